From an optimization exercise on the open Yosys and OpenROAD flow, aimed at small area and a short achievable clock period; shortcuts taken in it are not production practice.
At most, simulation tests tie the RTL to the original design; equivalence was not proved.
Order is by start time. A run may have started before the one above it ended, and the first run may already hold edits.
Some runs may be left out. An edit can pass the tests and still lose a function that they never use.
Only the layout flow was run in run 6; the RTL was not checked for function there.

### design/flow/run.sh
#!/bin/bash
# synth_recipe.tcl (not shown) runs the flow's synth.tcl, then flattens the netlist and writes it again
# the make line also repeats each setting of config.mk as NAME=value (left out here)
make -C /OpenROAD-flow-scripts/flow DESIGN_CONFIG=/design/flow/config.mk WORK_HOME=/design/flow/orfs CLKGATE_MAP_FILE= SYNTH_SCRIPT=/design/flow/synth_recipe.tcl finish
### design/flow/config.mk
export PLATFORM = sky130hd
export DESIGN_NAME = md_unit
export DESIGN_NICKNAME = md_unit
export VERILOG_FILES = /design/flow/design.v
export SDC_FILE = /design/flow/constraint.sdc
export NUM_CORES = 4
export LEC_CHECK = 0
export CAP_MARGIN = 20
export CORE_MARGIN = 2
export CORE_UTILIZATION = 40
export SLEW_MARGIN = 20
### design/flow/constraint.sdc
create_clock -name core_clock -period 80.0 [get_ports {clk}]
set_input_delay 16.0000 -clock core_clock [delete_from_list [all_inputs] [get_ports {clk}]]
set_output_delay 16.0000 -clock core_clock [all_outputs]
set_load 0.01 [all_outputs]
### design/flow/design.v
module md_unit #(
  parameter int WIDTH       = 32,
  parameter int MULT_CYCLES = 5,
  parameter int DIV_CYCLES  = 10
) (
  input  logic             clk,
  input  logic             reset,
  input  logic             start,
  input  logic [2:0]       op,
  input  logic [WIDTH-1:0] a,
  input  logic [WIDTH-1:0] b,
  input  logic             hi_we,
  input  logic             lo_we,
  input  logic             cancel,
  output logic [WIDTH-1:0] hi,
  output logic [WIDTH-1:0] lo,
  output logic             busy,
  output logic             done
);
  localparam int MAXC = (MULT_CYCLES > DIV_CYCLES) ? MULT_CYCLES : DIV_CYCLES;
  localparam int CW   = $clog2(MAXC + 1);
  localparam int W2   = 2 * WIDTH;
  typedef enum logic {IDLE, RUN} state_t;
  state_t           state_q, state_d;
  logic [CW-1:0]    cnt_q, cnt_d;
  logic [WIDTH-1:0] a_q, a_d, b_q, b_d;
  logic [2:0]       op_q, op_d;
  logic [W2-1:0]    acc_q, acc_d;
  logic [WIDTH-1:0] hi_q, hi_d, lo_q, lo_d;
  logic             done_q, done_d;
  logic [W2-1:0]    a_ext, b_ext, prod, mul_res;
  logic             a_neg, b_neg;
  logic [WIDTH-1:0] a_mag, b_mag, q_mag, r_mag, quot, rem;
  always_comb begin
    a_ext = op_q[0] ? {{WIDTH{1'b0}}, a_q} : {{WIDTH{a_q[WIDTH-1]}}, a_q};
    b_ext = op_q[0] ? {{WIDTH{1'b0}}, b_q} : {{WIDTH{b_q[WIDTH-1]}}, b_q};
    prod  = a_ext * b_ext;
    if (!op_q[2])
      mul_res = prod;
    else if (op_q[1])
      mul_res = acc_q - prod;
    else
      mul_res = acc_q + prod;
    a_neg = ~op_q[0] & a_q[WIDTH-1];
    b_neg = ~op_q[0] & b_q[WIDTH-1];
    a_mag = a_neg ? -a_q : a_q;
    b_mag = b_neg ? -b_q : b_q;
    q_mag = '0;
    r_mag = '0;
    if (b_q == '0) begin
      quot = '1;
      rem  = a_q;
    end else begin
      q_mag = a_mag / b_mag;
      r_mag = a_mag % b_mag;
      quot  = (a_neg ^ b_neg) ? -q_mag : q_mag;
      rem   = a_neg ? -r_mag : r_mag;
    end
  end
  always_comb begin
    state_d = state_q;
    cnt_d   = cnt_q;
    a_d     = a_q;
    b_d     = b_q;
    op_d    = op_q;
    acc_d   = acc_q;
    hi_d    = hi_q;
    lo_d    = lo_q;
    done_d  = 1'b0;
    case (state_q)
      IDLE: begin
        if (start) begin
          a_d     = a;
          b_d     = b;
          op_d    = op;
          acc_d   = op[2] ? {hi_q, lo_q} : '0;
          cnt_d   = (op[2:1] == 2'b01) ? CW'(DIV_CYCLES) : CW'(MULT_CYCLES);
          state_d = RUN;
        end else begin
          if (hi_we) hi_d = a;
          if (lo_we) lo_d = a;
        end
      end
      RUN: begin
        cnt_d = cnt_q - CW'(1);
        if (cancel) begin
          state_d = IDLE;
        end else if (cnt_q == CW'(1)) begin
          if (op_q[2:1] == 2'b01) begin
            hi_d = rem;
            lo_d = quot;
          end else begin
            hi_d = mul_res[W2-1:WIDTH];
            lo_d = mul_res[WIDTH-1:0];
          end
          done_d  = 1'b1;
          state_d = IDLE;
        end
      end
      default: state_d = IDLE;
    endcase
  end
  always_ff @(posedge clk or negedge reset) begin
    if (!reset) begin
      state_q <= IDLE;
      cnt_q   <= '0;
      a_q     <= '0;
      b_q     <= '0;
      op_q    <= '0;
      acc_q   <= '0;
      hi_q    <= '0;
      lo_q    <= '0;
      done_q  <= 1'b0;
    end else begin
      state_q <= state_d;
      cnt_q   <= cnt_d;
      a_q     <= a_d;
      b_q     <= b_d;
      op_q    <= op_d;
      acc_q   <= acc_d;
      hi_q    <= hi_d;
      lo_q    <= lo_d;
      done_q  <= done_d;
    end
  end
  assign hi   = hi_q;
  assign lo   = lo_q;
  assign busy = (state_q == RUN);
  assign done = done_q;
endmodule
==> flow_summary.rst, run 1 <==
.. list-table::
   :header-rows: 1

   * - Metric
     - Value
   * - Number of design-rule violations left by the first detailed-router iteration
     - 9,676
   * - WP data required
     - 80,470 ps
   * - Total of warnings raised by yosys
     - 1
   * - Share of cells above drive strength 1
     - 0.2008
   * - Sequential cell area fraction in the yosys report
     - 0.05220
   * - Overall via count from detail_route
     - 101.3k
   * - Global Route Usage Sum
     - 0.4087
   * - Area occupied by registers
     - 5101 um^2
   * - Number of cells on the worst reg-to-reg path
     - 359
   * - Cell count after synthesis
     - 12.02k
   * - Number of port buffers
     - 138
   * - Setup skew after layout
     - 35.39 ps
   * - Number of hold buffers added after CTS
     - 0
   * - Final hold slack
     - 491.2 ps
   * - Pin count of the biggest net entering global routing
     - 85
   * - Area share of the largest cell type after synthesis
     - 0.2998
   * - First-pass GRT wire length
     - 725,700 um
   * - Reg2reg setup slack
     - 3380 ps
   * - H-Tree Depth
     - 1
   * - DR WL/cell
     - 29.48 um
   * - Fraction of the mapped netlist area in compound gates
     - 0.1799
   * - Delay of the slowest critical-path stage
     - 600 ps
   * - Global placement routability congestion
     - 1.096
   * - Number of primary I/O pins
     - 139
   * - Highest Clock Rate
     - 0.01305 GHz
   * - Leading cell type in the layout, fill and taps excluded
     - sky130_fd_sc_hd__buf_4
   * - Area of the multi-input gates
     - 84,450 um^2
   * - Overall die width
     - 494.8 um
   * - Standard-cell row count
     - 180
   * - Post-DP HPWL
     - 422,000 um
   * - CTS clk-pin slew, worst paths
     - 70 ps
   * - Number of nets in the synthesized netlist
     - 14.43k
   * - Crit path launch type
     - flip-flop
   * - CP Launch Point
     - b_q[1]
   * - CTS Buf Count
     - 25
   * - Worst min-delay path category
     - flip-flop to flip-flop
   * - Filler cell count
     - 23.62k
   * - Biggest area contributors in the synthesized netlist
     - sky130_fd_sc_hd__fa_1, sky130_fd_sc_hd__ha_1, sky130_fd_sc_hd__nand2_1
   * - Critical path peak fanout
     - 19
   * - Crit path max-delay cell type
     - sky130_fd_sc_hd__or4_1
   * - End point of the critical path
     - lo_q[30]
   * - Classification of the worst setup path
     - flip-flop to flip-flop
   * - Most used flip-flop cell after synthesis
     - sky130_fd_sc_hd__dfrtp_1
   * - Worst reg2reg path endpoint
     - lo_q[30]
   * - Pins Over Slew Limit
     - 0
   * - Grt ovf
     - 0
   * - Dominant combinational cell family by area after synthesis
     - adder cells
   * - Synth Register Bits
     - 201
   * - Final setup violating endpoints
     - 0
   * - Final hold violations
     - 0
   * - Endpoint class of the critical path
     - flip-flop
   * - Status
     - complete, no violations
   * - Area Growth Syn to Fin
     - 23.54%
   * - Number of global-route vias before repair
     - 102.6k
   * - Synth Cell Area
     - 96,360 um^2
   * - First-pass iteration count of the detailed router
     - 8
   * - Vias per cell
     - 5.899
   * - Number of synthesized flops with an enable pin
     - 0
   * - Adder and majority gate portion of the synthesized area
     - 0.4161
   * - Initial cell density of the core
     - 0.4014
   * - Reg-to-reg startpoint
     - b_q[1]
   * - Root buffer selected by CTS
     - sky130_fd_sc_hd__clkbuf_16
   * - Max clock buf depth
     - 3
   * - Die Footprint
     - 244,800 um^2
   * - Simple-Gate Fraction of Synth Area
     - 0.1936
   * - Number of antenna violations at the first check in global routing
     - 47
   * - Standard cell core area
     - 240,100 um^2
   * - CTS tree
     - built
   * - Height of the chip
     - 494.8 um
   * - Async set-reset flop share out of synthesis
     - 1.000
   * - Total wire length
     - 506,500 um
   * - Post-synthesis share of cell area spent on xor and xnor gates
     - 0.06008
   * - Mean cell area of the mapped netlist
     - 8.017 um^2
   * - Most frequent cells in the layout
     - sky130_fd_sc_hd__buf_4, sky130_fd_sc_hd__nand2_1, sky130_fd_sc_hd__inv_1
   * - Number of remaining DRC errors
     - 0
   * - Worst slew pin tran
     - 1301 ps
   * - Count of maximum capacitance violations
     - 0
   * - Layout net count
     - 16.36k
   * - Min Tclk post-route
     - 76,620 ps
   * - Headroom to the max-slew limit
     - 0.1264
   * - Final period util
     - 0.9577
   * - Unique masters post-synth
     - 112
   * - ANT nets after route
     - 0
   * - Most frequent CP cell
     - sky130_fd_sc_hd__buf_4
   * - Skew-Pair Late Insertion Delay
     - 600 ps
   * - Number of sinks on the clock net
     - 201
   * - Data arrival, critical path
     - 77,090 ps
   * - Multiplexer fraction of the synthesized cell area
     - 0.01766
   * - Post-synth top area cell
     - sky130_fd_sc_hd__fa_1
timing repair:
| item | CTS | global route |
|---|---|---|
| gates resized for setup | 7 | 135 |
| setup buffers | 0 | 23 |
| setup endpoints to repair | 35 | 64 |
| pin swaps | 0 | 17 |
cells in the mapped netlist (all sizes together) (31+ instances only):
cell,count
a211o,42
a211oi,107
a21boi,32
a21o,209
a21oi,689
a31o,37
a31oi,120
and2,401
and3,93
and4,31
buf,104
clkbuf,432
dfrtp,201
fa,1443
ha,896
inv,1512
mux2,112
mux2i,44
nand2,1579
nand2b,79
nand3,208
nand4,84
nor2,849
nor2b,77
nor3,235
nor4,66
o211ai,101
o21a,164
o21ai,601
o21bai,57
o221ai,31
o22ai,42
o31ai,59
or2,49
or3,101
xnor2,420
xor2,241
routing by layer:
metal | GRT usage | part of all wire | vias to the layer above
li1 | - | - | 44330
met1 | 0.5031 | 0.38 | 50480
met2 | 0.6553 | 0.45 | 5078
met3 | 0.06541 | 0.075 | 1421
met4 | 0.2831 | 0.085 | 16
met5 | 0 | 0.00020 | -
kinds of logic (layout without fill, tap and decap cells):
kind of cell	count (synthesis)	after routing
flip-flops	201	201
multiplexers	156	156
adder cells (fa/ha/maj)	2339	2339
XOR/XNOR	661	661
AO/OA/AOI/OAI	2649	2649
buffers and inverters	2050	3993
other	0	30
AND/OR/NAND/NOR	3964	3964
final cells by class:
cell class / instances / area share
tap: 3185 / 0.03348
multi-input combinational: 9769 / 0.7094
clock inverter: 12 / 0.001020
clock buffer: 34 / 0.005707
antenna: 30 / 0.0006306
inverter: 1514 / 0.04777
sequential: 201 / 0.04285
timing repair buffer: 2433 / 0.1591
critical path, delay by kind of cell (launching register included):
| family | cells | cell delay (ps) |
|---|---|---|
| flip-flops | 1 | 510 |
| AO/OA/AOI/OAI | 155 | 31700 |
| XOR/XNOR | 1 | 420 |
| AND/OR/NAND/NOR | 102 | 21140 |
| adder cells (fa/ha/maj) | 33 | 9840 |
| buffers and inverters | 61 | 10600 |
| multiplexers | 7 | 2080 |
sequential cells by signal, summed over array words and instances (netlist names):
register	count
op_q	3
cnt_q	4
a_q	32
done_q	1
state_q	1
acc_q	64
b_q	32
lo_q	32
hi_q	32
stage by stage:
step / cells / util / TNS [ps] / setup slack, ps / instance area, um^2
detailed placement: 17080 / 0.4890 / -943.8 / -512.9 / 117400
CTS: 17120 / 0.4924 / 0 / 24.85 / 118200
finish: 17180 / 0.4958 / 0 / 3380 / 119000
global placement: 17080 / 0.4889 / -897.7 / -496.1 / 117400
global route: 17150 / 0.4956 / -252.7 / -91.55 / 119000
floorplan: 12020 / - / 0 / 22.95 / 96360
how the worst min path moves through the flow:
stage               startpoint   endpoint  slack, ps  cells after the start
floorplan             acc_q[0]   acc_q[0]        450                      2
global placement     acc_q[11]  acc_q[11]        470                      2
detailed placement   acc_q[44]  acc_q[44]        480                      2
CTS                  acc_q[44]  acc_q[44]        490                      2
global route         acc_q[13]  acc_q[13]        530                      2
finish               acc_q[44]  acc_q[44]        490                      2
Power of run 1 is not shown: default switching activity piles up to over one toggle a cycle in this logic, so the estimate is an artifact.
==> run 2: changes to the inputs <==
==> design/flow/design.v (replaced) <==
module md_unit #(
  parameter int WIDTH       = 32,
  parameter int MULT_CYCLES = 5,
  parameter int DIV_CYCLES  = 10
) (
  input  logic             clk,
  input  logic             reset,
  input  logic             start,
  input  logic [2:0]       op,
  input  logic [WIDTH-1:0] a,
  input  logic [WIDTH-1:0] b,
  input  logic             hi_we,
  input  logic             lo_we,
  input  logic             cancel,
  output logic [WIDTH-1:0] hi,
  output logic [WIDTH-1:0] lo,
  output logic             busy,
  output logic             done
);
  localparam int UW = 35;    
  logic        busy_q, done_q;
  logic [3:0]  cnt_q;
  logic [2:0]  op_q;
  logic        aneg_q;
  logic [31:0] A_q, L_q;
  logic [UW-1:0] U_q;
  logic [31:0] hi_q, lo_q;
  wire idle   = ~busy_q;
  wire is_div = ~op_q[2] & op_q[1];
  wire sgn    = ~op_q[0];
  wire acc    = op_q[2];
  wire sub    = op_q[2] & op_q[1];
  wire m_last = (cnt_q == 4'd4);
  wire d_first = (cnt_q == 4'd0);
  wire d_last = (cnt_q == 4'd9);
  wire last   = is_div ? d_last : m_last;
  logic [32:0]   A33;
  logic [UW-1:0] X [0:7];
  logic [UW-1:0] S [0:6];
  logic [UW-1:0] pp [0:6];
  logic [UW:0]   cy [0:6];
  logic [6:0]    ret;
  logic [6:0]    bb;
  logic          neg3;
  logic [31:0]   hi_row;
  assign A33    = {sgn & A_q[31], A_q};
  assign neg3   = m_last & sgn & L_q[3];
  assign hi_row = {32{acc}} & (hi_q ^ {32{sub}});
  always_comb begin
    bb = L_q[6:0];
    if (m_last) bb[6:4] = 3'b000;
    for (int r = 0; r < 7; r++) begin
      logic [32:0] p;
      p = A33 & {33{bb[r]}};
      if (r == 3) p = p ^ {33{neg3}};
      if (r == 4) p = p | ({33{m_last}} & {1'b0, hi_row});
      pp[r] = {{(UW-33){p[32]}}, p};
    end
  end
  assign X[0] = U_q;
  genvar r, i;
  generate
    for (r = 0; r < 7; r++) begin : g_row
      assign cy[r][0] = (r == 3) ? neg3 : 1'b0;
      for (i = 0; i < UW; i++) begin : g_bit
        assign S[r][i]    = X[r][i] ^ pp[r][i] ^ cy[r][i];
        assign cy[r][i+1] = (X[r][i] & pp[r][i]) | (X[r][i] & cy[r][i]) | (pp[r][i] & cy[r][i]);
      end
      assign ret[r]  = S[r][0];
      assign X[r+1]  = {S[r][UW-1], S[r][UW-1:1]};
    end
  endgenerate
  wire [63:0] m_res = {X[7][28:0], ret, L_q[31:4]} ^ {64{sub}};
  wire        dneg = sgn & A_q[31];
  wire        d_nz = |A_q;
  wire        negq = (aneg_q ^ dneg) & d_nz;
  wire [31:0] dx   = A_q ^ {32{~dneg}};    
  logic [31:0] R [0:4];
  logic [31:0] Q [0:4];
  always_comb begin
    R[0] = U_q[31:0];
    Q[0] = L_q;
    for (int s = 0; s < 4; s++) begin
      logic [32:0] t;
      logic [33:0] df;
      t  = {R[s], Q[s][31]};
      df = {1'b0, t} + {2'b11, dx} + {33'd0, ~dneg};
      if (!df[33]) R[s+1] = df[31:0];
      else         R[s+1] = t[31:0];
      Q[s+1] = {Q[s][30:0], ~df[33]};
    end
  end
  function automatic logic [31:0] cneg(input logic [31:0] x, input logic n);
    logic c;
    c = n;
    for (int k = 0; k < 32; k++) begin
      cneg[k] = (x[k] ^ n) ^ c;
      c       = (x[k] ^ n) & c;
    end
  endfunction
  wire        n1_ctl = d_first ? (sgn & L_q[31]) : negq;
  wire [31:0] n1     = cneg(L_q, n1_ctl);
  wire [31:0] n2     = cneg(U_q[31:0], aneg_q);
  wire finish = busy_q & ~cancel & last;
  always_ff @(posedge clk or negedge reset) begin
    if (!reset) begin
      busy_q <= 1'b0;
      done_q <= 1'b0;
      hi_q   <= '0;
      lo_q   <= '0;
    end else begin
      done_q <= finish;
      if (idle) busy_q <= start;
      else if (cancel | last) busy_q <= 1'b0;
      if (idle) begin
        if (!start && hi_we) hi_q <= a;
        if (!start && lo_we) lo_q <= a;
      end else if (finish) begin
        if (is_div) begin
          hi_q <= n2;
          lo_q <= n1;
        end else begin
          hi_q <= m_res[63:32];
          lo_q <= m_res[31:0];
        end
      end
    end
  end
  always_ff @(posedge clk) begin
    if (idle) begin
      cnt_q <= 4'd0;
      op_q  <= op;
      A_q   <= b;
      L_q   <= a;
      U_q   <= {{(UW-32){1'b0}}, ({32{op[2]}} & lo_q) ^ {32{op[2] & op[1]}}};
    end else begin
      cnt_q <= cnt_q + 4'd1;
      if (is_div) begin
        if (d_first) begin
          aneg_q <= sgn & L_q[31];
          L_q    <= n1;
        end else begin
          L_q <= Q[4];
          U_q <= {{(UW-32){1'b0}}, R[4]};
        end
      end else begin
        L_q <= {ret, L_q[31:7]};
        U_q <= X[7];
      end
    end
  end
  assign hi   = hi_q;
  assign lo   = lo_q;
  assign busy = busy_q;
  assign done = done_q;
endmodule
==> flow_summary.rst, run 2 <==
.. list-table::
   :header-rows: 1

   * - Metric
     - Value
   * - Pin count of the biggest net entering global routing
     - 67
   * - Leading cell types by count after synthesis
     - sky130_fd_sc_hd__nand2_1, sky130_fd_sc_hd__fa_1, sky130_fd_sc_hd__inv_1
   * - Utilization after layout
     - 0.4484
   * - CTS tree
     - built
   * - Final setup violating endpoints
     - 0
   * - Filler cell count
     - 6,252
   * - Async set-reset flop share out of synthesis
     - 0.3837
   * - Status
     - complete, no violations
   * - Number of remaining DRC errors
     - 0
   * - Sequential cell area fraction in the yosys report
     - 0.1740
   * - Most used flip-flop cell after synthesis
     - sky130_fd_sc_hd__edfxtp_1
   * - Vias per cell
     - 5.975
   * - Final hold slack
     - 483.3 ps
   * - Cell area after layout
     - 28,330 um^2
   * - Grt ovf
     - 0
   * - Height of the chip
     - 257.0 um
   * - Overall die width
     - 257.0 um
   * - First-pass iteration count of the detailed router
     - 6
   * - Hold Path Stages
     - 1
   * - Number of port buffers
     - 138
   * - Unique masters post-synth
     - 79
   * - Number of cells on the worst reg-to-reg path
     - 57
   * - Share of cells above drive strength 1
     - 0.05188
   * - Number of sinks on the clock net
     - 172
   * - Cell count after synthesis
     - 3,042
   * - Most frequent cells in the layout
     - sky130_fd_sc_hd__nand2_1, sky130_fd_sc_hd__fa_1, sky130_fd_sc_hd__inv_1
   * - CTS clk-pin slew, worst paths
     - 100 ps
   * - Endpoint class of the critical path
     - flip-flop
   * - Pins Over Slew Limit
     - 0
   * - Layout net count
     - 3,556
   * - Area occupied by registers
     - 4457 um^2
   * - Biggest area contributors in the synthesized netlist
     - sky130_fd_sc_hd__fa_1, sky130_fd_sc_hd__ha_1, sky130_fd_sc_hd__edfxtp_1
   * - Min Tclk post-route
     - 22,940 ps
   * - Startpoint of the lowest-slack hold path
     - cnt_q[0]
   * - Final total negative setup slack
     - 0 ps
   * - Worst min-delay path category
     - flip-flop to flip-flop
   * - Delay of the slowest critical-path stage
     - 570 ps
   * - Number of primary I/O pins
     - 139
   * - ANT nets after route
     - 0
   * - Antenna Diode Count
     - 0
   * - Die Footprint
     - 66,050 um^2
   * - Standard cell core area
     - 63,200 um^2
   * - Highest Clock Rate
     - 0.04360 GHz
   * - Number of hold buffers added after CTS
     - 0
   * - Number of nets in the synthesized netlist
     - 3,546
   * - Cell with the most instances after synthesis
     - sky130_fd_sc_hd__nand2_1
   * - Total of warnings raised by yosys
     - 7
   * - Global placement routability congestion
     - 0.9597
   * - Reg-to-reg startpoint
     - A_q[0]
   * - Number of antenna violations at the first check in global routing
     - 0
   * - Crit path launch type
     - flip-flop
   * - H-Tree Depth
     - 4
   * - Crit path max-delay cell type
     - sky130_fd_sc_hd__fa_1
   * - DR WL/cell
     - 24.39 um
   * - Skew-Pair Late Insertion Delay
     - 490 ps
   * - Synth Cell Area
     - 25,600 um^2
   * - Setup skew after layout
     - 23.22 ps
   * - Leading cell type in the layout, fill and taps excluded
     - sky130_fd_sc_hd__nand2_1
   * - Worst Hold Endpoint
     - cnt_q[0]
   * - Number of synthesized flops with an enable pin
     - 68
   * - Count of maximum capacitance violations
     - 0
   * - Root buffer selected by CTS
     - sky130_fd_sc_hd__clkbuf_16
   * - Number of flip-flops in the largest register
     - 34
   * - Initial cell density of the core
     - 0.4052
   * - RSZ-0062 raised after global routing
     - no
   * - Reg2reg setup slack
     - 57,060 ps
   * - Global Route Usage Sum
     - 0.2864
   * - Area Growth Syn to Fin
     - 10.66%
   * - Cells resized by post-CTS repair
     - 0
   * - Max clock buf depth
     - 2
   * - Headroom to the max-slew limit
     - 0.3356
   * - CTS Buf Count
     - 17
   * - Final hold violations
     - 0
   * - Most frequent CP cell
     - sky130_fd_sc_hd__fa_1
   * - Post-synth top area cell
     - sky130_fd_sc_hd__fa_1
   * - Final period util
     - 0.2867
   * - Number of design-rule violations left by the first detailed-router iteration
     - 2,074
   * - Data arrival, critical path
     - 23,260 ps
   * - Classification of the worst setup path
     - flip-flop to flip-flop
   * - Area share of the largest cell type after synthesis
     - 0.1845
   * - Top reg by flops
     - U_q
   * - First-pass GRT wire length
     - 144,500 um
   * - Worst slew pin tran
     - 996.6 ps
   * - Critical path peak fanout
     - 19
   * - Number of setup buffers added after CTS
     - 0
   * - Total wire length
     - 95,380 um
   * - Number of global-route vias before repair
     - 23.09k
   * - Standard-cell row count
     - 92
   * - Worst reg2reg path endpoint
     - U_q[32]
   * - Overall via count from detail_route
     - 23.37k
   * - Mean cell area of the mapped netlist
     - 8.417 um^2
   * - Area of the multi-input gates
     - 19,610 um^2
   * - Synth Register Bits
     - 172
   * - Placement-stage cell area
     - 27,690 um^2
   * - WP data required
     - 80,320 ps
   * - Post-DP HPWL
     - 75,160 um
## run 2: cell types whose count changed after synthesis, sizes merged, moves of 356 or more
cell	delta
o21ai	-422
fa	-1207
ha	-701
nand2	-1221
inv	-1280
and2	-356
a21oi	-473
nor2	-620
## run 2: cell type report
type | count | area share
clock inverters | 14 | 0.006447
clock buffers | 18 | 0.01590
inverters | 232 | 0.03082
flip-flops and latches | 172 | 0.1573
well taps | 846 | 0.03736
multi-input cells | 2447 | 0.6921
repair buffers | 182 | 0.06005
## run 2: worst max-delay path: cells and delay by family (launching register included)
kind / cells / cell delay, ps
buf+inv: 8 / 950
compound gates: 1 / 80
fa+ha+maj: 46 / 21140
flops: 1 / 330
simple gates: 2 / 250
## run 2: per-stage QoR
step | std cells | worst slack, ps
final | 3911 | 57060
after global routing | 3911 | 56240
after CTS | 3911 | 57020
after detailed placement | 3879 | 57070
after global placement | 3879 | 56750
after floorplan | 3042 | 58110
## run 2: layer usage
metal,routed length [um],GRT usage,up-vias
li1,-,-,10540
met1,41200,0.3937,11630
met2,43750,0.4597,1030
met3,6803,0.03576,167
met4,3628,0.1095,0
met5,0,0,-
## run 2: worst max path at each step
stage / cells after the start / start / endpoint
after CTS: 57 / A_q[0] / U_q[32]
after floorplan: 58 / A_q[0] / U_q[32]
after global placement: 56 / L_q[0] / U_q[32]
after detailed placement: 57 / A_q[0] / U_q[32]
after global routing: 57 / A_q[0] / U_q[32]
final: 57 / A_q[0] / U_q[32]
## run 2: cells by family after synthesis
group | synth area share
compound gates | 0.1864
xor+xnor | 0.09338
fa+ha+maj | 0.2798
buf+inv | 0.06250
flops | 0.1740
mux | 0.05194
simple gates | 0.1520
Power of run 2 is left out for the same reason.
==> run 3: changes to the inputs <==
==> design/flow/design.v (replaced) <==
module md_unit #(
  parameter int WIDTH       = 32,
  parameter int MULT_CYCLES = 5,
  parameter int DIV_CYCLES  = 10
) (
  input  logic             clk,
  input  logic             reset,
  input  logic             start,
  input  logic [2:0]       op,
  input  logic [WIDTH-1:0] a,
  input  logic [WIDTH-1:0] b,
  input  logic             hi_we,
  input  logic             lo_we,
  input  logic             cancel,
  output logic [WIDTH-1:0] hi,
  output logic [WIDTH-1:0] lo,
  output logic             busy,
  output logic             done
);
  localparam int W = 35;
  logic        busy_q, done_q;
  logic [3:0]  cnt_q;
  logic [2:0]  op_q;
  logic        aneg_q, bprev_q;
  logic [31:0] A_q;
  logic [35:0] L_q;
  logic [W-1:0] U_q;
  logic [31:0] hi_q, lo_q;
  wire idle   = ~busy_q;
  wire is_div = ~op_q[2] & op_q[1];
  wire is_mul = ~is_div;
  wire sgn    = ~op_q[0];
  wire acc    = op_q[2];
  wire sub    = op_q[2] & op_q[1];
  wire m5     = is_mul & (cnt_q == 4'd4);
  wire d10    = is_div & (cnt_q == 4'd9);
  wire last   = is_div ? (cnt_q == 4'd9) : (cnt_q == 4'd4);
  wire        dneg = sgn & A_q[31];
  wire [W-1:0] Ax  = {{(W-32){sgn & A_q[31]}}, A_q};
  wire        dng  = ~(aneg_q ^ dneg);    
  logic [W-1:0] X [0:3];
  logic [W-1:0] Y [0:3];
  logic [W-1:0] S [0:3];
  logic [W-1:0] Rm [0:3];
  logic [3:0]   cin, q;
  logic [1:0]   s2;
  logic         c2;
  always_comb begin
    for (int r = 0; r < 4; r++) begin
      logic b2, b1, b0, p1, p2, ph, ng;
      logic [W-1:0] pre;
      b2 = L_q[2*r+1];
      b1 = L_q[2*r];
      b0 = (r == 0) ? bprev_q : L_q[2*r-1];
      ph = 1'b0;
      if (is_div) begin
        p1 = ~(d10 & (r == 0));
        p2 = d10 & (r == 0);
        ng = dng;
      end else if (m5 && r != 0) begin
        p1 = 1'b0;
        p2 = 1'b0;
        ph = (r == 1) & acc;
        ng = 1'b0;
      end else begin
        p1 = b1 ^ b0;
        p2 = (b2 & ~b1 & ~b0) | (~b2 & b1 & b0);
        ng = b2 ^ sub;
      end
      pre = ({W{p1}} & Ax) | ({W{p2}} & {Ax[W-2:0], 1'b0});
      if (r == 1) pre = pre | ({W{ph}} & {5'd0, hi_q[31:2]});
      Y[r]   = pre ^ {W{ng}};
      cin[r] = (m5 && r == 1) ? c2 : ng;
      if (r == 0) begin
        if (is_div) X[0] = {{(W-33){aneg_q}}, U_q[31:0], L_q[35] & ~d10};
        else        X[0] = U_q;
      end else begin
        if (is_div) X[r] = {{(W-33){aneg_q}}, Rm[r-1][31:0], L_q[35-r]};
        else        X[r] = {{2{S[r-1][W-1]}}, S[r-1][W-1:2]};
      end
      S[r]  = X[r] + Y[r] + {{(W-1){1'b0}}, cin[r]};
      if (d10 && r == 0) q[r] = ~|S[r];
      else               q[r] = ~(S[r][W-1] ^ aneg_q);
      Rm[r] = q[r] ? S[r] : X[r];
      if (r == 0) {c2, s2} = {1'b0, S[0][1:0]} + {1'b0, {2{acc}} & hi_q[1:0]};
    end
  end
  function automatic logic [31:0] cinc(input logic [31:0] x, input logic n, input logic c0);
    logic c;
    c = c0;
    for (int k = 0; k < 32; k++) begin
      cinc[k] = (x[k] ^ n) ^ c;
      c       = (x[k] ^ n) & c;
    end
  endfunction
  wire        d_nz = |A_q;
  wire        negq = (aneg_q ^ dneg) & d_nz;
  wire [31:0] d_lo = cinc(L_q[31:0], negq, (q[0] & aneg_q) ^ negq);
  wire [31:0] d_hi = Rm[0][32:1];
  wire [31:0] m_hi = {S[1][29:0], s2};
  wire [31:0] m_lo = L_q[35:4];
  wire finish = busy_q & ~cancel & last;
  wire aneg_in = a[31] & ~op[0];
  always_ff @(posedge clk or negedge reset) begin
    if (!reset) begin
      busy_q <= 1'b0;
      done_q <= 1'b0;
      hi_q   <= '0;
      lo_q   <= '0;
    end else begin
      done_q <= finish;
      if (idle) busy_q <= start;
      else if (cancel | last) busy_q <= 1'b0;
      if (idle) begin
        if (!start && hi_we) hi_q <= a;
        if (!start && lo_we) lo_q <= a;
      end else if (finish) begin
        hi_q <= is_div ? d_hi : m_hi;
        lo_q <= is_div ? d_lo : m_lo;
      end
    end
  end
  always_ff @(posedge clk) begin
    if (idle) begin
      cnt_q   <= 4'd0;
      op_q    <= op;
      A_q     <= b;
      L_q     <= {{4{aneg_in}}, a};
      U_q     <= {{(W-32){1'b0}}, op[2] ? lo_q : {32{aneg_in & op[1]}}};
      aneg_q  <= aneg_in;
      bprev_q <= 1'b0;
    end else begin
      cnt_q   <= cnt_q + 4'd1;
      bprev_q <= L_q[7];
      if (is_div) begin
        L_q <= {L_q[31:0], q[0], q[1], q[2], q[3]};
        U_q <= {{(W-32){1'b0}}, Rm[3][31:0]};
      end else begin
        L_q <= {S[3][1:0], S[2][1:0], S[1][1:0], S[0][1:0], L_q[35:8]};
        U_q <= {{2{S[3][W-1]}}, S[3][W-1:2]};
      end
    end
  end
  assign hi   = hi_q;
  assign lo   = lo_q;
  assign busy = busy_q;
  assign done = done_q;
endmodule
==> flow_summary.rst, run 3 <==
.. list-table::
   :header-rows: 1

   * - Metric
     - Value
   * - Final setup violating endpoints
     - 0
   * - ANT nets after route
     - 0
   * - Number of nets in the synthesized netlist
     - 3,210
   * - Mean cell area of the mapped netlist
     - 7.411 um^2
   * - Layout net count
     - 3,183
   * - CTS tree
     - built
   * - Number of flip-flops in the largest register
     - 36
   * - Pin count of the biggest net entering global routing
     - 92
   * - Skew-Pair Late Insertion Delay
     - 510 ps
   * - Number of sinks on the clock net
     - 176
   * - Number of synthesized flops with an enable pin
     - 36
   * - Filler cell count
     - 5,500
   * - Post-DP HPWL
     - 84,460 um
   * - Global Route Usage Sum
     - 0.3718
   * - Die Footprint
     - 56,810 um^2
   * - Total of warnings raised by yosys
     - 5
   * - CTS clk-pin slew, worst paths
     - 80 ps
   * - Count of maximum capacitance violations
     - 0
   * - Crit path launch type
     - flip-flop
   * - Critical path peak fanout
     - 91
   * - Setup skew after layout
     - 17.38 ps
   * - Standard-cell row count
     - 85
   * - Standard cell core area
     - 54,030 um^2
   * - Cell with the most instances after synthesis
     - sky130_fd_sc_hd__nand2_1
   * - Number of remaining DRC errors
     - 0
   * - Highest Clock Rate
     - 0.05537 GHz
   * - Endpoint class of the critical path
     - flip-flop
   * - Number of hold buffers added after CTS
     - 0
   * - Global placement routability congestion
     - 1.007
   * - Top reg by flops
     - L_q
   * - Synth Register Bits
     - 176
   * - Biggest area contributors in the synthesized netlist
     - sky130_fd_sc_hd__ha_1, sky130_fd_sc_hd__dfrtp_1, sky130_fd_sc_hd__xnor2_1
   * - Sequential cell area fraction in the yosys report
     - 0.1918
   * - Number of global-route vias before repair
     - 22.44k
   * - Leading cell type in the layout, fill and taps excluded
     - sky130_fd_sc_hd__nand2_1
   * - Final period util
     - 0.2257
   * - DR WL/cell
     - 29.58 um
   * - Unique masters post-synth
     - 113
   * - Min Tclk post-route
     - 18,060 ps
   * - WP data required
     - 80,410 ps
   * - Classification of the worst setup path
     - flip-flop to flip-flop
   * - Cell count after synthesis
     - 2,964
   * - Number of primary I/O pins
     - 139
   * - Worst min-delay path category
     - flip-flop to flip-flop
   * - Area occupied by registers
     - 4215 um^2
   * - Root buffer selected by CTS
     - sky130_fd_sc_hd__clkbuf_16
   * - Total wire length
     - 107,900 um
   * - Synth Cell Area
     - 21,970 um^2
   * - Final total negative setup slack
     - 0 ps
   * - Headroom to the max-slew limit
     - 0.2119
   * - Height of the chip
     - 238.3 um
   * - Crit path max-delay cell type
     - sky130_fd_sc_hd__buf_4
   * - Most frequent CP cell
     - sky130_fd_sc_hd__buf_4
   * - Data arrival, critical path
     - 18,470 ps
   * - Area of the multi-input gates
     - 16,780 um^2
   * - Vias per cell
     - 6.667
   * - Most used flip-flop cell after synthesis
     - sky130_fd_sc_hd__dfxtp_1
   * - Initial cell density of the core
     - 0.4066
   * - Largest registers in the final layout
     - L_q x36, U_q x33
   * - Post-synth top area cell
     - sky130_fd_sc_hd__ha_1
   * - CTS Buf Count
     - 17
   * - Overall die width
     - 238.3 um
   * - Area Growth Syn to Fin
     - 11.22%
   * - Number of port buffers
     - 138
   * - Grt ovf
     - 0
   * - Pins Over Slew Limit
     - 0
   * - H-Tree Depth
     - 4
   * - Area share of the largest cell type after synthesis
     - 0.09512
   * - Number of antenna violations at the first check in global routing
     - 3
   * - Status
     - complete, no violations
   * - Max clock buf depth
     - 2
   * - Number of setup buffers added after CTS
     - 0
   * - First-pass iteration count of the detailed router
     - 7
   * - First-pass GRT wire length
     - 154,300 um
   * - Async set-reset flop share out of synthesis
     - 0.3750
   * - Delay of the slowest critical-path stage
     - 800 ps
   * - Most frequent cells in the layout
     - sky130_fd_sc_hd__nand2_1, sky130_fd_sc_hd__a21oi_1, sky130_fd_sc_hd__nor2_1
   * - Cells resized by post-CTS repair
     - 0
   * - Number of design-rule violations left by the first detailed-router iteration
     - 3,680
   * - Final hold violations
     - 0
   * - Share of cells above drive strength 1
     - 0.05864
   * - Leading cell types by count after synthesis
     - sky130_fd_sc_hd__nand2_1, sky130_fd_sc_hd__a21oi_1, sky130_fd_sc_hd__nor2_1
   * - RSZ-0062 raised after global routing
     - no
   * - Worst slew pin tran
     - 1182 ps
   * - Overall via count from detail_route
     - 24.31k
==> run 3: cell count changes in the layout (fill, tap and decap cells not counted), moves of 41 or more <==
cell | before | now
sky130_fd_sc_hd__fa_1 | 236 | 6
sky130_fd_sc_hd__inv_1 | 231 | 48
sky130_fd_sc_hd__a22oi_1 | 3 | 103
sky130_fd_sc_hd__a21oi_1 | 216 | 303
sky130_fd_sc_hd__mux2i_1 | 76 | 17
sky130_fd_sc_hd__nand2_1 | 357 | 415
sky130_fd_sc_hd__a21o_1 | 47 | 104
sky130_fd_sc_hd__and3_1 | 72 | 20
sky130_fd_sc_hd__o211ai_1 | 67 | 26
==> run 3: logic make-up (layout without fill, tap and decap cells) <==
| group | Yosys count | in the layout | share of synthesized area |
|---|---|---|---|
| flops | 176 | 176 | 0.1918 |
| buf+inv | 280 | 266 | 0.05104 |
| mux | 27 | 27 | 0.01287 |
| xor+xnor | 294 | 294 | 0.1183 |
| simple gates | 906 | 906 | 0.1898 |
| other cells | 0 | 1 | 0 |
| compound gates | 1108 | 1108 | 0.3356 |
| fa+ha+maj | 173 | 173 | 0.1006 |
==> run 3: metal layers <==
metal,up-vias,GRT usage,wire length (um),share of wire
met2,1452,0.5263,43640,0.40
met1,11860,0.5282,46170,0.43
li1,10800,-,-,-
met5,-,0,13,0.00012
met3,204,0.1019,13300,0.12
met4,2,0.1502,4748,0.044
==> run 3: metrics by stage <==
stage               setup slack, ps  hold slack, ps  utilization  cells  instance area, um^2
floorplan                     62610           444.6            -   2964                21970
global placement              61540           458.7       0.4398   3613                23760
detailed placement            61550           469.7       0.4399   3613                23770
CTS                           62100           489.3       0.4520   3645                24420
global route                  60970           515.7       0.4522   3646                24430
finish                        61940           487.0       0.4522   3647                24430
==> run 3: worst paths after layout <==
path,from,endpoint,slack (ps),depth (start not counted)
setup / recovery,op_q[2],U_q[17],61940,60
hold / removal,cnt_q[0],cnt_q[0],490,1
setup reg to reg,op_q[2],U_q[17],61940,60
hold reg to reg,cnt_q[0],cnt_q[0],490,1
max in group asynchronous,reset,busy_q,63640,1
min in group asynchronous,reset,lo_q[13],15620,1
==> run 3: worst max-delay path: cells and delay by family (launching register included) <==
family,cells,cell delay [ps]
compound gates,23,6550
xor+xnor,4,490
fa+ha+maj,4,1690
buf+inv,7,2790
flops,1,520
mux,1,400
simple gates,21,5360
==> run 3: area by class of cell <==
type,instances,area share
antenna,1,0.0001024
clock buffer,17,0.01741
clock inverter,15,0.009321
inverter,50,0.007733
multi-input combinational,2508,0.6867
sequential,176,0.1725
tap,696,0.03564
timing repair buffer,184,0.07057
Power of run 3 is left out for the same reason.
==> run 4: changes to the inputs <==
--- a/design/flow/design.v
+++ b/design/flow/design.v
@@ -27,7 +27,7 @@
   logic [W-1:0] U_q;
   logic [31:0] hi_q, lo_q;
   wire idle   = ~busy_q;
-  wire is_div = ~op_q[2] & op_q[1];
+  logic is_div;
   wire is_mul = ~is_div;
   wire sgn    = ~op_q[0];
   wire acc    = op_q[2];
@@ -37,11 +37,26 @@
   wire last   = is_div ? (cnt_q == 4'd9) : (cnt_q == 4'd4);
   wire        dneg = sgn & A_q[31];
   wire [W-1:0] Ax  = {{(W-32){sgn & A_q[31]}}, A_q};
-  wire        dng  = ~(aneg_q ^ dneg);    
+  function automatic logic [W-1:0] add_bk(input logic [W-1:0] x, input logic [W-1:0] y,
+                                          input logic ci);
+    logic [W:0] g, p;
+    g = {x & y, ci};
+    p = {x ^ y, 1'b0};
+    for (int l = 1; l < 64; l = l * 2)
+      for (int i = 2 * l - 1; i <= W; i = i + 2 * l) begin
+        g[i] = g[i] | (p[i] & g[i-l]);
+        p[i] = p[i] & p[i-l];
+      end
+    for (int l = 32; l >= 1; l = l / 2)
+      for (int i = 3 * l - 1; i <= W; i = i + 2 * l) begin
+        g[i] = g[i] | (p[i] & g[i-l]);
+        p[i] = p[i] & p[i-l];
+      end
+    add_bk = (x ^ y) ^ g[W-1:0];
+  endfunction
   logic [W-1:0] X [0:3];
   logic [W-1:0] Y [0:3];
   logic [W-1:0] S [0:3];
-  logic [W-1:0] Rm [0:3];
   logic [3:0]   cin, q;
   logic [1:0]   s2;
   logic         c2;
@@ -49,6 +64,9 @@
     for (int r = 0; r < 4; r++) begin
       logic b2, b1, b0, p1, p2, ph, ng;
       logic [W-1:0] pre;
+      if (r == 0)      X[0] = {U_q[W-1:1], U_q[0] & ~d10};
+      else if (is_div) X[r] = {S[r-1][W-2:0], L_q[35-r]};
+      else             X[r] = {{2{S[r-1][W-1]}}, S[r-1][W-1:2]};
       b2 = L_q[2*r+1];
       b1 = L_q[2*r];
       b0 = (r == 0) ? bprev_q : L_q[2*r-1];
@@ -56,7 +74,7 @@
       if (is_div) begin
         p1 = ~(d10 & (r == 0));
         p2 = d10 & (r == 0);
-        ng = dng;
+        ng = ~(dneg ^ X[r][W-1]);    
       end else if (m5 && r != 0) begin
         p1 = 1'b0;
         p2 = 1'b0;
@@ -71,32 +89,27 @@
       if (r == 1) pre = pre | ({W{ph}} & {5'd0, hi_q[31:2]});
       Y[r]   = pre ^ {W{ng}};
       cin[r] = (m5 && r == 1) ? c2 : ng;
-      if (r == 0) begin
-        if (is_div) X[0] = {{(W-33){aneg_q}}, U_q[31:0], L_q[35] & ~d10};
-        else        X[0] = U_q;
-      end else begin
-        if (is_div) X[r] = {{(W-33){aneg_q}}, Rm[r-1][31:0], L_q[35-r]};
-        else        X[r] = {{2{S[r-1][W-1]}}, S[r-1][W-1:2]};
-      end
-      S[r]  = X[r] + Y[r] + {{(W-1){1'b0}}, cin[r]};
-      if (d10 && r == 0) q[r] = ~|S[r];
-      else               q[r] = ~(S[r][W-1] ^ aneg_q);
-      Rm[r] = q[r] ? S[r] : X[r];
+      S[r] = add_bk(X[r], Y[r], cin[r]);
+      q[r] = ~S[r][W-1] ^ aneg_q;
       if (r == 0) {c2, s2} = {1'b0, S[0][1:0]} + {1'b0, {2{acc}} & hi_q[1:0]};
     end
   end
-  function automatic logic [31:0] cinc(input logic [31:0] x, input logic n, input logic c0);
+  wire        x0n   = X[0][W-1];
+  wire        use_s = x0n ^ aneg_q;
+  wire        exact = aneg_q & (x0n ? ~|S[0] : ~|X[0]);
+  wire [W-1:0] vc   = use_s ? S[0] : X[0];
+  function automatic logic [31:0] cinc(input logic [31:0] x, input logic c0);
     logic c;
     c = c0;
     for (int k = 0; k < 32; k++) begin
-      cinc[k] = (x[k] ^ n) ^ c;
-      c       = (x[k] ^ n) & c;
+      cinc[k] = x[k] ^ c;
+      c       = x[k] & c;
     end
   endfunction
   wire        d_nz = |A_q;
   wire        negq = (aneg_q ^ dneg) & d_nz;
-  wire [31:0] d_lo = cinc(L_q[31:0], negq, (q[0] & aneg_q) ^ negq);
-  wire [31:0] d_hi = Rm[0][32:1];
+  wire [31:0] d_lo = cinc(L_q[31:0], exact ^ negq);
+  wire [31:0] d_hi = vc[32:1] & {32{~exact}};
   wire [31:0] m_hi = {S[1][29:0], s2};
   wire [31:0] m_lo = L_q[35:4];
   wire finish = busy_q & ~cancel & last;
@@ -124,17 +137,18 @@
     if (idle) begin
       cnt_q   <= 4'd0;
       op_q    <= op;
+      is_div  <= ~op[2] & op[1];
       A_q     <= b;
       L_q     <= {{4{aneg_in}}, a};
-      U_q     <= {{(W-32){1'b0}}, op[2] ? lo_q : {32{aneg_in & op[1]}}};
+      U_q     <= op[2] ? {{(W-32){1'b0}}, lo_q} : {W{aneg_in & op[1]}};
       aneg_q  <= aneg_in;
       bprev_q <= 1'b0;
     end else begin
       cnt_q   <= cnt_q + 4'd1;
       bprev_q <= L_q[7];
       if (is_div) begin
-        L_q <= {L_q[31:0], q[0], q[1], q[2], q[3]};
-        U_q <= {{(W-32){1'b0}}, Rm[3][31:0]};
+        L_q <= {L_q[31:0], {q[0], q[1], q[2], q[3]} ^ {4{negq}}};
+        U_q <= {S[3][W-2:0], L_q[31]};
       end else begin
         L_q <= {S[3][1:0], S[2][1:0], S[1][1:0], S[0][1:0], L_q[35:8]};
         U_q <= {{2{S[3][W-1]}}, S[3][W-1:2]};
--- a/design/flow/config.mk
+++ b/design/flow/config.mk
@@ -5,6 +5,7 @@
 export SDC_FILE = /design/flow/constraint.sdc
 export NUM_CORES = 4
 export LEC_CHECK = 0
+export ABC_AREA = 1
 export CAP_MARGIN = 20
 export CORE_MARGIN = 2
 export CORE_UTILIZATION = 40
==> flow_summary.rst, run 4 <==
.. list-table::
   :header-rows: 1

   * - Metric
     - Value
   * - Status
     - complete, no violations
   * - Area Growth Syn to Fin
     - 13.63%
   * - Endpoint class of the critical path
     - flip-flop
   * - Number of global-route vias before repair
     - 17.74k
   * - CTS tree
     - built
   * - Number of flip-flops in the largest register
     - 36
   * - Setup skew after layout
     - 20.92 ps
   * - Antenna Diode Count
     - 0
   * - CP Cell Sequence
     - clkdlybuf4s50_1, nor3_1, inv_1, nand2_1, buf_4, inv_1, buf_16, a211oi_1, a21oi_1
   * - Async set-reset flop share out of synthesis
     - 0.3687
   * - Global placement routability congestion
     - 1.018
   * - Area share of the largest cell type after synthesis
     - 0.1112
   * - RSZ-0062 raised after global routing
     - no
   * - Startpoint of the lowest-slack hold path
     - cnt_q[0]
   * - DR WL/cell
     - 22.94 um
   * - WP data required
     - 80,360 ps
   * - Top reg by flops
     - L_q
   * - Number of primary I/O pins
     - 139
   * - Final hold slack
     - 493.0 ps
   * - Cells resized by post-CTS repair
     - 0
   * - Skew-Pair Late Insertion Delay
     - 490 ps
   * - Number of synthesized flops with an enable pin
     - 37
   * - Worst reg2reg path endpoint
     - L_q[0]
   * - Total wire length
     - 71,270 um
   * - Cell count after synthesis
     - 2,435
   * - Adder and majority gate portion of the synthesized area
     - 0.1877
   * - Sequential cell area fraction in the yosys report
     - 0.2337
   * - Post-DP HPWL
     - 56,490 um
   * - Synth Cell Area
     - 18,330 um^2
   * - Worst slew pin tran
     - 1023 ps
   * - Data arrival, critical path
     - 18,290 ps
   * - Simple-Gate Fraction of Synth Area
     - 0.1626
   * - Reg2reg setup slack
     - 62,230 ps
   * - Root buffer selected by CTS
     - sky130_fd_sc_hd__clkbuf_16
   * - Count of placed standard cells in the final layout, fillers left out
     - 3,107
   * - H-Tree Depth
     - 4
   * - Delay of the slowest critical-path stage
     - 420 ps
   * - Largest registers in the final layout
     - L_q x36, U_q x35
   * - Post-synth top area cell
     - sky130_fd_sc_hd__ha_1
   * - First-pass iteration count of the detailed router
     - 6
   * - Worst Hold Endpoint
     - cnt_q[0]
   * - Final hold violations
     - 0
   * - Highest Clock Rate
     - 0.05578 GHz
   * - Biggest area contributors in the synthesized netlist
     - sky130_fd_sc_hd__ha_1, sky130_fd_sc_hd__dfrtp_1, sky130_fd_sc_hd__nand2_1
   * - Placed cell count
     - 3,074
   * - Global Route Usage Sum
     - 0.3010
   * - Vias per cell
     - 5.868
   * - Share of cells above drive strength 1
     - 0.03989
   * - Fraction of the mapped netlist area in compound gates
     - 0.2197
   * - Min Tclk post-route
     - 17,930 ps
   * - Crit path max-delay cell type
     - sky130_fd_sc_hd__clkdlybuf4s50_1
   * - Initial cell density of the core
     - 0.4048
   * - Die Footprint
     - 47,560 um^2
   * - Leading cell types by count after synthesis
     - sky130_fd_sc_hd__nand2_1, sky130_fd_sc_hd__inv_1, sky130_fd_sc_hd__ha_1
   * - Number of remaining DRC errors
     - 0
   * - Post-synthesis share of cell area spent on xor and xnor gates
     - 0.09603
   * - Standard-cell row count
     - 78
   * - Number of port buffers
     - 138
   * - Height of the chip
     - 218.1 um
   * - Synth Register Bits
     - 179
   * - ANT nets after route
     - 0
   * - First-pass GRT wire length
     - 107,000 um
   * - Multiplexer fraction of the synthesized cell area
     - 0.001092
   * - Overall die width
     - 218.1 um
   * - Leading cell type in the layout, fill and taps excluded
     - sky130_fd_sc_hd__nand2_1
   * - Pins Over Slew Limit
     - 0
   * - Headroom to the max-slew limit
     - 0.3178
   * - Number of setup buffers added after CTS
     - 0
   * - Most used flip-flop cell after synthesis
     - sky130_fd_sc_hd__dfxtp_1
   * - Number of antenna violations at the first check in global routing
     - 0
   * - Layout net count
     - 2,800
   * - Grt ovf
     - 0
   * - Number of cells on the worst reg-to-reg path
     - 79
   * - Worst min-delay path category
     - flip-flop to flip-flop
   * - Standard cell core area
     - 45,280 um^2
   * - Total of warnings raised by yosys
     - 4
   * - Most frequent CP cell
     - sky130_fd_sc_hd__inv_1
   * - Number of hold buffers added after CTS
     - 0
   * - Filler cell count
     - 4,652
   * - Final setup violating endpoints
     - 0
   * - Final total negative setup slack
     - 0 ps
   * - Count of maximum capacitance violations
     - 0
   * - Cell with the most instances after synthesis
     - sky130_fd_sc_hd__nand2_1
   * - CTS Buf Count
     - 17
   * - Overall via count from detail_route
     - 18.23k
   * - Max clock buf depth
     - 2
   * - Critical path peak fanout
     - 34
   * - Pin count of the biggest net entering global routing
     - 88
   * - Most frequent cells in the layout
     - sky130_fd_sc_hd__nand2_1, sky130_fd_sc_hd__inv_1, sky130_fd_sc_hd__ha_1
   * - Reg-to-reg startpoint
     - is_div
   * - Number of design-rule violations left by the first detailed-router iteration
     - 1,804
   * - CTS clk-pin slew, worst paths
     - 80 ps
   * - Number of sinks on the clock net
     - 179
   * - Hold Path Stages
     - 1
   * - Number of nets in the synthesized netlist
     - 2,741
   * - Crit path launch type
     - primary input
   * - Final period util
     - 0.2241
   * - Mean cell area of the mapped netlist
     - 7.529 um^2
   * - Dominant combinational cell family by area after synthesis
     - compound AO/OA/AOI/OAI gates
   * - Classification of the worst setup path
     - primary input to flip-flop
   * - Unique masters post-synth
     - 48
-- run 4: cell types whose count changed in the layout (fill, tap and decap cells not counted), moves of 34 or more --
cell / before / now
sky130_fd_sc_hd__o21ai_0: 181 / 132
sky130_fd_sc_hd__nor2_1: 210 / 144
sky130_fd_sc_hd__a21oi_1: 303 / 153
sky130_fd_sc_hd__fa_1: 6 / 70
sky130_fd_sc_hd__o221ai_1: 8 / 88
sky130_fd_sc_hd__a31oi_1: 50 / 16
sky130_fd_sc_hd__a21o_1: 104 / 19
sky130_fd_sc_hd__o22ai_1: 11 / 96
sky130_fd_sc_hd__inv_1: 48 / 338
sky130_fd_sc_hd__xnor2_1: 178 / 62
sky130_fd_sc_hd__a22oi_1: 103 / 0
-- run 4: cell type report --
cell class              instances  area (um^2)  share of cell area
clock buffers                  18        450.4             0.02162
repair buffers                165         1599             0.07676
flip-flops and latches        179         4284              0.2057
well taps                     600        750.7             0.03604
multi-input cells            1779        12250              0.5878
clock inverters                14        178.9            0.008589
inverters                     352         1323             0.06349
-- run 4: critical path: cells and delay by family --
kind                   cells  cell delay, ps
AND/OR/NAND/NOR            2             320
AO/OA/AOI/OAI              2             340
buffers and inverters      5            1570
-- run 4: worst max path at each step --
stage          startpoint  endpoint  slack, ps  cells after the start
6_report           cancel   hi_q[2]      62070                      9
5_1_grt            is_div    L_q[0]      60860                     79
4_1_cts            cancel   hi_q[2]      62020                      8
3_5_place_dp       cancel   hi_q[2]      61500                      8
3_3_place_gp       cancel   hi_q[0]      61660                      8
2_1_floorplan      cancel   hi_q[0]      62940                      7
-- run 4: routing by layer --
metal  vias up  track usage  routed length, um
li1       8464            -                  -
met1      8750       0.3773              28540
met2       830       0.4753              32280
met3       187      0.05035               5320
met4         0       0.2018               5136
met5         -            0                  0
-- run 4: kinds of logic (layout without fill, tap and decap cells) --
family                     Yosys count  after routing
DFF                                179            179
xor gates and xnor gates           201            201
buffers and inverters              477            549
muxes                                2              2
AOI/OAI and AO/OA                  624            624
adders and majority gates          233            233
and+or+nand+nor                    719            719
-- run 4: stage by stage --
| step | cell area, um^2 | worst slack [ps] | util |
|---|---|---|---|
| 2_1_floorplan | 18330 | 62940 | - |
| 3_3_place_gp | 20170 | 61660 | 0.4455 |
| 3_5_place_dp | 20170 | 61500 | 0.4455 |
| 4_1_cts | 20800 | 62020 | 0.4594 |
| 5_1_grt | 20830 | 60860 | 0.4600 |
| 6_report | 20830 | 62070 | 0.4600 |
Power of run 4 is left out for the same reason.
==> run 5: changes to the inputs <==
==> design/flow/flow/run.sh (new file) <==
#!/bin/bash
set -e
export BUFFER_PORTS_ARGS="-buffer_cell sky130_fd_sc_hd__buf_1"
bash standard.sh > standard.log 2>&1
==> design/flow/standard.sh (new file) <==
#!/bin/bash
# synth_recipe.tcl (not shown) runs the flow's synth.tcl, then flattens the netlist and writes it again
# the make line also repeats each setting of config.mk as NAME=value (left out here)
make -C /OpenROAD-flow-scripts/flow DESIGN_CONFIG=/design/flow/config.mk WORK_HOME=/design/flow/orfs CLKGATE_MAP_FILE= SYNTH_SCRIPT=/design/flow/synth_recipe.tcl "${@:-finish}"
removed: design/flow/run.sh
==> flow_summary.rst, run 5 <==
.. list-table::
   :header-rows: 1

   * - Metric
     - Value
   * - Final hold violations
     - 0
   * - Final period util
     - 0.2197
   * - Number of sinks on the clock net
     - 179
   * - Overall via count from detail_route
     - 18.23k
   * - Overall die width
     - 218.1 um
   * - Area Growth Syn to Fin
     - 8.661%
   * - Leading cell types by count after synthesis
     - sky130_fd_sc_hd__nand2_1, sky130_fd_sc_hd__inv_1, sky130_fd_sc_hd__ha_1
   * - Worst slew pin tran
     - 1116 ps
   * - DR WL/cell
     - 23.26 um
   * - Leading cell type in the layout, fill and taps excluded
     - sky130_fd_sc_hd__nand2_1
   * - CTS Buf Count
     - 17
   * - Most frequent CP cell
     - sky130_fd_sc_hd__nand2_1
   * - RSZ-0062 raised after global routing
     - no
   * - First-pass iteration count of the detailed router
     - 7
   * - Grt ovf
     - 0
   * - Number of design-rule violations left by the first detailed-router iteration
     - 2,126
   * - Data arrival, critical path
     - 17,900 ps
   * - Final setup violating endpoints
     - 0
   * - ANT nets after route
     - 0
   * - Number of nets in the synthesized netlist
     - 2,741
   * - Worst min-delay path category
     - flip-flop to flip-flop
   * - Synth Cell Area
     - 18,330 um^2
   * - Delay of the slowest critical-path stage
     - 710 ps
   * - Die Footprint
     - 47,560 um^2
   * - Layout net count
     - 2,797
   * - Most frequent cells in the layout
     - sky130_fd_sc_hd__nand2_1, sky130_fd_sc_hd__inv_1, sky130_fd_sc_hd__ha_1
   * - Top reg by flops
     - L_q
   * - Pins Over Slew Limit
     - 0
   * - Number of antenna violations at the first check in global routing
     - 0
   * - Final total negative setup slack
     - 0 ps
   * - Global Route Usage Sum
     - 0.3044
   * - Unique masters post-synth
     - 48
   * - Number of global-route vias before repair
     - 17.59k
   * - Placed cell count
     - 3,071
   * - Biggest area contributors in the synthesized netlist
     - sky130_fd_sc_hd__ha_1, sky130_fd_sc_hd__dfrtp_1, sky130_fd_sc_hd__nand2_1
   * - Initial cell density of the core
     - 0.4048
   * - Skew-Pair Late Insertion Delay
     - 490 ps
   * - Number of setup buffers added after CTS
     - 0
   * - First-pass GRT wire length
     - 107,300 um
   * - Antenna Diode Count
     - 0
   * - Synth Register Bits
     - 179
   * - Root buffer selected by CTS
     - sky130_fd_sc_hd__clkbuf_16
   * - Cell area after layout
     - 19,920 um^2
   * - WP data required
     - 80,330 ps
   * - Count of maximum capacitance violations
     - 0
   * - Standard cell core area
     - 45,280 um^2
   * - Crit-path leading delay family
     - simple AND/OR/NAND/NOR gates
   * - Largest registers in the final layout
     - L_q x36, U_q x35
   * - Share of cells above drive strength 1
     - 0.03914
   * - Count of placed standard cells in the final layout, fillers left out
     - 3,104
   * - Standard-cell row count
     - 78
   * - Global placement routability congestion
     - 0.9782
   * - Cell with the most instances after synthesis
     - sky130_fd_sc_hd__nand2_1
   * - Highest Clock Rate
     - 0.05689 GHz
   * - Pin count of the biggest net entering global routing
     - 91
   * - Critical path buffer and inverter count
     - 15
   * - Classification of the worst setup path
     - flip-flop to flip-flop
   * - Cells resized by post-CTS repair
     - 0
   * - Async set-reset flop share out of synthesis
     - 0.3687
   * - Max clock buf depth
     - 2
   * - Min Tclk post-route
     - 17,580 ps
   * - Number of hold buffers added after CTS
     - 0
   * - Most used flip-flop cell after synthesis
     - sky130_fd_sc_hd__dfxtp_1
   * - Height of the chip
     - 218.1 um
   * - Number of port buffers
     - 138
   * - Headroom to the max-slew limit
     - 0.2550
   * - Post-synth top area cell
     - sky130_fd_sc_hd__ha_1
   * - Crit path max-delay cell type
     - sky130_fd_sc_hd__nor4_1
   * - CTS tree
     - built
   * - Crit path launch type
     - flip-flop
   * - Setup skew after layout
     - 15.65 ps
   * - Post-DP HPWL
     - 57,190 um
   * - Number of remaining DRC errors
     - 0
   * - Number of flip-flops in the largest register
     - 36
   * - Vias per cell
     - 5.873
   * - Total of warnings raised by yosys
     - 4
   * - Area share of the largest cell type after synthesis
     - 0.1112
   * - Placement-stage cell area
     - 19,300 um^2
   * - Total wire length
     - 72,210 um
   * - Cell count after synthesis
     - 2,435
   * - Number of primary I/O pins
     - 139
   * - CTS clk-pin slew, worst paths
     - 80 ps
   * - Mean cell area of the mapped netlist
     - 7.529 um^2
   * - H-Tree Depth
     - 4
   * - Status
     - complete, no violations
   * - Critical path peak fanout
     - 64
   * - Number of synthesized flops with an enable pin
     - 37
   * - Endpoint class of the critical path
     - flip-flop
   * - Sequential cell area fraction in the yosys report
     - 0.2337
==> run 5: cell counts after synthesis <==
Identical to the previous run, type by type.
==> run 5: worst paths after layout <==
path / from / to / slack (ps) / depth (start not counted)
max in group asynchronous: reset / lo_q[3] / 63700 / 1
max: is_div / U_q[31] / 62420 / 73
min: cnt_q[0] / cnt_q[0] / 490 / 1
max reg2reg: is_div / U_q[31] / 62420 / 73
min reg2reg: cnt_q[0] / cnt_q[0] / 490 / 1
min in group asynchronous: reset / lo_q[11] / 15640 / 1
==> run 5: kinds of logic (layout without fill, tap and decap cells) <==
kind of cell,after synthesis,in the layout,synth area share
xor+xnor,201,201,0.09603
buf+inv,477,546,0.09924
compound gates,624,624,0.2197
flops,179,179,0.2337
fa+ha+maj,233,233,0.1877
simple gates,719,719,0.1626
mux,2,2,0.001092
==> run 5: worst reg2reg max path, delay by kind of cell, from the launching register on <==
kind                     cells  cell delay [ps]
flip-flops                   1              570
AO/OA/AOI/OAI               16             3380
adder cells (fa/ha/maj)      8             3110
XOR/XNOR                     5             2130
AND/OR/NAND/NOR             29             4680
buffers and inverters       15             3540
==> run 5: layout make-up <==
cell class              instances  area, um^2
clock inverters                14       171.4
flip-flops and latches        179        4284
fillers                      4718       25360
clock buffers                  18       429.2
inverters                     352        1323
multi-input cells            1779       12250
repair buffers                162       709.4
well taps                     600       750.7
==> run 5: routing by layer <==
layer | global-route usage | up-vias | share of wire
li1 | - | 8441 | -
met1 | 0.3836 | 8863 | 0.41
met2 | 0.4886 | 744 | 0.46
met3 | 0.05258 | 183 | 0.066
met4 | 0.1794 | 0 | 0.067
met5 | 0 | - | 0
==> run 5: per-stage QoR <==
stage	worst slack, ps	hold slack [ps]	util
global placement	61960	469.8	0.4261
CTS	62330	497.5	0.4394
detailed placement	61820	478.8	0.4261
finish	62420	490.3	0.4399
floorplan	62940	441.3	-
global route	60910	540.3	0.4399
Power of run 5 is left out for the same reason.
==> run 6: changes to the inputs <==
--- a/design/flow/design.v
+++ b/design/flow/design.v
@@ -114,6 +114,20 @@
   wire [31:0] m_lo = L_q[35:4];
   wire finish = busy_q & ~cancel & last;
   wire aneg_in = a[31] & ~op[0];
+  logic [31:0] hi_t, lo_t;
+  always_comb begin
+    if (idle) begin
+      hi_t = (!start && hi_we) ? a : hi_q;
+      lo_t = (!start && lo_we) ? a : lo_q;
+    end else if (last) begin
+      hi_t = is_div ? d_hi : m_hi;
+      lo_t = is_div ? d_lo : m_lo;
+    end else begin
+      hi_t = hi_q;
+      lo_t = lo_q;
+    end
+  end
+  wire hold = busy_q & cancel;
   always_ff @(posedge clk or negedge reset) begin
     if (!reset) begin
       busy_q <= 1'b0;
@@ -124,13 +138,8 @@
       done_q <= finish;
       if (idle) busy_q <= start;
       else if (cancel | last) busy_q <= 1'b0;
-      if (idle) begin
-        if (!start && hi_we) hi_q <= a;
-        if (!start && lo_we) lo_q <= a;
-      end else if (finish) begin
-        hi_q <= is_div ? d_hi : m_hi;
-        lo_q <= is_div ? d_lo : m_lo;
-      end
+      hi_q <= hold ? hi_q : hi_t;
+      lo_q <= hold ? lo_q : lo_t;
     end
   end
   always_ff @(posedge clk) begin
==> design/flow/flow/run.sh (replaced) <==
#!/bin/bash
set -e
export BUFFER_PORTS_ARGS="-buffer_cell sky130_fd_sc_hd__buf_1"
export SETUP_SLACK_MARGIN=62.9
bash standard.sh > standard.log 2>&1
==> flow_summary.rst, run 6 <==
.. list-table::
   :header-rows: 1

   * - Metric
     - Value
   * - Antenna Diode Count
     - 0
   * - Number of flip-flops in the largest register
     - 36
   * - Crit path launch type
     - flip-flop
   * - Die Footprint
     - 47,500 um^2
   * - Pins Over Slew Limit
     - 0
   * - Count of maximum capacitance violations
     - 0
   * - RSZ-0062 raised after global routing
     - yes
   * - Leading cell types by count after synthesis
     - sky130_fd_sc_hd__nand2_1, sky130_fd_sc_hd__inv_1, sky130_fd_sc_hd__a21oi_1
   * - Number of cells on the worst reg-to-reg path
     - 82
   * - Number of sinks on the clock net
     - 179
   * - H-Tree Depth
     - 4
   * - Data arrival, critical path
     - 1120 ps
   * - WP data required
     - 64,000 ps
   * - Share of cells above drive strength 1
     - 0.1207
   * - Hold Path Stages
     - 2
   * - Synth Register Bits
     - 179
   * - Initial cell density of the core
     - 0.4043
   * - Biggest area contributors in the synthesized netlist
     - sky130_fd_sc_hd__ha_1, sky130_fd_sc_hd__dfrtp_1, sky130_fd_sc_hd__dfxtp_1
   * - First-pass iteration count of the detailed router
     - 5
   * - Delay of the slowest critical-path stage
     - 470 ps
   * - Vias per cell
     - 6.086
   * - CTS Buf Count
     - 17
   * - Total wire length
     - 78,360 um
   * - Number of nets in the synthesized netlist
     - 2,675
   * - CP Depth
     - 1
   * - Max clock buf depth
     - 2
   * - Post-synth top area cell
     - sky130_fd_sc_hd__ha_1
   * - Critical path buffer and inverter count
     - 1
   * - CTS clk-pin slew, worst paths
     - 80 ps
   * - Status
     - complete, no violations
   * - Placement-stage cell area
     - 19,290 um^2
   * - Root buffer selected by CTS
     - sky130_fd_sc_hd__clkbuf_16
   * - Final hold slack
     - 486.8 ps
   * - Number of synthesized flops with an enable pin
     - 37
   * - Leading cell type in the layout, fill and taps excluded
     - sky130_fd_sc_hd__nand2_1
   * - First-pass GRT wire length
     - 115,800 um
   * - Async set-reset flop share out of synthesis
     - 0.3687
   * - DR WL/cell
     - 25.19 um
   * - Final setup violating endpoints
     - 0
   * - Setup skew after layout
     - 27.40 ps
   * - Worst min-delay path category
     - flip-flop to flip-flop
   * - Number of antenna violations at the first check in global routing
     - 0
   * - Final hold violations
     - 0
   * - ANT nets after route
     - 0
   * - Overall via count from detail_route
     - 18.93k
   * - Most frequent cells in the layout
     - sky130_fd_sc_hd__nand2_1, sky130_fd_sc_hd__inv_1, sky130_fd_sc_hd__a21oi_1
   * - Cell with the most instances after synthesis
     - sky130_fd_sc_hd__nand2_1
   * - Crit path max-delay cell type
     - sky130_fd_sc_hd__dfrtp_2
   * - Number of remaining DRC errors
     - 0
   * - Headroom to the max-slew limit
     - 0.3140
   * - Mean cell area of the mapped netlist
     - 7.729 um^2
   * - Largest registers in the final layout
     - L_q x36, U_q x35
   * - Highest Clock Rate
     - 0.05841 GHz
   * - Most used flip-flop cell after synthesis
     - sky130_fd_sc_hd__dfxtp_1
   * - Area Growth Syn to Fin
     - 13.48%
   * - Layout net count
     - 2,804
   * - Number of hold buffers added after CTS
     - 0
   * - Post-DP HPWL
     - 57,600 um
   * - Min Tclk post-route
     - 17,120 ps
   * - Top reg by flops
     - L_q
   * - Crit-path leading delay family
     - flip-flops
   * - Worst slew pin tran
     - 1020 ps
   * - Final total negative setup slack
     - 0 ps
   * - CP Cell Sequence
     - buf_6
   * - Cell area after layout
     - 20,780 um^2
   * - Critical path peak fanout
     - 2
   * - Global placement routability congestion
     - 0.9924
   * - Cell count after synthesis
     - 2,369
   * - Standard cell core area
     - 45,280 um^2
   * - CTS tree
     - built
   * - Unique masters post-synth
     - 57
   * - Sequential cell area fraction in the yosys report
     - 0.2340
   * - Global Route Usage Sum
     - 0.3286
   * - Number of design-rule violations left by the first detailed-router iteration
     - 2,388
   * - Pin count of the biggest net entering global routing
     - 76
   * - Classification of the worst setup path
     - flip-flop to output pin
   * - Height of the chip
     - 218.0 um
   * - Overall die width
     - 218.0 um
   * - Endpoint class of the critical path
     - output pin
   * - Post-place setup slack
     - 61,920 ps
   * - Grt ovf
     - 0
   * - Worst Slack Setup Final
     - 62,880 ps
   * - Final period util
     - 0.2140
   * - Skew-Pair Late Insertion Delay
     - 520 ps
   * - Number of port buffers
     - 138
   * - Area share of the largest cell type after synthesis
     - 0.1114
   * - Number of primary I/O pins
     - 139
   * - Number of global-route vias before repair
     - 18.23k
   * - Synth Cell Area
     - 18,310 um^2
   * - Standard-cell row count
     - 78
   * - Total of warnings raised by yosys
     - 4
==> run 6: cell count changes in the layout (fill, tap and decap cells not counted), moves of 41 or more <==
cell                      delta
sky130_fd_sc_hd__nand2_1    -94
sky130_fd_sc_hd__inv_1      -57
sky130_fd_sc_hd__buf_1      -41
sky130_fd_sc_hd__buf_4      +68
==> run 6: path summary, 6_finish.rpt <==
kind                       startpoint  slack (ps)        to
min in group asynchronous       reset       15630   lo_q[7]
min                           L_q[35]         490   L_q[27]
max reg2reg                    is_div       64260   U_q[33]
min reg2reg                   L_q[35]         490   L_q[27]
max                          hi_q[31]       62880    hi[31]
max in group asynchronous       reset       63640  hi_q[21]
==> run 6: layout make-up <==
class                   instances  area (um^2)
clock inverters                13        166.4
multi-input cells            1747        12370
repair inverters                1        7.507
clock buffers                  19        442.9
well taps                     600        750.7
inverters                     315         1200
flip-flops and latches        179         4334
repair buffers                237         1509
fillers                      4586        24510
==> run 6: cell families (layout without fill, tap and decap cells) <==
logic type | count (synthesis) | after routing | synth area share
AND/OR/NAND/NOR | 635 | 635 | 0.1522
adder cells (fa/ha/maj) | 233 | 233 | 0.1879
XOR/XNOR | 204 | 204 | 0.09799
AO/OA/AOI/OAI | 671 | 671 | 0.2323
flip-flops | 179 | 179 | 0.2340
buffers and inverters | 443 | 585 | 0.09348
multiplexers | 4 | 4 | 0.002187
==> run 6: repair_timing <==
action | CTS | global route
setup buffers | 64 | 6
pin swaps | 0 | 0
cloned | 1 | 1
setup endpoints to repair | 128 | 78
hold endpoints to repair | 0 | 0
gates resized for setup | 91 | 42
==> run 6: stage by stage <==
stage	util	cells
3_3_place_gp	0.4260	3007
6_report	0.4588	3111
4_1_cts	0.4546	3104
5_1_grt	0.4588	3111
3_5_place_dp	0.4260	3007
2_1_floorplan	-	2369
==> run 6: routing by layer <==
metal  vias up  share of wire  GRT usage
met4         0          0.055     0.1689
li1       8461              -          -
met5         -              0          0
met3       197          0.094    0.06848
met2      1079           0.45     0.5106
met1      9197           0.40     0.4300
Power of run 6 is left out for the same reason.
==> run 7: changes to the inputs <==
--- a/design/flow/design.v
+++ b/design/flow/design.v
@@ -27,14 +27,12 @@
   logic [W-1:0] U_q;
   logic [31:0] hi_q, lo_q;
   wire idle   = ~busy_q;
-  logic is_div;
-  wire is_mul = ~is_div;
+  logic is_div, is_mul;
+  logic m5, d10;    
   wire sgn    = ~op_q[0];
   wire acc    = op_q[2];
   wire sub    = op_q[2] & op_q[1];
-  wire m5     = is_mul & (cnt_q == 4'd4);
-  wire d10    = is_div & (cnt_q == 4'd9);
-  wire last   = is_div ? (cnt_q == 4'd9) : (cnt_q == 4'd4);
+  wire last   = m5 | d10;
   wire        dneg = sgn & A_q[31];
   wire [W-1:0] Ax  = {{(W-32){sgn & A_q[31]}}, A_q};
   function automatic logic [W-1:0] add_bk(input logic [W-1:0] x, input logic [W-1:0] y,
@@ -65,10 +63,10 @@
       logic b2, b1, b0, p1, p2, ph, ng;
       logic [W-1:0] pre;
       if (r == 0)      X[0] = {U_q[W-1:1], U_q[0] & ~d10};
-      else if (is_div) X[r] = {S[r-1][W-2:0], L_q[35-r]};
+      else if (!is_mul) X[r] = {S[r-1][W-2:0], L_q[35-r]};
       else             X[r] = {{2{S[r-1][W-1]}}, S[r-1][W-1:2]};
-      b2 = L_q[2*r+1];
-      b1 = L_q[2*r];
+      b2 = (r == 0 && m5) ? L_q[33] : L_q[2*r+1];    
+      b1 = (r == 0 && m5) ? L_q[32] : L_q[2*r];
       b0 = (r == 0) ? bprev_q : L_q[2*r-1];
       ph = 1'b0;
       if (is_div) begin
@@ -108,10 +106,9 @@
   endfunction
   wire        d_nz = |A_q;
   wire        negq = (aneg_q ^ dneg) & d_nz;
-  wire [31:0] d_lo = cinc(L_q[31:0], exact ^ negq);
+  wire [31:0] lo_r = cinc(L_q[31:0], is_div & (exact ^ negq));
   wire [31:0] d_hi = vc[32:1] & {32{~exact}};
   wire [31:0] m_hi = {S[1][29:0], s2};
-  wire [31:0] m_lo = L_q[35:4];
   wire finish = busy_q & ~cancel & last;
   wire aneg_in = a[31] & ~op[0];
   logic [31:0] hi_t, lo_t;
@@ -120,8 +117,8 @@
       hi_t = (!start && hi_we) ? a : hi_q;
       lo_t = (!start && lo_we) ? a : lo_q;
     end else if (last) begin
-      hi_t = is_div ? d_hi : m_hi;
-      lo_t = is_div ? d_lo : m_lo;
+      hi_t = is_mul ? m_hi : d_hi;
+      lo_t = lo_r;
     end else begin
       hi_t = hi_q;
       lo_t = lo_q;
@@ -147,6 +144,9 @@
       cnt_q   <= 4'd0;
       op_q    <= op;
       is_div  <= ~op[2] & op[1];
+      is_mul  <= op[2] | ~op[1];
+      m5      <= 1'b0;
+      d10     <= 1'b0;
       A_q     <= b;
       L_q     <= {{4{aneg_in}}, a};
       U_q     <= op[2] ? {{(W-32){1'b0}}, lo_q} : {W{aneg_in & op[1]}};
@@ -154,12 +154,14 @@
       bprev_q <= 1'b0;
     end else begin
       cnt_q   <= cnt_q + 4'd1;
+      m5      <= ~is_div & (cnt_q == 4'd3);
+      d10     <= is_div & (cnt_q == 4'd8);
       bprev_q <= L_q[7];
-      if (is_div) begin
+      if (!is_mul) begin
         L_q <= {L_q[31:0], {q[0], q[1], q[2], q[3]} ^ {4{negq}}};
         U_q <= {S[3][W-2:0], L_q[31]};
       end else begin
-        L_q <= {S[3][1:0], S[2][1:0], S[1][1:0], S[0][1:0], L_q[35:8]};
+        L_q <= {L_q[35:32], S[3][1:0], S[2][1:0], S[1][1:0], S[0][1:0], L_q[31:8]};
         U_q <= {{2{S[3][W-1]}}, S[3][W-1:2]};
       end
     end
==> design/flow/flow/run.sh (replaced) <==
#!/bin/bash
set -e
export BUFFER_PORTS_ARGS="-buffer_cell sky130_fd_sc_hd__buf_1"
export SETUP_SLACK_MARGIN=62.75
bash standard.sh > standard.log 2>&1
==> flow_summary.rst, run 7 <==
.. list-table::
   :header-rows: 1

   * - Metric
     - Value
   * - Setup skew after layout
     - 25.54 ps
   * - Number of port buffers
     - 138
   * - Global placement routability congestion
     - 0.9886
   * - Number of primary I/O pins
     - 139
   * - Overall die width
     - 215.3 um
   * - Filler cell count
     - 4,616
   * - Worst slew pin tran
     - 977.7 ps
   * - Max clock buf depth
     - 2
   * - ANT nets after route
     - 0
   * - Final total negative setup slack
     - 0 ps
   * - Critical path peak fanout
     - 34
   * - Area Growth Syn to Fin
     - 14.09%
   * - Count of maximum capacitance violations
     - 0
   * - CTS Buf Count
     - 17
   * - Status
     - complete, no violations
   * - Overall via count from detail_route
     - 17.91k
   * - Standard-cell row count
     - 77
   * - Area of the multi-input gates
     - 12,380 um^2
   * - Headroom to the max-slew limit
     - 0.3482
   * - Classification of the worst setup path
     - primary input to flip-flop
   * - Final hold violations
     - 0
   * - Endpoint class of the critical path
     - flip-flop
   * - Pins Over Slew Limit
     - 0
   * - Leading cell type in the layout, fill and taps excluded
     - sky130_fd_sc_hd__nand2_1
   * - Min Tclk post-route
     - 17,180 ps
   * - Root buffer selected by CTS
     - sky130_fd_sc_hd__clkbuf_16
   * - Mean cell area of the mapped netlist
     - 7.797 um^2
   * - Synth Register Bits
     - 181
   * - Reg2reg setup slack
     - 63,500 ps
   * - RSZ-0062 raised after global routing
     - yes
   * - Number of design-rule violations left by the first detailed-router iteration
     - 1,785
   * - Biggest area contributors in the synthesized netlist
     - sky130_fd_sc_hd__ha_1, sky130_fd_sc_hd__dfrtp_1, sky130_fd_sc_hd__dfxtp_1
   * - Total wire length
     - 73,900 um
   * - Global Route Usage Sum
     - 0.3146
   * - Synth Cell Area
     - 17,860 um^2
   * - Total of warnings raised by yosys
     - 4
   * - Number of antenna violations at the first check in global routing
     - 3
   * - Worst min-delay path category
     - flip-flop to flip-flop
   * - Unique masters post-synth
     - 56
   * - Number of nets in the synthesized netlist
     - 2,596
   * - H-Tree Depth
     - 4
   * - Largest registers in the final layout
     - L_q x35, U_q x35
   * - WP data required
     - 80,330 ps
   * - Skew-Pair Late Insertion Delay
     - 500 ps
   * - Final setup violating endpoints
     - 0
   * - Antenna Diode Count
     - 0
   * - CTS tree
     - built
   * - CTS clk-pin slew, worst paths
     - 70 ps
   * - Standard cell core area
     - 44,120 um^2
   * - Initial cell density of the core
     - 0.4048
   * - Die Footprint
     - 46,360 um^2
   * - Cell with the most instances after synthesis
     - sky130_fd_sc_hd__nand2_1
   * - Area share of the largest cell type after synthesis
     - 0.1135
   * - Number of sinks on the clock net
     - 181
   * - Post-DP HPWL
     - 55,020 um
   * - Height of the chip
     - 215.3 um
   * - First-pass iteration count of the detailed router
     - 6
   * - Number of remaining DRC errors
     - 0
   * - Grt ovf
     - 0
   * - Area occupied by registers
     - 4372 um^2
   * - Highest Clock Rate
     - 0.05820 GHz
   * - Async set-reset flop share out of synthesis
     - 0.3646
   * - Final period util
     - 0.2148
   * - Cell count after synthesis
     - 2,291
   * - Number of global-route vias before repair
     - 17.40k
   * - DR WL/cell
     - 24.60 um
   * - Leading cell types by count after synthesis
     - sky130_fd_sc_hd__nand2_1, sky130_fd_sc_hd__inv_1, sky130_fd_sc_hd__ha_1
   * - Share of cells above drive strength 1
     - 0.09867
   * - Post-synth top area cell
     - sky130_fd_sc_hd__ha_1
   * - Pin count of the biggest net entering global routing
     - 79
   * - Most used flip-flop cell after synthesis
     - sky130_fd_sc_hd__dfxtp_1
   * - Vias per cell
     - 5.963
   * - Crit path launch type
     - primary input
   * - Most frequent cells in the layout
     - sky130_fd_sc_hd__nand2_1, sky130_fd_sc_hd__inv_1, sky130_fd_sc_hd__ha_1
   * - Data arrival, critical path
     - 17,510 ps
   * - Layout net count
     - 2,704
   * - Sequential cell area fraction in the yosys report
     - 0.2443
   * - First-pass GRT wire length
     - 109,400 um
   * - Number of synthesized flops with an enable pin
     - 41
-- run 7: changes by cell type in the layout (fill, tap and decap cells not counted), sizes merged, moves of 27 or more --
cell / change
a21oi: -89
a31oi: +62
nand2: +37
o2111ai: -27
o22ai: -32
xnor2: +46
xor2: -51
-- run 7: per-stage QoR --
stage / hold WS, ps / std cells / worst slack, ps / instance area (um^2) / utilization
2_1_floorplan: 395.8 / 2291 / 62960 / 17860 / -
3_3_place_gp: 448.4 / 2926 / 60530 / 18870 / 0.4276
3_5_place_dp: 450.6 / 2926 / 60100 / 18880 / 0.4278
4_1_cts: 452.1 / 2977 / 62630 / 19830 / 0.4493
5_1_grt: 463.5 / 3004 / 62470 / 20380 / 0.4619
6_report: 446.6 / 3004 / 62820 / 20380 / 0.4619
-- run 7: per-layer routing --
layer	vias to the layer above	global-route usage	wire (um)
met5	-	0	11
met4	2	0.1713	4280
met3	187	0.06129	6230
met2	858	0.4992	33330
met1	8712	0.4033	30040
li1	8155	-	-
-- run 7: logic make-up after synthesis --
logic type,after synthesis,synth area share
AOI/OAI and AO/OA,578,0.2094
adders and majority gates,232,0.1919
muxes,6,0.003432
DFF,181,0.2443
xor gates and xnor gates,199,0.09904
buffers and inverters,414,0.08909
and+or+nand+nor,681,0.1628
-- run 7: final cells by class --
| cell class | count | area share |
|---|---|---|
| multi-input combinational | 1697 | 0.6077 |
| sequential | 181 | 0.2145 |
| timing repair buffer | 212 | 0.06164 |
| inverter | 290 | 0.05390 |
| tap | 592 | 0.03634 |
| clock buffer | 21 | 0.02216 |
| clock inverter | 11 | 0.003806 |
-- run 7: path summary, 6_finish.rpt --
path	from	endpoint	depth (start not counted)
worst max-delay path	op[2]	U_q[11]	8
worst min-delay path	cnt_q[3]	m5	1
worst max register to register	m5	L_q[0]	112
worst min register to register	cnt_q[3]	m5	1
max in group asynchronous	reset	busy_q	1
min in group asynchronous	reset	lo_q[7]	1
-- run 7: critical path, cell delays in order --
cell                       delay [ps]
sky130_fd_sc_hd__buf_1             80
sky130_fd_sc_hd__buf_6            310
sky130_fd_sc_hd__nor2_1           150
sky130_fd_sc_hd__nand2_1          110
sky130_fd_sc_hd__inv_1            100
sky130_fd_sc_hd__buf_6            220
sky130_fd_sc_hd__a21oi_1          330
sky130_fd_sc_hd__o221ai_1         170
-- run 7: what timing repair did --
| action | in CTS | in global routing |
|---|---|---|
| gates resized for setup | 47 | 66 |
| hold buffers | 0 | 0 |
| pin swaps | 14 | 38 |
| cloned | 2 | 3 |
| setup buffers | 17 | 23 |
| endpoints found under the setup margin | 38 | 36 |
Power of run 7 is left out for the same reason.
==> run 8: changes to the inputs <==
==> design/flow/flow/run.sh (replaced) <==
#!/bin/bash
set -e
export BUFFER_PORTS_ARGS="-buffer_cell sky130_fd_sc_hd__buf_1"
bash standard.sh > standard.log 2>&1
==> flow_summary.rst, run 8 <==
.. list-table::
   :header-rows: 1

   * - Metric
     - Value
   * - Skew-Pair Late Insertion Delay
     - 490 ps
   * - Crit path launch type
     - flip-flop
   * - Filler cell count
     - 4,684
   * - Height of the chip
     - 215.3 um
   * - Number of port buffers
     - 138
   * - Global placement routability congestion
     - 0.9886
   * - Global Route Usage Sum
     - 0.3085
   * - Number of design-rule violations left by the first detailed-router iteration
     - 1,769
   * - Endpoint class of the critical path
     - flip-flop
   * - Number of nets in the synthesized netlist
     - 2,596
   * - Synth Register Bits
     - 181
   * - Leading cell types by count after synthesis
     - sky130_fd_sc_hd__nand2_1, sky130_fd_sc_hd__inv_1, sky130_fd_sc_hd__ha_1
   * - Highest Clock Rate
     - 0.04946 GHz
   * - Data arrival, critical path
     - 20,560 ps
   * - Area of the multi-input gates
     - 11,950 um^2
   * - Final period util
     - 0.2528
   * - CTS clk-pin slew, worst paths
     - 70 ps
   * - H-Tree Depth
     - 4
   * - CTS Buf Count
     - 17
   * - Total of warnings raised by yosys
     - 4
   * - Synth Cell Area
     - 17,860 um^2
   * - Most frequent cells in the layout
     - sky130_fd_sc_hd__nand2_1, sky130_fd_sc_hd__inv_1, sky130_fd_sc_hd__ha_1
   * - Final hold violations
     - 0
   * - Worst slew pin tran
     - 990.8 ps
   * - Number of sinks on the clock net
     - 181
   * - Max clock buf depth
     - 2
   * - Layout net count
     - 2,659
   * - Overall via count from detail_route
     - 17.51k
   * - Most used flip-flop cell after synthesis
     - sky130_fd_sc_hd__dfxtp_1
   * - Post-DP HPWL
     - 55,020 um
   * - Total wire length
     - 71,920 um
   * - Placement-stage cell area
     - 18,880 um^2
   * - Number of synthesized flops with an enable pin
     - 41
   * - RSZ-0062 raised after global routing
     - no
   * - Crit path max-delay cell type
     - sky130_fd_sc_hd__edfxtp_1
   * - Classification of the worst setup path
     - flip-flop to flip-flop
   * - Area Growth Syn to Fin
     - 8.811%
   * - Reg-to-reg startpoint
     - is_div
   * - Unique masters post-synth
     - 56
   * - Pin count of the biggest net entering global routing
     - 79
   * - Headroom to the max-slew limit
     - 0.3395
   * - Count of maximum capacitance violations
     - 0
   * - Largest registers in the final layout
     - L_q x35, U_q x35
   * - Worst min-delay path category
     - flip-flop to flip-flop
   * - Cells resized by post-CTS repair
     - 0
   * - Standard-cell row count
     - 77
   * - Root buffer selected by CTS
     - sky130_fd_sc_hd__clkbuf_16
   * - Number of primary I/O pins
     - 139
   * - Number of antenna violations at the first check in global routing
     - 1
   * - Number of setup buffers added after CTS
     - 0
   * - Number of hold buffers added after CTS
     - 0
   * - Setup skew after layout
     - 23.31 ps
   * - WP data required
     - 80,340 ps
   * - Number of global-route vias before repair
     - 17.11k
   * - Standard cell core area
     - 44,120 um^2
   * - Cell with the most instances after synthesis
     - sky130_fd_sc_hd__nand2_1
   * - Startpoint of the lowest-slack hold path
     - cnt_q[3]
   * - Die Footprint
     - 46,360 um^2
   * - Initial cell density of the core
     - 0.4048
   * - Overall die width
     - 215.3 um
   * - Min Tclk post-route
     - 20,220 ps
   * - Mean cell area of the mapped netlist
     - 7.797 um^2
   * - Antenna Diode Count
     - 0
   * - DR WL/cell
     - 24.31 um
   * - Cell area after layout
     - 19,440 um^2
   * - Grt ovf
     - 0
   * - First-pass GRT wire length
     - 107,400 um
   * - First-pass iteration count of the detailed router
     - 6
   * - Vias per cell
     - 5.917
   * - Async set-reset flop share out of synthesis
     - 0.3646
   * - Delay of the slowest critical-path stage
     - 610 ps
   * - Leading cell type in the layout, fill and taps excluded
     - sky130_fd_sc_hd__nand2_1
   * - Biggest area contributors in the synthesized netlist
     - sky130_fd_sc_hd__ha_1, sky130_fd_sc_hd__dfrtp_1, sky130_fd_sc_hd__dfxtp_1
   * - Critical path peak fanout
     - 34
   * - Sequential cell area fraction in the yosys report
     - 0.2443
   * - CP Launch Point
     - is_div
   * - ANT nets after route
     - 0
   * - CTS tree
     - built
   * - Most frequent CP cell
     - sky130_fd_sc_hd__nand2_1
   * - Pins Over Slew Limit
     - 0
   * - Cell count after synthesis
     - 2,291
   * - Number of remaining DRC errors
     - 0
   * - Final total negative setup slack
     - 0 ps
   * - Final setup violating endpoints
     - 0
   * - Area share of the largest cell type after synthesis
     - 0.1135
   * - Area occupied by registers
     - 4365 um^2
   * - Status
     - complete, no violations
   * - Share of cells above drive strength 1
     - 0.05196
   * - Post-synth top area cell
     - sky130_fd_sc_hd__ha_1
-- run 8: kinds of logic after synthesis --
| logic type | share of synthesized area |
|---|---|
| XOR/XNOR | 0.09904 |
| flip-flops | 0.2443 |
| AO/OA/AOI/OAI | 0.2094 |
| adder cells (fa/ha/maj) | 0.1919 |
| multiplexers | 0.003432 |
| buffers and inverters | 0.08909 |
| AND/OR/NAND/NOR | 0.1628 |
-- run 8: layout make-up --
class / instances / share of cell area
clock buffer: 21 / 0.02324
sequential: 181 / 0.2246
tap: 592 / 0.03811
inverter: 290 / 0.05607
timing repair buffer: 168 / 0.03946
multi-input combinational: 1696 / 0.6145
clock inverter: 11 / 0.003991
-- run 8: path summary, 6_finish.rpt --
| kind | cells past startpoint | slack, ps | endpoint |
|---|---|---|---|
| worst min-delay path | 1 | 450 | m5 |
| worst min register to register | 1 | 450 | m5 |
| worst max register to register | 111 | 59780 | L_q[0] |
| max in group asynchronous | 1 | 63620 | busy_q |
| worst max-delay path | 111 | 59780 | L_q[0] |
| min in group asynchronous | 1 | 15680 | lo_q[7] |
-- run 8: per-stage QoR --
stage          utilization  worst slack (ps)  instances  hold slack, ps
3_5_place_dp        0.4278             60100       2926           450.6
4_1_cts             0.4398             59990       2958           460.8
2_1_floorplan            -             62960       2291           395.8
6_report            0.4405             59780       2959           450.2
5_1_grt             0.4405             58200       2959           471.7
3_3_place_gp        0.4276             60530       2926           448.4
-- run 8: metal layers --
metal  vias up  routed length, um  track usage
li1       8060                  -            -
met1      8433              29780       0.4028
met2       837              32350       0.4910
met3       179               5795      0.05110
met4         0               3996       0.1602
met5         -                  0            0
-- run 8: worst max-delay path, delay by kind of cell (launching register included) --
family          cells  cell delay [ps]
flops               1              610
xor+xnor            9             1710
fa+ha+maj           8             2970
simple gates       55             6700
compound gates     25             5830
buf+inv            14             2080
Power of run 8 is left out for the same reason.
==> run 9: changes to the inputs <==
==> design/flow/flow/run.sh (replaced) <==
#!/bin/bash
set -e
export BUFFER_PORTS_ARGS="-buffer_cell sky130_fd_sc_hd__buf_1"
export SETUP_SLACK_MARGIN=62.75
bash standard.sh > standard.log 2>&1
--- a/design/flow/config.mk
+++ b/design/flow/config.mk
@@ -9,4 +9,6 @@
 export CAP_MARGIN = 20
 export CORE_MARGIN = 2
 export CORE_UTILIZATION = 40
+export CTS_BUF_LIST = sky130_fd_sc_hd__clkbuf_8
+export CTS_CLUSTER_SIZE = 30
 export SLEW_MARGIN = 20
==> flow_summary.rst, run 9 <==
.. list-table::
   :header-rows: 1

   * - Metric
     - Value
   * - First-pass iteration count of the detailed router
     - 5
   * - Min Tclk post-route
     - 17,240 ps
   * - Area occupied by registers
     - 4372 um^2
   * - Mean cell area of the mapped netlist
     - 7.797 um^2
   * - Cell count after synthesis
     - 2,291
   * - Overall die width
     - 215.3 um
   * - Area share of the largest cell type after synthesis
     - 0.1135
   * - ANT nets after route
     - 0
   * - Delay of the slowest critical-path stage
     - 440 ps
   * - Count of maximum capacitance violations
     - 0
   * - Endpoint class of the critical path
     - flip-flop
   * - Synth Cell Area
     - 17,860 um^2
   * - Worst slew pin tran
     - 980.5 ps
   * - Die Footprint
     - 46,360 um^2
   * - CP Depth
     - 8
   * - Multiplexer fraction of the synthesized cell area
     - 0.003432
   * - Crit path launch type
     - primary input
   * - CP Cell Sequence
     - buf_1, buf_6, nor2_1, nand2_1, inv_1, buf_4, a21oi_1, o221ai_1
   * - Number of cells on the worst reg-to-reg path
     - 113
   * - Simple-Gate Fraction of Synth Area
     - 0.1628
   * - Total of warnings raised by yosys
     - 4
   * - Number of primary I/O pins
     - 139
   * - Post-place setup slack
     - 60,100 ps
   * - Max clock buf depth
     - 2
   * - Root buffer selected by CTS
     - sky130_fd_sc_hd__clkbuf_8
   * - Number of port buffers
     - 138
   * - Final period util
     - 0.2155
   * - First-pass GRT wire length
     - 109,300 um
   * - Share of cells above drive strength 1
     - 0.09660
   * - Worst Slack Setup Final
     - 62,760 ps
   * - Biggest area contributors in the synthesized netlist
     - sky130_fd_sc_hd__ha_1, sky130_fd_sc_hd__dfrtp_1, sky130_fd_sc_hd__dfxtp_1
   * - Final hold violations
     - 0
   * - Total wire length
     - 73,920 um
   * - Crit-path leading delay family
     - buffers and inverters
   * - Most used flip-flop cell after synthesis
     - sky130_fd_sc_hd__dfxtp_1
   * - Data arrival, critical path
     - 17,630 ps
   * - Height of the chip
     - 215.3 um
   * - Post-DP HPWL
     - 55,020 um
   * - H-Tree Depth
     - 4
   * - Number of synthesized flops with an enable pin
     - 41
   * - Filler cell count
     - 4,642
   * - DR WL/cell
     - 24.60 um
   * - Overall via count from detail_route
     - 17.89k
   * - CTS clk-pin slew, worst paths
     - 100 ps
   * - Cell with the most instances after synthesis
     - sky130_fd_sc_hd__nand2_1
   * - Area Growth Syn to Fin
     - 12.97%
   * - Sequential cell area fraction in the yosys report
     - 0.2443
   * - Pin count of the biggest net entering global routing
     - 79
   * - Skew-Pair Late Insertion Delay
     - 560 ps
   * - WP data required
     - 80,390 ps
   * - Headroom to the max-slew limit
     - 0.3464
   * - Dominant combinational cell family by area after synthesis
     - compound AO/OA/AOI/OAI gates
   * - Post-synthesis share of cell area spent on xor and xnor gates
     - 0.09904
   * - Worst min-delay path category
     - flip-flop to flip-flop
   * - Final setup violating endpoints
     - 0
   * - Global placement routability congestion
     - 0.9886
   * - Global Route Usage Sum
     - 0.3141
   * - Vias per cell
     - 5.952
   * - Classification of the worst setup path
     - primary input to flip-flop
   * - Highest Clock Rate
     - 0.05801 GHz
   * - Grt ovf
     - 0
   * - Critical path peak fanout
     - 34
   * - Fraction of the mapped netlist area in compound gates
     - 0.2094
   * - Crit path max-delay cell type
     - sky130_fd_sc_hd__a21oi_1
   * - Critical path buffer and inverter count
     - 4
   * - Leading cell types by count after synthesis
     - sky130_fd_sc_hd__nand2_1, sky130_fd_sc_hd__inv_1, sky130_fd_sc_hd__ha_1
   * - Number of design-rule violations left by the first detailed-router iteration
     - 1,780
   * - Standard cell core area
     - 44,120 um^2
   * - Standard-cell row count
     - 77
   * - Most frequent cells in the layout
     - sky130_fd_sc_hd__nand2_1, sky130_fd_sc_hd__inv_1, sky130_fd_sc_hd__ha_1
   * - RSZ-0062 raised after global routing
     - yes
   * - Area of the multi-input gates
     - 12,380 um^2
   * - Hold Path Stages
     - 1
   * - Number of global-route vias before repair
     - 17.44k
   * - Layout net count
     - 2,704
   * - Number of remaining DRC errors
     - 0
   * - Number of hold buffers added after CTS
     - 0
   * - Synth Register Bits
     - 181
   * - Number of nets in the synthesized netlist
     - 2,596
   * - CTS Buf Count
     - 17
   * - Post-synth top area cell
     - sky130_fd_sc_hd__ha_1
   * - Async set-reset flop share out of synthesis
     - 0.3646
   * - Adder and majority gate portion of the synthesized area
     - 0.1919
   * - Setup skew after layout
     - 34.79 ps
   * - Initial cell density of the core
     - 0.4048
   * - Unique masters post-synth
     - 56
   * - Status
     - complete, no violations
   * - Number of antenna violations at the first check in global routing
     - 0
   * - Largest registers in the final layout
     - L_q x35, U_q x35
   * - Final total negative setup slack
     - 0 ps
   * - Number of sinks on the clock net
     - 181
   * - Pins Over Slew Limit
     - 0
   * - Leading cell type in the layout, fill and taps excluded
     - sky130_fd_sc_hd__nand2_1
   * - CTS tree
     - built
run 9: cell count changes in the layout (fill, tap and decap cells not counted), sizes merged:
| cell | before | now |
|---|---|---|
| buf | 168 | 208 |
| inv | 286 | 288 |
| bufbuf | 0 | 1 |
| clkinvlp | 1 | 2 |
| diode | 0 | 1 |
| nand2 | 390 | 391 |
run 9: cell type report:
cell class	instances	share of cell area
well taps	592	0.03671
flip-flops and latches	181	0.2166
clock inverters	14	0.004402
clock buffers	18	0.01228
diodes	1	0.0001240
inverters	290	0.05444
repair buffers	212	0.06188
multi-input cells	1697	0.6135
run 9: kinds of logic (layout without fill, tap and decap cells):
family	after synthesis	in the layout
flip-flops	181	181
multiplexers	6	6
AND/OR/NAND/NOR	681	682
buffers and inverters	414	534
AO/OA/AOI/OAI	578	578
adder cells (fa/ha/maj)	232	232
other	0	1
XOR/XNOR	199	199
run 9: stage by stage:
stage,utilization,cells,cell area (um^2),hold WS [ps]
finish,0.4573,3005,20180,449.5
global route,0.4573,3004,20180,467.9
CTS,0.4450,2978,19640,453.4
detailed placement,0.4278,2926,18880,450.6
global placement,0.4276,2926,18870,448.4
floorplan,-,2291,17860,395.8
run 9: path summary, 6_finish.rpt:
kind / start / to / slack [ps]
max in group asynchronous: reset / busy_q / 63690
setup reg to reg: m5 / L_q[0] / 63540
hold / removal: cnt_q[3] / m5 / 450
setup / recovery: op[2] / U_q[23] / 62760
min in group asynchronous: reset / lo_q[7] / 15600
hold reg to reg: cnt_q[3] / m5 / 450
run 9: layer usage:
layer | share of wire | global-route usage | routed length (um)
met1 | 0.41 | 0.4058 | 29960
met2 | 0.45 | 0.4978 | 33430
met3 | 0.086 | 0.05619 | 6363
met4 | 0.056 | 0.1722 | 4167
met5 | 0 | 0 | 0
run 9: what timing repair did:
action                                  CTS  global route
setup buffers                            18            22
endpoints found under the setup margin   37            35
resized for setup                        46            61
gates cloned                              2             3
pin swaps                                15            39
Power of run 9 is left out for the same reason.
==> run 10: changes to the inputs <==
--- a/design/flow/design.v
+++ b/design/flow/design.v
@@ -24,7 +24,7 @@
   logic        aneg_q, bprev_q;
   logic [31:0] A_q;
   logic [35:0] L_q;
-  logic [W-1:0] U_q;
+  logic [W-2:0] U_q;    
   logic [31:0] hi_q, lo_q;
   wire idle   = ~busy_q;
   logic is_div, is_mul;
@@ -62,7 +62,7 @@
     for (int r = 0; r < 4; r++) begin
       logic b2, b1, b0, p1, p2, ph, ng;
       logic [W-1:0] pre;
-      if (r == 0)      X[0] = {U_q[W-1:1], U_q[0] & ~d10};
+      if (r == 0)      X[0] = {U_q[W-2], U_q[W-2:1], U_q[0] & ~d10};
       else if (!is_mul) X[r] = {S[r-1][W-2:0], L_q[35-r]};
       else             X[r] = {{2{S[r-1][W-1]}}, S[r-1][W-1:2]};
       b2 = (r == 0 && m5) ? L_q[33] : L_q[2*r+1];    
@@ -95,7 +95,7 @@
   wire        x0n   = X[0][W-1];
   wire        use_s = x0n ^ aneg_q;
   wire        exact = aneg_q & (x0n ? ~|S[0] : ~|X[0]);
-  wire [W-1:0] vc   = use_s ? S[0] : X[0];
+  wire [W-1:0] vc   = (use_s ^ exact) ? S[0] : X[0];    
   function automatic logic [31:0] cinc(input logic [31:0] x, input logic c0);
     logic c;
     c = c0;
@@ -107,7 +107,7 @@
   wire        d_nz = |A_q;
   wire        negq = (aneg_q ^ dneg) & d_nz;
   wire [31:0] lo_r = cinc(L_q[31:0], is_div & (exact ^ negq));
-  wire [31:0] d_hi = vc[32:1] & {32{~exact}};
+  wire [31:0] d_hi = vc[32:1];
   wire [31:0] m_hi = {S[1][29:0], s2};
   wire finish = busy_q & ~cancel & last;
   wire aneg_in = a[31] & ~op[0];
@@ -149,7 +149,7 @@
       d10     <= 1'b0;
       A_q     <= b;
       L_q     <= {{4{aneg_in}}, a};
-      U_q     <= op[2] ? {{(W-32){1'b0}}, lo_q} : {W{aneg_in & op[1]}};
+      U_q     <= op[2] ? {{(W-33){1'b0}}, lo_q} : {(W-1){aneg_in & op[1]}};
       aneg_q  <= aneg_in;
       bprev_q <= 1'b0;
     end else begin
@@ -159,10 +159,10 @@
       bprev_q <= L_q[7];
       if (!is_mul) begin
         L_q <= {L_q[31:0], {q[0], q[1], q[2], q[3]} ^ {4{negq}}};
-        U_q <= {S[3][W-2:0], L_q[31]};
+        U_q <= {S[3][W-3:0], L_q[31]};
       end else begin
         L_q <= {L_q[35:32], S[3][1:0], S[2][1:0], S[1][1:0], S[0][1:0], L_q[31:8]};
-        U_q <= {{2{S[3][W-1]}}, S[3][W-1:2]};
+        U_q <= {S[3][W-1], S[3][W-1:2]};
       end
     end
   end
==> design/flow/flow/run.sh (replaced) <==
#!/bin/bash
set -e
export BUFFER_PORTS_ARGS="-buffer_cell sky130_fd_sc_hd__buf_1"
export SETUP_SLACK_MARGIN=62.85
bash standard.sh > standard.log 2>&1
--- a/design/flow/config.mk
+++ b/design/flow/config.mk
@@ -9,6 +9,4 @@
 export CAP_MARGIN = 20
 export CORE_MARGIN = 2
 export CORE_UTILIZATION = 40
-export CTS_BUF_LIST = sky130_fd_sc_hd__clkbuf_8
-export CTS_CLUSTER_SIZE = 30
 export SLEW_MARGIN = 20
==> flow_summary.rst, run 10 <==
.. list-table::
   :header-rows: 1

   * - Metric
     - Value
   * - Number of cells on the worst reg-to-reg path
     - 94
   * - CP Cell Sequence
     - buf_1
   * - Most frequent cells in the layout
     - sky130_fd_sc_hd__nand2_1, sky130_fd_sc_hd__inv_1, sky130_fd_sc_hd__ha_1
   * - Final hold slack
     - 468.9 ps
   * - Classification of the worst setup path
     - flip-flop to output pin
   * - Pins Over Slew Limit
     - 0
   * - Height of the chip
     - 215.4 um
   * - Post-place setup slack
     - 61,870 ps
   * - Area Growth Syn to Fin
     - 11.17%
   * - Layout net count
     - 2,700
   * - DR WL/cell
     - 24.94 um
   * - Reg2reg setup slack
     - 63,740 ps
   * - Hold Path Stages
     - 1
   * - Root buffer selected by CTS
     - sky130_fd_sc_hd__clkbuf_16
   * - Number of synthesized flops with an enable pin
     - 41
   * - Headroom to the max-slew limit
     - 0.3554
   * - Area occupied by registers
     - 4359 um^2
   * - Crit path max-delay cell type
     - sky130_fd_sc_hd__dfrtp_1
   * - Overall die width
     - 215.4 um
   * - Area of the multi-input gates
     - 12,120 um^2
   * - Mean cell area of the mapped netlist
     - 7.755 um^2
   * - Initial cell density of the core
     - 0.4050
   * - Crit-path leading delay family
     - flip-flops
   * - Vias per cell
     - 6.061
   * - Startpoint of the lowest-slack hold path
     - cnt_q[0]
   * - Count of maximum capacitance violations
     - 0
   * - Die Footprint
     - 46,380 um^2
   * - Number of design-rule violations left by the first detailed-router iteration
     - 1,999
   * - Pin count of the biggest net entering global routing
     - 77
   * - Synth Register Bits
     - 180
   * - Delay of the slowest critical-path stage
     - 470 ps
   * - CTS Buf Count
     - 17
   * - First-pass iteration count of the detailed router
     - 6
   * - Number of flip-flops in the largest register
     - 35
   * - Total of warnings raised by yosys
     - 4
   * - Cell with the most instances after synthesis
     - sky130_fd_sc_hd__nand2_1
   * - Cell area after layout
     - 19,860 um^2
   * - First-pass GRT wire length
     - 109,900 um
   * - Highest Clock Rate
     - 0.05839 GHz
   * - Critical path peak fanout
     - 3
   * - Number of antenna violations at the first check in global routing
     - 4
   * - Global Route Usage Sum
     - 0.3160
   * - Critical path buffer and inverter count
     - 1
   * - Placement-stage cell area
     - 18,900 um^2
   * - Setup skew after layout
     - 21.82 ps
   * - Number of port buffers
     - 138
   * - Post-DP HPWL
     - 56,180 um
   * - H-Tree Depth
     - 4
   * - Unique masters post-synth
     - 58
   * - WP data required
     - 64,000 ps
   * - Data arrival, critical path
     - 1130 ps
   * - Top reg by flops
     - L_q
   * - Number of primary I/O pins
     - 139
   * - Filler cell count
     - 4,589
   * - Worst Slack Setup Final
     - 62,870 ps
   * - Worst reg2reg path endpoint
     - L_q[0]
   * - Grt ovf
     - 0
   * - Total wire length
     - 74,820 um
   * - Final hold violations
     - 0
   * - Global placement routability congestion
     - 0.9612
   * - CTS tree
     - built
   * - Endpoint class of the critical path
     - output pin
   * - Min Tclk post-route
     - 17,130 ps
   * - Crit path launch type
     - flip-flop
   * - Final setup violating endpoints
     - 0
   * - Leading cell types by count after synthesis
     - sky130_fd_sc_hd__nand2_1, sky130_fd_sc_hd__inv_1, sky130_fd_sc_hd__ha_1
   * - Reg-to-reg startpoint
     - op_q[0]
   * - Leading cell type in the layout, fill and taps excluded
     - sky130_fd_sc_hd__nand2_1
   * - Synth Cell Area
     - 17,870 um^2
   * - Overall via count from detail_route
     - 18.18k
   * - Status
     - complete, no violations
   * - Number of sinks on the clock net
     - 180
   * - Standard cell core area
     - 44,120 um^2
   * - Final total negative setup slack
     - 0 ps
   * - Async set-reset flop share out of synthesis
     - 0.3667
   * - Largest registers in the final layout
     - L_q x35, U_q x34
   * - Area share of the largest cell type after synthesis
     - 0.1134
   * - RSZ-0062 raised after global routing
     - yes
   * - Worst min-delay path category
     - flip-flop to flip-flop
   * - Cell count after synthesis
     - 2,304
   * - Worst Hold Endpoint
     - cnt_q[0]
   * - Worst slew pin tran
     - 959.5 ps
   * - Final period util
     - 0.2141
   * - Number of nets in the synthesized netlist
     - 2,609
   * - Post-synth top area cell
     - sky130_fd_sc_hd__ha_1
   * - Skew-Pair Late Insertion Delay
     - 490 ps
   * - Max clock buf depth
     - 2
   * - Sequential cell area fraction in the yosys report
     - 0.2431
   * - Number of global-route vias before repair
     - 17.55k
   * - CTS clk-pin slew, worst paths
     - 70 ps
   * - ANT nets after route
     - 0
   * - Share of cells above drive strength 1
     - 0.07890
   * - Most used flip-flop cell after synthesis
     - sky130_fd_sc_hd__dfxtp_1
   * - Number of remaining DRC errors
     - 0
   * - Biggest area contributors in the synthesized netlist
     - sky130_fd_sc_hd__ha_1, sky130_fd_sc_hd__dfrtp_1, sky130_fd_sc_hd__nand2_1
   * - Standard-cell row count
     - 77
   * - Antenna Diode Count
     - 0
## run 10: layer usage
layer | global-route usage | vias up | wire length, um
met5 | 0 | - | 25
met4 | 0.1611 | 4 | 4494
met3 | 0.07176 | 221 | 8336
met2 | 0.4935 | 1056 | 32780
met1 | 0.4092 | 8756 | 29180
li1 | - | 8147 | -
## run 10: final cells by class
type,instances,share of cell area
clock buffers,21,0.02375
clock inverters,11,0.006803
inverters,292,0.05562
multi-input cells,1717,0.6103
flip-flops and latches,180,0.2195
well taps,592,0.03729
repair buffers,187,0.04680
## run 10: kinds of logic after synthesis
logic type                 synth area share
and+or+nand+nor                      0.1632
buffers and inverters               0.08795
DFF                                  0.2431
xor gates and xnor gates            0.09117
AOI/OAI and AO/OA                    0.2188
muxes                              0.003991
adders and majority gates            0.1919
## run 10: stage by stage
step | utilization | instances
floorplan | - | 2304
global placement | 0.4283 | 2944
detailed placement | 0.4283 | 2944
CTS | 0.4441 | 2980
global route | 0.4502 | 3000
finish | 0.4502 | 3000
## run 10: worst max path at each step
stage | startpoint | endpoint | slack, ps | cells after the start
2_1_floorplan | cancel | hi_q[30] | 62930 | 6
3_3_place_gp | op[2] | U_q[12] | 61860 | 7
3_5_place_dp | cancel | hi_q[20] | 61870 | 8
4_1_cts | m5 | L_q[0] | 62770 | 92
5_1_grt | L_q[0] | L_q[0] | 62660 | 97
6_report | lo_q[20] | lo[20] | 62870 | 1
## run 10: timing repair
item | in CTS | in global routing
pin swaps | 0 | 5
hold buffers | 0 | 0
gates cloned | 0 | 2
setup endpoints to repair | 33 | 43
setup buffers | 4 | 18
resized for setup | 16 | 27
Power of run 10 is left out for the same reason.
==> run 11: changes to the inputs <==
--- a/design/flow/config.mk
+++ b/design/flow/config.mk
@@ -8,5 +8,5 @@
 export ABC_AREA = 1
 export CAP_MARGIN = 20
 export CORE_MARGIN = 2
-export CORE_UTILIZATION = 40
+export CORE_UTILIZATION = 60
 export SLEW_MARGIN = 20
==> flow_summary.rst, run 11 <==
.. list-table::
   :header-rows: 1

   * - Metric
     - Value
   * - Vias per cell
     - 6.473
   * - Final total negative setup slack
     - 0 ps
   * - CTS tree
     - built
   * - Cell count after synthesis
     - 2,304
   * - Pins Over Slew Limit
     - 0
   * - Data arrival, critical path
     - 1130 ps
   * - Simple-Gate Fraction of Synth Area
     - 0.1632
   * - Endpoint class of the critical path
     - output pin
   * - Post-DP HPWL
     - 49,990 um
   * - CTS clk-pin slew, worst paths
     - 80 ps
   * - Grt ovf
     - 0
   * - First-pass GRT wire length
     - 101,600 um
   * - Max clock buf depth
     - 2
   * - Delay of the slowest critical-path stage
     - 480 ps
   * - Cell with the most instances after synthesis
     - sky130_fd_sc_hd__nand2_1
   * - Leading cell types by count after synthesis
     - sky130_fd_sc_hd__nand2_1, sky130_fd_sc_hd__inv_1, sky130_fd_sc_hd__ha_1
   * - Number of synthesized flops with an enable pin
     - 41
   * - Mean cell area of the mapped netlist
     - 7.755 um^2
   * - Final hold violations
     - 0
   * - DR WL/cell
     - 24.45 um
   * - Status
     - complete, no violations
   * - Number of port buffers
     - 138
   * - Synth Cell Area
     - 17,870 um^2
   * - Number of nets in the synthesized netlist
     - 2,609
   * - Number of antenna violations at the first check in global routing
     - 2
   * - Final period util
     - 0.2141
   * - Global placement routability congestion
     - 1.002
   * - Crit path max-delay cell type
     - sky130_fd_sc_hd__dfrtp_1
   * - Biggest area contributors in the synthesized netlist
     - sky130_fd_sc_hd__ha_1, sky130_fd_sc_hd__dfrtp_1, sky130_fd_sc_hd__nand2_1
   * - Most used flip-flop cell after synthesis
     - sky130_fd_sc_hd__dfxtp_1
   * - H-Tree Depth
     - 4
   * - Overall via count from detail_route
     - 18.10k
   * - Filler cell count
     - 2,567
   * - Number of cells on the worst reg-to-reg path
     - 94
   * - Final hold slack
     - 473.9 ps
   * - CP Depth
     - 1
   * - Crit-path leading delay family
     - flip-flops
   * - Adder and majority gate portion of the synthesized area
     - 0.1919
   * - RSZ-0062 raised after global routing
     - yes
   * - Number of flip-flops in the largest register
     - 35
   * - Final setup violating endpoints
     - 0
   * - Number of primary I/O pins
     - 139
   * - Post-synth top area cell
     - sky130_fd_sc_hd__ha_1
   * - Headroom to the max-slew limit
     - 0.2367
   * - Unique masters post-synth
     - 58
   * - Total of warnings raised by yosys
     - 4
   * - Dominant combinational cell family by area after synthesis
     - compound AO/OA/AOI/OAI gates
   * - Overall die width
     - 176.6 um
   * - Area share of the largest cell type after synthesis
     - 0.1134
   * - Crit path launch type
     - flip-flop
   * - Worst Hold Endpoint
     - cnt_q[0]
   * - Min Tclk post-route
     - 17,130 ps
   * - Hold Path Stages
     - 1
   * - Post-synthesis share of cell area spent on xor and xnor gates
     - 0.09117
   * - Height of the chip
     - 176.6 um
   * - Share of cells above drive strength 1
     - 0.07568
   * - Worst slew pin tran
     - 1145 ps
   * - Global Route Usage Sum
     - 0.4366
   * - CTS Buf Count
     - 17
   * - Startpoint of the lowest-slack hold path
     - cnt_q[0]
   * - Count of maximum capacitance violations
     - 0
   * - Leading cell type in the layout, fill and taps excluded
     - sky130_fd_sc_hd__nand2_1
   * - Die Footprint
     - 31,180 um^2
   * - Root buffer selected by CTS
     - sky130_fd_sc_hd__clkbuf_16
   * - Largest registers in the final layout
     - L_q x35, U_q x34
   * - Async set-reset flop share out of synthesis
     - 0.3667
   * - Number of design-rule violations left by the first detailed-router iteration
     - 2,156
   * - CP Cell Sequence
     - buf_1
   * - Initial cell density of the core
     - 0.6061
   * - Highest Clock Rate
     - 0.05838 GHz
   * - Reg-to-reg startpoint
     - L_q[0]
   * - WP data required
     - 64,000 ps
   * - Area Growth Syn to Fin
     - 9.971%
   * - Most frequent cells in the layout
     - sky130_fd_sc_hd__nand2_1, sky130_fd_sc_hd__inv_1, sky130_fd_sc_hd__ha_1
   * - Number of sinks on the clock net
     - 180
   * - ANT nets after route
     - 0
   * - Layout net count
     - 2,697
   * - Setup skew after layout
     - 14.89 ps
   * - Critical path buffer and inverter count
     - 1
   * - Sequential cell area fraction in the yosys report
     - 0.2431
   * - Number of remaining DRC errors
     - 0
   * - Skew-Pair Late Insertion Delay
     - 470 ps
   * - Worst min-delay path category
     - flip-flop to flip-flop
   * - Total wire length
     - 68,370 um
   * - Multiplexer fraction of the synthesized cell area
     - 0.003991
   * - Number of global-route vias before repair
     - 16.96k
   * - Number of hold buffers added after CTS
     - 0
   * - Pin count of the biggest net entering global routing
     - 69
   * - Critical path peak fanout
     - 3
   * - Classification of the worst setup path
     - flip-flop to output pin
   * - First-pass iteration count of the detailed router
     - 6
   * - Fraction of the mapped netlist area in compound gates
     - 0.2188
   * - Top reg by flops
     - L_q
   * - Synth Register Bits
     - 180
   * - Reg2reg setup slack
     - 63,600 ps
   * - Standard cell core area
     - 29,480 um^2
   * - Worst reg2reg path endpoint
     - L_q[0]
   * - Standard-cell row count
     - 63
[run 11: cell families after synthesis]
family          Yosys count
fa+ha+maj               232
xor+xnor                183
buf+inv                 409
flops                   180
simple gates            675
mux                       7
compound gates          618
[run 11: final cells by class]
cell class,count,area [um^2],area share
flip-flops and latches,180,4349,0.2213
well taps,390,488.0,0.02483
diodes,1,2.502,0.0001273
repair buffers,184,924.6,0.04706
clock inverters,12,135.1,0.006877
inverters,292,1104,0.05616
clock buffers,20,457.9,0.02330
multi-input cells,1717,12190,0.6203
[run 11: routing by layer]
metal | up-vias | GRT usage | share of wire
met5 | - | 0 | 0.00019
met4 | 2 | 0.2135 | 0.061
li1 | 8124 | - | -
met1 | 8531 | 0.5837 | 0.39
met3 | 235 | 0.1219 | 0.13
met2 | 1206 | 0.6499 | 0.42
[run 11: worst max-delay path by stage]
stage,slack [ps],start,endpoint
2_1_floorplan,62930,cancel,hi_q[30]
3_3_place_gp,61930,op[2],U_q[15]
3_5_place_dp,61650,is_div,L_q[0]
4_1_cts,62720,L_q[0],L_q[0]
5_1_grt,62640,L_q[0],L_q[0]
6_report,62870,lo_q[16],lo[16]
[run 11: timing repair]
action / in CTS / in global routing
cloned: 1 / 2
resized for setup: 16 / 26
setup buffers: 4 / 17
pin swaps: 1 / 12
endpoints found under the setup margin: 70 / 37
[run 11: metrics by stage]
step	setup slack [ps]	instance area (um^2)	std cells	utilization
5_1_grt	62640	19650	2795	0.6665
6_report	62870	19650	2796	0.6665
3_3_place_gp	61930	18630	2739	0.6320
3_5_place_dp	61650	18630	2739	0.6320
4_1_cts	62720	19330	2776	0.6558
2_1_floorplan	62930	17870	2304	-
Power of run 11 is left out for the same reason.
==> run 12: changes to the inputs <==
--- a/design/flow/config.mk
+++ b/design/flow/config.mk
@@ -6,7 +6,7 @@
 export NUM_CORES = 4
 export LEC_CHECK = 0
 export ABC_AREA = 1
-export CAP_MARGIN = 20
+export CAP_MARGIN = 5
 export CORE_MARGIN = 2
-export CORE_UTILIZATION = 60
-export SLEW_MARGIN = 20
+export CORE_UTILIZATION = 40
+export SLEW_MARGIN = 5
==> flow_summary.rst, run 12 <==
.. list-table::
   :header-rows: 1

   * - Metric
     - Value
   * - Vias per cell
     - 6.082
   * - Die Footprint
     - 46,380 um^2
   * - Post-DP HPWL
     - 56,180 um
   * - Number of port buffers
     - 138
   * - Grt ovf
     - 0
   * - Multiplexer fraction of the synthesized cell area
     - 0.003991
   * - Async set-reset flop share out of synthesis
     - 0.3667
   * - Critical path buffer and inverter count
     - 1
   * - Leading cell type in the layout, fill and taps excluded
     - sky130_fd_sc_hd__nand2_1
   * - CP Depth
     - 1
   * - CP Cell Sequence
     - buf_1
   * - Unique masters post-synth
     - 58
   * - Classification of the worst setup path
     - flip-flop to output pin
   * - Number of hold buffers added after CTS
     - 0
   * - Post-synth top area cell
     - sky130_fd_sc_hd__ha_1
   * - Number of cells on the worst reg-to-reg path
     - 94
   * - Number of remaining DRC errors
     - 0
   * - Height of the chip
     - 215.4 um
   * - CTS clk-pin slew, worst paths
     - 70 ps
   * - Standard cell core area
     - 44,120 um^2
   * - Leading cell types by count after synthesis
     - sky130_fd_sc_hd__nand2_1, sky130_fd_sc_hd__inv_1, sky130_fd_sc_hd__ha_1
   * - Overall via count from detail_route
     - 18.29k
   * - Number of flip-flops in the largest register
     - 35
   * - CP Launch Point
     - lo_q[18]
   * - Pins Over Slew Limit
     - 0
   * - Final setup violating endpoints
     - 0
   * - Number of synthesized flops with an enable pin
     - 41
   * - Global Route Usage Sum
     - 0.3175
   * - Min Tclk post-route
     - 17,130 ps
   * - Share of cells above drive strength 1
     - 0.08240
   * - Max clock buf depth
     - 2
   * - Final period util
     - 0.2142
   * - Status
     - complete, no violations
   * - Setup skew after layout
     - 20.57 ps
   * - Cell with the most instances after synthesis
     - sky130_fd_sc_hd__nand2_1
   * - Filler cell count
     - 4,583
   * - Area share of the largest cell type after synthesis
     - 0.1134
   * - Reg-to-reg startpoint
     - op_q[0]
   * - Highest Clock Rate
     - 0.05836 GHz
   * - Biggest area contributors in the synthesized netlist
     - sky130_fd_sc_hd__ha_1, sky130_fd_sc_hd__dfrtp_1, sky130_fd_sc_hd__nand2_1
   * - Pin count of the biggest net entering global routing
     - 77
   * - RSZ-0062 raised after global routing
     - yes
   * - Initial cell density of the core
     - 0.4050
   * - Root buffer selected by CTS
     - sky130_fd_sc_hd__clkbuf_16
   * - Cell count after synthesis
     - 2,304
   * - Data arrival, critical path
     - 1130 ps
   * - Worst reg2reg path endpoint
     - L_q[0]
   * - Simple-Gate Fraction of Synth Area
     - 0.1632
   * - Adder and majority gate portion of the synthesized area
     - 0.1919
   * - Crit path launch type
     - flip-flop
   * - Total wire length
     - 75,090 um
   * - Reg2reg setup slack
     - 63,690 ps
   * - Area Growth Syn to Fin
     - 11.57%
   * - Worst min-delay path category
     - flip-flop to flip-flop
   * - CTS tree
     - built
   * - Number of primary I/O pins
     - 139
   * - WP data required
     - 64,000 ps
   * - Largest registers in the final layout
     - L_q x35, U_q x34
   * - Synth Register Bits
     - 180
   * - H-Tree Depth
     - 4
   * - Overall die width
     - 215.4 um
   * - Mean cell area of the mapped netlist
     - 7.755 um^2
   * - Critical path peak fanout
     - 3
   * - Number of sinks on the clock net
     - 180
   * - Most frequent cells in the layout
     - sky130_fd_sc_hd__nand2_1, sky130_fd_sc_hd__inv_1, sky130_fd_sc_hd__ha_1
   * - Number of design-rule violations left by the first detailed-router iteration
     - 1,989
   * - Fraction of the mapped netlist area in compound gates
     - 0.2188
   * - Total of warnings raised by yosys
     - 4
   * - CTS Buf Count
     - 17
   * - Delay of the slowest critical-path stage
     - 470 ps
   * - Top reg by flops
     - L_q
   * - DR WL/cell
     - 24.97 um
   * - First-pass GRT wire length
     - 110,300 um
   * - Synth Cell Area
     - 17,870 um^2
   * - Sequential cell area fraction in the yosys report
     - 0.2431
   * - First-pass iteration count of the detailed router
     - 8
   * - Post-synthesis share of cell area spent on xor and xnor gates
     - 0.09117
   * - Number of global-route vias before repair
     - 17.65k
   * - Final total negative setup slack
     - 0 ps
   * - Number of nets in the synthesized netlist
     - 2,609
   * - ANT nets after route
     - 0
   * - Skew-Pair Late Insertion Delay
     - 490 ps
   * - Crit-path leading delay family
     - flip-flops
   * - Crit path max-delay cell type
     - sky130_fd_sc_hd__dfrtp_1
   * - Count of maximum capacitance violations
     - 0
   * - Most used flip-flop cell after synthesis
     - sky130_fd_sc_hd__dfxtp_1
   * - Standard-cell row count
     - 77
   * - Worst slew pin tran
     - 1037 ps
   * - Headroom to the max-slew limit
     - 0.3085
   * - Worst Hold Endpoint
     - cnt_q[0]
   * - Hold Path Stages
     - 1
   * - Antenna Diode Count
     - 0
   * - Number of antenna violations at the first check in global routing
     - 2
   * - Final hold violations
     - 0
   * - Layout net count
     - 2,707
   * - Endpoint class of the critical path
     - output pin
   * - Dominant combinational cell family by area after synthesis
     - compound AO/OA/AOI/OAI gates
   * - Global placement routability congestion
     - 0.9612
   * - Startpoint of the lowest-slack hold path
     - cnt_q[0]
==> run 12: cell counts after synthesis <==
Identical to the previous run, type by type.
==> run 12: stage by stage <==
step,hold WS [ps],utilization,setup slack [ps],area [um^2],std cells
3_5_place_dp,459.8,0.4283,61870,18900,2944
2_1_floorplan,430.0,-,62930,17870,2304
5_1_grt,493.6,0.4518,62640,19940,3007
3_3_place_gp,446.9,0.4283,61860,18900,2944
6_report,468.1,0.4518,62870,19940,3007
4_1_cts,476.4,0.4456,62770,19660,2986
==> run 12: worst max path at each step <==
stage                           to  slack (ps)
after global placement     U_q[12]       61860
after global routing        L_q[0]       62640
after floorplan           hi_q[30]       62930
after CTS                   L_q[0]       62770
final                       lo[18]       62870
after detailed placement  hi_q[20]       61870
==> run 12: metal layers <==
metal | vias to the layer above | global-route usage | share of wire
met5 | - | 0 | 0.00017
met4 | 2 | 0.1630 | 0.057
met3 | 208 | 0.07233 | 0.11
met2 | 1128 | 0.4967 | 0.44
met1 | 8778 | 0.4101 | 0.39
li1 | 8174 | - | -
==> run 12: what timing repair did <==
action,4_1_cts,5_1_grt
setup buffers,9,19
gates cloned,1,2
setup endpoints to repair,50,44
pin swaps,0,5
resized for setup,18,31
==> run 12: logic make-up after synthesis <==
group | after synthesis
buffers and inverters | 409
AO/OA/AOI/OAI | 618
XOR/XNOR | 183
adder cells (fa/ha/maj) | 232
flip-flops | 180
AND/OR/NAND/NOR | 675
multiplexers | 7
==> run 12: layout make-up <==
| type | count | area, um^2 | area share |
|---|---|---|---|
| well taps | 592 | 740.7 | 0.03715 |
| clock buffers | 21 | 471.7 | 0.02366 |
| inverters | 292 | 1106 | 0.05548 |
| clock inverters | 11 | 135.1 | 0.006778 |
| multi-input cells | 1717 | 12120 | 0.6081 |
| repair inverters | 1 | 7.507 | 0.0003766 |
| repair buffers | 193 | 992.2 | 0.04977 |
| flip-flops and latches | 180 | 4360 | 0.2187 |
Power of run 12 is left out for the same reason.

-- separate check: timing with driven ports --
How much do the figures lean on ideal ports? The routed layouts below were timed once more, with nothing changed but the port constraints.
Step 1: set_driving_cell puts a clkbuf_16 on clk and a buf_2 on each other input, an assumption about the parent block.
Step 2, shift: input delay + t, output delay - t, t = (earliest + latest rising clock arrival at the registers) / 2. This alone moves slack from input paths to output paths.
Slacks: ideal / step 1 / step 2; pairs: ideal / step 1.
run	shift t [ns]	setup slack, ns	latest minus earliest clock arrival (ns)	slew at the worst register clock pin (ns)
run 1	0.646	3.380 / 3.380 / 3.380	0.038 / 0.038	0.08 / 0.08
run 2	0.530	57.062 / 57.062 / 57.062	0.024 / 0.025	0.10 / 0.10
run 3	0.570	61.941 / 61.941 / 61.470	0.021 / 0.021	0.09 / 0.09
run 4	0.538	62.072 / 62.100 / 61.563	0.021 / 0.021	0.09 / 0.09
run 5	0.544	62.422 / 62.422 / 61.951	0.016 / 0.015	0.08 / 0.08
run 6	0.564	62.879 / 62.818 / 62.430	0.027 / 0.028	0.09 / 0.09
run 7	0.542	62.819 / 62.813 / 62.313	0.026 / 0.025	0.09 / 0.09
run 8	0.538	59.780 / 59.780 / 59.780	0.024 / 0.023	0.09 / 0.09
run 9	0.597	62.761 / 62.760 / 62.196	0.035 / 0.034	0.12 / 0.12
run 10	0.535	62.873 / 62.817 / 62.470	0.022 / 0.022	0.09 / 0.09
run 11	0.520	62.871 / 62.817 / 62.481	0.015 / 0.015	0.08 / 0.08
run 12	0.537	62.866 / 62.810 / 62.484	0.020 / 0.020	0.09 / 0.09
After both steps every run listed still meets setup and hold. The setup slack of run 9, which loses most, moves by -0.001 ns with the drivers and by -0.565 ns with both steps.
